This is an optimization exercise on Yosys and OpenROAD, whose aim is a short achievable clock period and few clock cycles, not a production implementation.
RTL that was checked went through simulation tests only; none was proved equivalent to the original.
The runs stand in the order in which they began. Some may have run side by side, so a run need not build on the results above it, and the first need not be the original design.
Not every run is shown, and edits may drop behaviour that the tests do not exercise.
For run 2, only the layout was checked, not whether the RTL still works.
Power figures rest on the tool's default switching activity, not on a simulated workload.

**design/flow/config.mk**
```make
export PLATFORM = sky130hd
export DESIGN_NAME = mips_multicycle_core
export DESIGN_NICKNAME = mips_multicycle_core
export VERILOG_FILES = /design/flow/design.v
export SDC_FILE = /design/flow/constraint.sdc
export NUM_CORES = 4
export LEC_CHECK = 0
export CAP_MARGIN = 20
export CORE_MARGIN = 2
export CORE_UTILIZATION = 40
export SLEW_MARGIN = 20
```
**design/flow/constraint.sdc**
```tcl
create_clock -name core_clock -period 10.0 [get_ports {clk}]
set_input_delay 2.0000 -clock core_clock [delete_from_list [all_inputs] [get_ports {clk}]]
set_output_delay 2.0000 -clock core_clock [all_outputs]
set_load 0.01 [all_outputs]
```
**design/flow/design.v**
```verilog
module mips_multicycle_core #(
  parameter int unsigned ADDR_W   = 10,
  parameter logic [31:0] RESET_PC = 32'h0000_0000,
  parameter int unsigned CNT_W    = 32
) (
  input  logic              clk,
  input  logic              rst,
  output logic              mem_req,
  output logic              mem_we,
  output logic [ADDR_W-1:0] mem_addr,
  output logic [31:0]       mem_wdata,
  input  logic [31:0]       mem_rdata,
  input  logic              mem_ready,
  input  logic [4:0]        dbg_reg_addr,
  output logic [31:0]       dbg_reg_data,
  output logic [31:0]       pc_out,
  output logic              halted,
  output logic [CNT_W-1:0]  instr_count
);
  localparam bit EXT_OPS = 1'b0;
  localparam logic [5:0] OP_RTYPE = 6'h00, OP_J   = 6'h02, OP_BEQ = 6'h04, OP_BNE = 6'h05;
  localparam logic [5:0] OP_ADDI  = 6'h08, OP_ORI = 6'h0D, OP_LW  = 6'h23, OP_SW  = 6'h2B;
  localparam logic [5:0] FN_ADD = 6'h20, FN_SUB = 6'h22, FN_AND = 6'h24;
  localparam logic [5:0] FN_OR  = 6'h25, FN_NOR = 6'h27, FN_SLT = 6'h2A;
  logic [31:0]      pc, ir;
  logic             ir_valid, halt_q;
  logic [31:0]      rf [32];
  logic [CNT_W-1:0] cnt;
  logic [5:0]  opcode, funct;
  logic [4:0]  rs, rt, rd;
  logic [31:0] imm_sext, imm_zext, a, b;
  logic        is_r, is_addi, is_ori, is_lw, is_sw, is_beq, is_bne, is_j, legal;
  assign opcode   = ir[31:26];
  assign rs       = ir[25:21];
  assign rt       = ir[20:16];
  assign rd       = ir[15:11];
  assign funct    = ir[5:0];
  assign imm_sext = {{16{ir[15]}}, ir[15:0]};
  assign imm_zext = {16'h0000, ir[15:0]};
  function automatic logic funct_legal(input logic [5:0] f);
    case (f)
      FN_ADD, FN_SUB, FN_AND, FN_OR, FN_SLT: funct_legal = 1'b1;
      FN_NOR:  funct_legal = EXT_OPS;
      default: funct_legal = 1'b0;
    endcase
  endfunction
  assign is_r    = (opcode == OP_RTYPE) && funct_legal(funct);
  assign is_addi = (opcode == OP_ADDI);
  assign is_ori  = EXT_OPS && (opcode == OP_ORI);
  assign is_lw   = (opcode == OP_LW);
  assign is_sw   = (opcode == OP_SW);
  assign is_beq  = (opcode == OP_BEQ);
  assign is_bne  = EXT_OPS && (opcode == OP_BNE);
  assign is_j    = (opcode == OP_J);
  assign legal   = is_r | is_addi | is_ori | is_lw | is_sw | is_beq | is_bne | is_j;
  assign a = rf[rs];
  assign b = rf[rt];
  logic [31:0] alu_r, imm_r, ea, wb_data;
  logic [4:0]  wb_addr;
  logic        wb_en, taken;
  always_comb begin
    case (funct)
      FN_SUB:  alu_r = a - b;
      FN_AND:  alu_r = a & b;
      FN_OR:   alu_r = a | b;
      FN_NOR:  alu_r = ~(a | b);
      FN_SLT:  alu_r = {31'b0, $signed(a) < $signed(b)};
      default: alu_r = a + b;
    endcase
  end
  assign ea    = a + imm_sext;
  assign imm_r = is_ori ? (a | imm_zext) : ea;
  assign taken = is_bne ? (a != b) : (a == b);
  logic [31:0] br_tgt, j_tgt, fetch_pc;
  logic        exec, is_mem, adv;
  assign exec   = ir_valid && !halt_q && legal;
  assign is_mem = is_lw | is_sw;
  assign br_tgt = pc + {imm_sext[29:0], 2'b00};
  assign j_tgt  = {pc[31:28], ir[25:0], 2'b00};
  always_comb begin
    fetch_pc = pc;
    if (ir_valid) begin
      if ((is_beq | is_bne) && taken) fetch_pc = br_tgt;
      if (is_j)                       fetch_pc = j_tgt;
    end
  end
  assign mem_req   = !halt_q && !(ir_valid && !legal);
  assign mem_we    = ir_valid && is_sw;
  assign mem_addr  = (ir_valid && is_mem) ? ea[ADDR_W+1:2] : fetch_pc[ADDR_W+1:2];
  assign mem_wdata = b;
  assign adv       = mem_req && mem_ready;
  always_comb begin
    wb_en   = 1'b0;
    wb_addr = rt;
    wb_data = imm_r;
    if (is_r) begin
      wb_en   = 1'b1;
      wb_addr = rd;
      wb_data = alu_r;
    end else if (is_addi | is_ori) begin
      wb_en = 1'b1;
    end else if (is_lw) begin
      wb_en   = 1'b1;
      wb_data = mem_rdata;
    end
  end
  always_ff @(posedge clk) begin
    if (rst) begin
      pc       <= RESET_PC;
      ir       <= '0;
      ir_valid <= 1'b0;
      halt_q   <= 1'b0;
      cnt      <= '0;
      for (int i = 0; i < 32; i++) rf[i] <= '0;
    end else begin
      if (ir_valid && !legal) halt_q <= 1'b1;
      if (adv) begin
        if (exec && wb_en && wb_addr != 5'd0) rf[wb_addr] <= wb_data;
        if (exec) cnt <= cnt + CNT_W'(1);
        if (exec && is_mem) begin
          ir_valid <= 1'b0;
        end else begin
          ir       <= mem_rdata;
          ir_valid <= 1'b1;
          pc       <= fetch_pc + 32'd4;
        end
      end
    end
  end
  assign dbg_reg_data = (dbg_reg_addr == 5'd0) ? 32'd0 : rf[dbg_reg_addr];
  assign pc_out       = pc;
  assign halted       = halt_q || (ir_valid && !legal);
  assign instr_count  = cnt;
endmodule
```
**design/flow/run.sh**
```bash
#!/bin/bash
# synth_recipe.tcl (not shown) runs the flow's synth.tcl, then flattens the netlist and writes it again
# the make line also repeats each setting of config.mk as NAME=value (left out here)
make -C /OpenROAD-flow-scripts/flow DESIGN_CONFIG=/design/flow/config.mk WORK_HOME=/design/flow/orfs CLKGATE_MAP_FILE= SYNTH_SCRIPT=/design/flow/synth_recipe.tcl finish
```
==> results of run 1 <==
power by group through the flow:
stage                     Clock, mW  Combinational, mW  Sequential (mW)
after floorplan                   0               3.14             5.50
after global routing           5.09               5.13             5.56
after global placement            0               4.74             5.62
after detailed placement          0               4.77             5.64
final                          4.88               4.91             5.55
after CTS                      4.90               4.78             5.54
sequential cells by signal, summed over array words and instances (netlist names), named ones only:
name,cells
cnt,32
halt_q,1
pc,30
ir,32
ir_valid,1
rf,1024
cells in the final DEF, fill, tap and decap left out, types with 20 or more instances in the layout:
master	instances
edfxtp_1	1024
nor2_1	1008
mux4_2	960
nand2_1	233
a21oi_1	198
buf_4	176
nor3_1	172
clkdlybuf4s50_1	172
ha_1	166
clkbuf_16	134
inv_1	128
mux2i_1	109
o21ai_0	106
dfxtp_1	93
nor4_1	80
xnor2_1	72
xor2_1	54
a21o_1	52
nand3_1	52
a22oi_1	39
nand2_2	34
conb_1	34
o21bai_1	30
a211oi_1	27
buf_12	25
nand4_1	23
clkinv_2	23
clkinv_1	23
o22ai_1	22
clkbuf_1	22
and3_1	20
nor2b_1	20
o21a_1	20
through the flow:
step / total power [mW] / hold slack [ps] / cells
floorplan: 8.64 / 451 / 5681
global placement: 10.4 / 464 / 7970
detailed placement: 10.4 / 469 / 7970
CTS: 15.2 / 484 / 8211
global route: 15.8 / 517 / 8212
finish: 15.3 / 484 / 8225
logic make-up (layout without fill, tap and decap cells):
family | count (synthesis) | count (layout) | share of synthesized area, %
simple gates | 1785 | 1785 | 10.7
flops | 1130 | 1130 | 44.5
mux | 1070 | 1070 | 30.8
compound gates | 686 | 686 | 6.07
buf+inv | 680 | 746 | 3.57
fa+ha+maj | 170 | 170 | 2.92
xor+xnor | 126 | 126 | 1.49
other cells | 1 | 48 | 0.00508
worst min-delay path by stage:
stage / startpoint / to / slack [ps] / depth (start not counted)
floorplan: ir[23] / flip-flop / 450 / 2
global placement: ir[23] / flip-flop / 460 / 2
detailed placement: ir[23] / flip-flop / 470 / 2
CTS: ir[25] / flip-flop / 480 / 2
global route: ir[25] / flip-flop / 520 / 2
finish: ir[25] / flip-flop / 480 / 2
metal layers:
| layer | GRT usage, % | vias to the layer above | wire [microns] |
|---|---|---|---|
| li1 | - | 22200 | - |
| met3 | 10.8 | 859 | 43500 |
| met4 | 17.1 | 10 | 18300 |
| met5 | 0 | - | 73 |
| met1 | 42.8 | 28900 | 110000 |
| met2 | 45.8 | 4580 | 130000 |
critical path: stages (launching register included):
cell and delay, ps:
dfxtp_4 810, buf_12 310, mux4_2 530, mux4_2 540, mux2i_1 470, ha_1 480, nor3_1 530, nand2_1 200
nor4_1 900, nand3_1 460, o21ai_0 800, mux2i_1 230, clkdlybuf4s50_1 550
layout make-up:
cell class	instances	area share (%)
sequential	1130	39.5
clock buffer	161	4.19
clock inverter	80	0.915
multi-input combinational	3871	46.7
timing repair buffer	377	4.32
antenna	14	0.0421
inverter	128	0.577
tap	2464	3.70
==> results.toml, run 1 <==
[run_status]
status = "complete, no violations"

[logic_synthesis]
syn_inst = 5648
ys_top_cells_by_area = "edfxtp_1, mux4_2, nor2_1"
synth_edf_count = 1024
syn_area_sq_um = 73800
ys_ff_latch = 1130
synth_area_per_cell_sq_um = 13.1
synth_top_area_share_pct = 41.6
synthTopCellsByCount = "edfxtp_1, nor2_1, mux4_2"
synth_top_area_cell = "edfxtp_1"
yosysUniqueCellTypes = 97
synth.most_common_cell = "edfxtp_1"
yosys_warnings = 1
async_reset_ff_share_pct = 0
synth_top_flop_cell = "edfxtp_1"
synth_seq_area_share_pct = 44.5

[detailed_routing]
vias = 56500
initialDrtViolationCount = 9683
via_per_inst = 6.87
drt-total-wl_microns = 302000
drtAntennaViolNets = 0
routedWlPerCell_microns = 36.7
drc = 0
drtPass1Iterations = 8

[clock_network]
clock_latency_ps = 830
path_clk_slew_ps = 60
cts_max_path_buffers = 3
cts-resized-gates = 0
cts_root_buf = "clkbuf_16"
cts_made_buffers = 133
post_cts_buffers = 0
cts_hold_buffers = 0
tritoncts = "done"
cts_max_level = 4
clock-sinks = 1130

[sta]
worst_slew_pin_slew_ps = 1220
setup_violations = 0
rsz0062_at_grt = "false"
finalSetupTns_ps = 0
final.setup.worst_slack_ps = 305
finalClockSkew_ps = 42.6
relSlewSlack_pct = 17.5
fin_crit_ps = 9690
min_period_over_period_pct = 96.9
hold_violations = 0
slew_viol_final = 0
max_freq_mhz = 103

[placement]
dp_worst_setup_slack_ps = 1360
gp_congestion = 0.978
numPortBuffers = 178
placed_cell_area_sq_um = 79000
hpwl_microns = 187000

[setup_path]
crit_path_end = "mem_addr[8]"
required_ps = 8000
r2r_cells = 20
cp_max_fo = 26
critical_path_class = "reg2out"
start_kind = "flip-flop"
reg2reg_slack_ps = 2140
arrival_ps = 7690
cp-end-kind = "primary output"
r2r-end = "rf[4][30]"

[worst_hold_path]
hp-class = "reg2reg"

[power]
p_comb_share_pct = 32.0
p_int_mw = 9.80
switching_power_mw = 5.54
p_leak_nw = 28.1
netSwitchingFraction_pct = 36.1
pwr-share-clk_pct = 31.8
p_seq_share_pct = 36.2
power_density_nw_per_um2 = 184
ir_drop_mv = 0.187

[die]
initial_core_util_pct = 40.3
coreArea_sq_um = 183000
io_pins = 181
dieArea_sq_um = 188000
die_y_microns = 434
row_count = 157
die_w_microns = 434

[global_route]
grt_pass1_vias = 54600
grt_max_degree = 90
grt_pass1_wl_microns = 420000
grtUsageTotal_pct = 31.9
antenna_found_initial = 15
overflow = 0

[finish]
area_delta_synth_final_pct = 12.8
finalNetCount = 5851
multiInputGateArea_sq_um = 38900
seq_area_sq_um = 32900
drive_above_1_share_pct = 26.6
fillers = 16200
final_util_pct = 45.4
fin_area_sq_um = 83300

[flow_run]
maxCapViolations = 0
Testbench counts, summed over its fixed seeds: cycles 91,636.
==> inputs of run 2 (changes only) <==
==> design/flow/design.v (replaced) <==
module mips_multicycle_core #(
  parameter int unsigned ADDR_W   = 10,
  parameter logic [31:0] RESET_PC = 32'h0000_0000,
  parameter int unsigned CNT_W    = 32
) (
  input  logic              clk,
  input  logic              rst,
  output logic              mem_req,
  output logic              mem_we,
  output logic [ADDR_W-1:0] mem_addr,
  output logic [31:0]       mem_wdata,
  input  logic [31:0]       mem_rdata,
  input  logic              mem_ready,
  input  logic [4:0]        dbg_reg_addr,
  output logic [31:0]       dbg_reg_data,
  output logic [31:0]       pc_out,
  output logic              halted,
  output logic [CNT_W-1:0]  instr_count
);
  localparam bit EXT_OPS = 1'b0;
  localparam logic [5:0] OP_RTYPE = 6'h00, OP_J   = 6'h02, OP_BEQ = 6'h04, OP_BNE = 6'h05;
  localparam logic [5:0] OP_ADDI  = 6'h08, OP_ORI = 6'h0D, OP_LW  = 6'h23, OP_SW  = 6'h2B;
  localparam logic [5:0] FN_ADD = 6'h20, FN_SUB = 6'h22, FN_AND = 6'h24;
  localparam logic [5:0] FN_OR  = 6'h25, FN_NOR = 6'h27, FN_SLT = 6'h2A;
  localparam int CI_W = 5;                     
  localparam int CT_W = ADDR_W - CI_W;         
  function automatic logic funct_legal(input logic [5:0] f);
    case (f)
      FN_ADD, FN_SUB, FN_AND, FN_OR, FN_SLT: funct_legal = 1'b1;
      FN_NOR:  funct_legal = EXT_OPS;
      default: funct_legal = 1'b0;
    endcase
  endfunction
  typedef struct packed {
    logic legal;
    logic r, imm, ori, lw, sw, mem, br, bne, j;
    logic wr;           
    logic [4:0] dst;    
    logic use_rs, use_rt;
    logic pt;           
  } dec_t;
  function automatic dec_t decode(input logic [31:0] w);
    dec_t d;
    logic [5:0] op;
    op      = w[31:26];
    d.r     = (op == OP_RTYPE) && funct_legal(w[5:0]);
    d.ori   = EXT_OPS && (op == OP_ORI);
    d.imm   = (op == OP_ADDI) || d.ori;
    d.lw    = (op == OP_LW);
    d.sw    = (op == OP_SW);
    d.mem   = d.lw || d.sw;
    d.bne   = EXT_OPS && (op == OP_BNE);
    d.br    = (op == OP_BEQ) || d.bne;
    d.j     = (op == OP_J);
    d.legal = d.r | d.imm | d.lw | d.sw | d.br | d.j;
    d.wr    = d.r | d.imm | d.lw;
    d.dst   = d.r ? w[15:11] : w[20:16];
    d.use_rs = d.r | d.imm | d.lw | d.sw | d.br;
    d.use_rt = d.r | d.sw | d.br;
    d.pt    = d.j || ((op == OP_BEQ) && w[25:21] == w[20:16]);
    decode  = d;
  endfunction
  function automatic logic pairable(input logic [31:0] w0, input logic [31:0] w1);
    dec_t d0, d1;
    logic raw;
    d0  = decode(w0);
    d1  = decode(w1);
    raw = d0.wr && d0.dst != 5'd0 &&
          ((d1.use_rs && w1[25:21] == d0.dst) || (d1.use_rt && w1[20:16] == d0.dst));
    pairable = d0.legal && d1.legal && !d0.pt && !raw && !(d0.mem && d1.mem) &&
               !(d0.br && d1.sw);
  endfunction
  function automatic logic [31:0] target(input logic [31:0] w, input logic [31:0] pc);
    logic [31:0] p4;
    p4 = pc + 32'd4;
    if (w[31:26] == OP_J) target = {p4[31:28], w[25:0], 2'b00};
    else                  target = p4 + {{14{w[15]}}, w[15:0], 2'b00};
  endfunction
  logic [31:0]      pc0;           
  logic [31:0]      ir0, ir1;
  logic             v0;            
  logic             pair;          
  logic             halt_q;
  logic [31:0]      rf [32];
  logic [CNT_W-1:0] cnt;
  logic [31:0]      nfa;           
  logic [ADDR_W-1:0] nfa1_w;       
  logic             mreq, mwe;     
  logic [ADDR_W-1:0] maddr;
  logic [31:0]      mwdata;
  logic [31:0]        c_data [2**CI_W];
  logic [CT_W-1:0]    c_tag  [2**CI_W];
  logic [2**CI_W-1:0] c_val;
  dec_t d0, d1;
  assign d0 = decode(ir0);
  assign d1 = decode(ir1);
  logic [31:0] a0, b0, a1, b1;                   
  function automatic logic [31:0] alu(input logic [31:0] w, input dec_t d,
                                      input logic [31:0] a, input logic [31:0] b);
    logic [31:0] s, z;
    s = {{16{w[15]}}, w[15:0]};
    z = {16'h0000, w[15:0]};
    if (d.r) begin
      case (w[5:0])
        FN_SUB:  alu = a - b;
        FN_AND:  alu = a & b;
        FN_OR:   alu = a | b;
        FN_NOR:  alu = ~(a | b);
        FN_SLT:  alu = {31'b0, $signed(a) < $signed(b)};
        default: alu = a + b;
      endcase
    end else if (d.ori) begin
      alu = a | z;
    end else begin
      alu = a + s;
    end
  endfunction
  logic [31:0] r0, r1;
  assign r0 = alu(ir0, d0, a0, b0);
  assign r1 = alu(ir1, d1, a1, b1);
  logic taken0, taken1, ex0, ex1, halt_now, mis0, mis1, smc0, e_mem, e_sw, g1;
  assign taken0   = d0.bne ? (a0 != b0) : (a0 == b0);
  assign taken1   = d1.bne ? (a1 != b1) : (a1 == b1);
  assign halt_now = v0 && !d0.legal;
  assign ex0      = v0 && d0.legal && !halt_q;
  assign g1       = ex0 && pair;                        
  assign mis0     = ex0 && d0.br && !d0.pt && taken0;   
  assign smc0     = g1 && d0.sw && maddr == pc1_w;       
  assign ex1      = g1 && !mis0 && !smc0;
  assign mis1     = ex1 && d1.br && !d1.pt && taken1;
  assign e_mem    = (ex0 && d0.mem) || (g1 && d1.mem);
  assign e_sw     = (ex0 && d0.sw) || (g1 && d1.sw);
  logic [31:0] pc_p4, tgt0, tgt1;
  logic [ADDR_W-1:0] pc1_w;
  assign pc_p4 = pc0 + 32'd4;
  assign pc1_w = pc_p4[ADDR_W+1:2];
  assign tgt0  = target(ir0, pc0);
  assign tgt1  = target(ir1, pc_p4);
  logic we0, we1, fw0, fw1;
  logic [31:0] wd0, wd1;
  assign we0 = ex0 && d0.wr;
  assign we1 = ex1 && d1.wr;
  assign wd0 = d0.lw ? mem_rdata : r0;
  assign wd1 = d1.lw ? mem_rdata : r1;
  assign fw0 = ex0 && d0.wr && d0.dst != 5'd0;
  assign fw1 = g1 && d1.wr && d1.dst != 5'd0;
  logic port_f, adv;
  assign mem_req   = mreq;
  assign mem_we    = mwe;
  assign mem_addr  = maddr;
  assign mem_wdata = mwdata;
  assign port_f    = !e_mem;                   
  assign adv       = mreq && mem_ready;
  logic [ADDR_W-1:0] f_w0;
  logic        hit0, hit1, kill0, kill1, f_v0, f_pair;
  logic [31:0] f_ir0, f_ir1;
  dec_t        fd0, fd1;
  assign f_w0  = nfa[ADDR_W+1:2];
  assign hit0  = c_val[f_w0[CI_W-1:0]] && c_tag[f_w0[CI_W-1:0]] == f_w0[ADDR_W-1:CI_W];
  assign hit1  = c_val[nfa1_w[CI_W-1:0]] && c_tag[nfa1_w[CI_W-1:0]] == nfa1_w[ADDR_W-1:CI_W];
  assign kill0 = e_sw && maddr == f_w0;
  assign kill1 = e_sw && maddr == nfa1_w;
  assign f_ir0 = port_f ? mem_rdata : c_data[f_w0[CI_W-1:0]];
  assign f_ir1 = c_data[nfa1_w[CI_W-1:0]];
  assign fd0   = decode(f_ir0);
  assign fd1   = decode(f_ir1);
  logic [31:0] fea0, fea1, fsd;
  logic        haz0, haz1, g_v0, g_pair, g_mem0, g_mem1;
  assign fea0 = rf[f_ir0[25:21]] + {{16{f_ir0[15]}}, f_ir0[15:0]};
  assign fea1 = rf[f_ir1[25:21]] + {{16{f_ir1[15]}}, f_ir1[15:0]};
  assign haz0 = fd0.mem && ((fw0 && d0.dst == f_ir0[25:21]) || (fw1 && d1.dst == f_ir0[25:21]));
  assign haz1 = fd1.mem && ((fw0 && d0.dst == f_ir1[25:21]) || (fw1 && d1.dst == f_ir1[25:21]));
  assign f_v0   = (port_f || hit0) && !kill0;
  assign f_pair = f_v0 && hit1 && !kill1 && pairable(f_ir0, f_ir1);
  assign g_v0   = f_v0 && !haz0 && !mis0 && !smc0 && !mis1;
  assign g_pair = g_v0 && f_pair && !haz1;
  assign g_mem0 = g_v0 && fd0.mem;
  assign g_mem1 = g_pair && fd1.mem;
  function automatic logic [31:0] fwd(input logic [4:0] r);
    if (fw1 && d1.dst == r)      fwd = wd1;
    else if (fw0 && d0.dst == r) fwd = wd0;
    else                         fwd = rf[r];
  endfunction
  logic [31:0] fa0, fb0, fa1, fb1;
  assign fa0 = fwd(f_ir0[25:21]);
  assign fb0 = fwd(f_ir0[20:16]);
  assign fa1 = fwd(f_ir1[25:21]);
  assign fb1 = fwd(f_ir1[20:16]);
  assign fsd = fd0.mem ? fb0 : fb1;
  logic [31:0] n_pc0, n_nfa;
  always_comb begin
    if (mis0)                 begin n_pc0 = tgt0; n_nfa = tgt0; end
    else if (smc0)            begin n_pc0 = pc_p4; n_nfa = pc_p4; end
    else if (mis1)            begin n_pc0 = tgt1; n_nfa = tgt1; end
    else begin
      n_pc0 = nfa;
      if (!g_v0)              n_nfa = nfa;
      else if (fd0.pt)        n_nfa = target(f_ir0, nfa);
      else if (!g_pair)       n_nfa = nfa + 32'd4;
      else if (fd1.pt)        n_nfa = target(f_ir1, nfa + 32'd4);
      else                    n_nfa = nfa + 32'd8;
    end
  end
  logic st_hit;
  assign st_hit = c_val[maddr[CI_W-1:0]] && c_tag[maddr[CI_W-1:0]] == maddr[ADDR_W-1:CI_W];
  always_ff @(posedge clk) begin
    if (rst) begin
      c_val <= '0;
    end else if (adv && port_f) begin
      c_val[f_w0[CI_W-1:0]] <= 1'b1;
    end
  end
  always_ff @(posedge clk) begin
    if (adv && port_f) begin
      c_data[f_w0[CI_W-1:0]] <= mem_rdata;
      c_tag[f_w0[CI_W-1:0]]  <= f_w0[ADDR_W-1:CI_W];
    end else if (adv && e_sw && st_hit) begin
      c_data[maddr[CI_W-1:0]] <= mwdata;
    end
  end
  logic n_halt;
  assign n_halt = g_v0 && !fd0.legal;
  always_ff @(posedge clk) begin
    if (rst) begin
      pc0    <= RESET_PC;
      ir0    <= '0;
      ir1    <= '0;
      a0     <= '0;
      b0     <= '0;
      a1     <= '0;
      b1     <= '0;
      v0     <= 1'b0;
      pair   <= 1'b0;
      halt_q <= 1'b0;
      cnt    <= '0;
      nfa    <= RESET_PC;
      nfa1_w <= RESET_PC[ADDR_W+1:2] + ADDR_W'(1);
      mreq   <= 1'b1;
      mwe    <= 1'b0;
      maddr  <= RESET_PC[ADDR_W+1:2];
      mwdata <= '0;
      for (int i = 0; i < 32; i++) rf[i] <= '0;
    end else begin
      if (halt_now) halt_q <= 1'b1;
      if (adv) begin
        for (int i = 1; i < 32; i++) begin
          if (we1 && d1.dst == 5'(i))      rf[i] <= wd1;
          else if (we0 && d0.dst == 5'(i)) rf[i] <= wd0;
        end
        cnt    <= cnt + CNT_W'(ex0) + CNT_W'(ex1);
        ir0    <= f_ir0;
        ir1    <= f_ir1;
        a0     <= fa0;
        b0     <= fb0;
        a1     <= fa1;
        b1     <= fb1;
        pc0    <= n_pc0;
        v0     <= g_v0;
        pair   <= g_pair;
        nfa    <= n_nfa;
        nfa1_w <= n_nfa[ADDR_W+1:2] + ADDR_W'(1);
        mreq   <= !n_halt;
        mwe    <= (g_mem0 && fd0.sw) || (g_mem1 && fd1.sw);
        maddr  <= g_mem0 ? fea0[ADDR_W+1:2] : g_mem1 ? fea1[ADDR_W+1:2] : n_nfa[ADDR_W+1:2];
        mwdata <= fsd;
      end
    end
  end
  assign dbg_reg_data = (dbg_reg_addr == 5'd0) ? 32'd0 : rf[dbg_reg_addr];
  assign pc_out       = pc_p4;
  assign halted       = halt_q || halt_now;
  assign instr_count  = cnt;
endmodule
--- a/design/flow/config.mk
+++ b/design/flow/config.mk
@@ -7,2 +7,3 @@
 export LEC_CHECK = 0
+export ABC_CLOCK_PERIOD_IN_PS = 4000
 export CAP_MARGIN = 20
@@ -10,2 +11,4 @@
 export CORE_UTILIZATION = 40
+export SETUP_SLACK_MARGIN = 4.5
 export SLEW_MARGIN = 20
+export TNS_END_PERCENT = 5
==> results.toml, run 2 <==
[run_status]
status = "stopped before the end"
failed_stage = "global routing"
stop_error = "[ERROR GRT-0232] Routing congestion too high. Check the congestion heatmap in the GUI."

[logic_synthesis]
synth_area_per_cell_sq_um = 8.89
ys_ff_latch = 2568
synth_seq_area_share_pct = 35.7
synth_edf_count = 1184
yosys_warnings = 2
ys_top_cells_by_area = "edfxtp_1, dfxtp_1, mux4_2"
synth_top_flop_cell = "dfxtp_1"
syn_area_sq_um = 177000
synthTopCellsByCount = "nand2_1, nor2_1, clkbuf_1"
syn_inst = 19900
synth_top_area_share_pct = 20.1
synth_top_area_cell = "edfxtp_1"
async_reset_ff_share_pct = 0
synth.most_common_cell = "nand2_1"
yosysUniqueCellTypes = 108

[clock_network]
cts_max_level = 5
cts_root_buf = "clkbuf_16"
clock-sinks = 2568
cts_max_path_buffers = 4
cts_made_buffers = 310

[die]
die_w_microns = 670
initial_core_util_pct = 40.1
row_count = 244
io_pins = 181
die_y_microns = 670

[global_route]
grt_max_degree = 194
grtUsageTotal_pct = 70.9
overflow = 1

[placement]
gp_congestion = 1.17
hpwl_microns = 1040000
numPortBuffers = 180
run 2: changes by cell type after synthesis, moves of 443 or more:
cell,before,now
a221oi_1,14,590
clkbuf_1,434,1585
dfxtp_1,106,1384
nand3_1,52,511
nor2_1,1015,2164
a21oi_1,203,1054
nor3_1,172,735
o211ai_1,15,458
nand2_1,267,2289
a22o_1,3,534
a22oi_1,39,1104
run 2: power groups by stage:
stage               clock [mW]  sequential, mW  combinational, mW
global placement             0            11.5               5.75
floorplan                    0            11.4               3.03
CTS                       12.3            11.2               6.85
detailed placement           0            11.5               5.76
run 2: logic make-up after synthesis:
kind of cell | Yosys count | synth area share, %
buffers and inverters | 2267 | 5.10
AO/OA/AOI/OAI | 6146 | 25.4
XOR/XNOR | 529 | 2.64
flip-flops | 2568 | 35.7
multiplexers | 1128 | 10.9
AND/OR/NAND/NOR | 6874 | 17.3
adder cells (fa/ha/maj) | 411 | 2.94
run 2: through the flow:
stage / hold WS, ps / setup WS, ps / std cells / utilization (%) / instance area [sq um]
after floorplan: 432 / 4010 / 19900 / - / 178000
after CTS: 458 / 3760 / 26800 / 50.2 / 222000
after global placement: 444 / 1400 / 25200 / 43.2 / 191000
after detailed placement: 448 / 1450 / 25200 / 43.3 / 191000
run 2: worst max-delay path by stage:
stage	startpoint	endpoint	slack, ps
2_1_floorplan	flip-flop	maddr[8]	4010
3_3_place_gp	dbg_reg_addr[3]	dbg_reg_data[13]	1400
3_5_place_dp	dbg_reg_addr[3]	dbg_reg_data[13]	1450
4_1_cts	flip-flop	c_data[21][24]	3760
run 2: routing by layer:
metal  overflow  global-route usage, %
met5          0                   34.3
met4          1                   63.8
met3          0                   57.1
met2          0                   83.1
met1          0                   75.4
run 2: timing repair:
item	CTS
hold buffers	0
endpoints found under the setup margin	2993
gates resized for setup	1834
cloned	102
setup buffers	936
pin swaps	405
hold endpoints to repair	0
==> inputs of run 3 (changes only) <==
--- a/design/flow/design.v
+++ b/design/flow/design.v
@@ -24,3 +24,3 @@
   localparam logic [5:0] FN_OR  = 6'h25, FN_NOR = 6'h27, FN_SLT = 6'h2A;
-  localparam int CI_W = 5;                     
+  localparam int CI_W = 4;                     
   localparam int CT_W = ADDR_W - CI_W;         
@@ -78,6 +78,13 @@
   endfunction
-  logic [31:0]      pc0;           
+  logic [31:0]      pc0, pc0_p4;   
   logic [31:0]      ir0, ir1;
+  logic [31:0]      a0, b0, a1, b1;    
   logic             v0;            
   logic             pair;          
+  logic [31:0]      q_pc0, q_pc0_p4;
+  logic [31:0]      q_ir0, q_ir1;
+  logic             q_v0, q_pair;
+  logic [ADDR_W-1:0] nfa_w, nfa1_w;    
+  logic [2:0]       fsel;
+  logic [31:0]      redir_pc;
   logic             halt_q;
@@ -85,4 +92,2 @@
   logic [CNT_W-1:0] cnt;
-  logic [31:0]      nfa;           
-  logic [ADDR_W-1:0] nfa1_w;       
   logic             mreq, mwe;     
@@ -96,3 +101,2 @@
   assign d1 = decode(ir1);
-  logic [31:0] a0, b0, a1, b1;                   
   function automatic logic [31:0] alu(input logic [31:0] w, input dec_t d,
@@ -121,2 +125,4 @@
   logic taken0, taken1, ex0, ex1, halt_now, mis0, mis1, smc0, e_mem, e_sw, g1;
+  logic [ADDR_W-1:0] pc1_w;
+  assign pc1_w    = pc0_p4[ADDR_W+1:2];
   assign taken0   = d0.bne ? (a0 != b0) : (a0 == b0);
@@ -132,8 +138,5 @@
   assign e_sw     = (ex0 && d0.sw) || (g1 && d1.sw);
-  logic [31:0] pc_p4, tgt0, tgt1;
-  logic [ADDR_W-1:0] pc1_w;
-  assign pc_p4 = pc0 + 32'd4;
-  assign pc1_w = pc_p4[ADDR_W+1:2];
+  logic [31:0] tgt0, tgt1;
   assign tgt0  = target(ir0, pc0);
-  assign tgt1  = target(ir1, pc_p4);
+  assign tgt1  = target(ir1, pc0_p4);
   logic we0, we1, fw0, fw1;
@@ -146,2 +149,6 @@
   assign fw1 = g1 && d1.wr && d1.dst != 5'd0;
+  logic        e_redir;
+  logic [31:0] e_tgt;
+  assign e_redir = mis0 || smc0 || mis1;
+  assign e_tgt   = mis0 ? tgt0 : smc0 ? pc0_p4 : tgt1;
   logic port_f, adv;
@@ -153,2 +160,49 @@
   assign adv       = mreq && mem_ready;
+  dec_t dq0, dq1;
+  assign dq0 = decode(q_ir0);
+  assign dq1 = decode(q_ir1);
+  function automatic logic [31:0] fwd(input logic [4:0] r);
+    if (fw1 && d1.dst == r)      fwd = wd1;
+    else if (fw0 && d0.dst == r) fwd = wd0;
+    else                         fwd = rf[r];
+  endfunction
+  logic [31:0] qa0, qb0, qa1, qb1, qsd, qea0, qea1;
+  assign qa0 = fwd(q_ir0[25:21]);
+  assign qb0 = fwd(q_ir0[20:16]);
+  assign qa1 = fwd(q_ir1[25:21]);
+  assign qb1 = fwd(q_ir1[20:16]);
+  assign qsd = dq0.mem ? qb0 : qb1;
+  assign qea0 = rf[q_ir0[25:21]] + {{16{q_ir0[15]}}, q_ir0[15:0]};
+  assign qea1 = rf[q_ir1[25:21]] + {{16{q_ir1[15]}}, q_ir1[15:0]};
+  logic q_mem0, q_mem1, q_haz, q_smc, q_redo;
+  logic [ADDR_W-1:0] q_pc0_w, q_pc1_w;
+  assign q_pc0_w = q_pc0[ADDR_W+1:2];
+  assign q_pc1_w = q_pc0_p4[ADDR_W+1:2];
+  assign q_mem0  = q_v0 && dq0.mem;
+  assign q_mem1  = q_pair && dq1.mem;
+  assign q_haz   = (q_mem0 && ((fw0 && d0.dst == q_ir0[25:21]) || (fw1 && d1.dst == q_ir0[25:21]))) ||
+                   (q_mem1 && ((fw0 && d0.dst == q_ir1[25:21]) || (fw1 && d1.dst == q_ir1[25:21])));
+  assign q_smc   = e_sw && q_v0 && (maddr == q_pc0_w || (q_pair && maddr == q_pc1_w));
+  assign q_redo  = q_v0 && (q_haz || q_smc);
+  logic n_v0, n_mem0, n_mem1;
+  assign n_v0   = q_v0 && !e_redir && !q_redo;
+  assign n_mem0 = n_v0 && dq0.mem;
+  assign n_mem1 = n_v0 && q_pair && dq1.mem;
+  localparam logic [2:0] FS_SAME = 3'd0, FS_T0 = 3'd1, FS_P4 = 3'd2, FS_T1 = 3'd3, FS_P8 = 3'd4,
+                         FS_REDIR = 3'd5;
+  logic [31:0] f_pc;
+  always_comb begin
+    case (fsel)
+      FS_SAME: f_pc = q_pc0;
+      FS_T0:   f_pc = target(q_ir0, q_pc0);
+      FS_P4:   f_pc = q_pc0_p4;
+      FS_T1:   f_pc = target(q_ir1, q_pc0_p4);
+      FS_P8:   f_pc = q_pc0_p4 + 32'd4;
+      default: f_pc = redir_pc;
+    endcase
+  end
+  function automatic logic [ADDR_W-1:0] target_w(input logic [31:0] w, input logic [ADDR_W-1:0] pw);
+    if (w[31:26] == OP_J) target_w = w[ADDR_W-1:0];
+    else                  target_w = pw + ADDR_W'(1) + w[ADDR_W-1:0];
+  endfunction
   logic [ADDR_W-1:0] f_w0;
@@ -157,7 +211,10 @@
   dec_t        fd0, fd1;
-  assign f_w0  = nfa[ADDR_W+1:2];
+  logic              upd_v, upd_hit, fill;
+  logic [ADDR_W-1:0] upd_w;
+  logic [31:0]       upd_d;
+  assign f_w0  = nfa_w;
   assign hit0  = c_val[f_w0[CI_W-1:0]] && c_tag[f_w0[CI_W-1:0]] == f_w0[ADDR_W-1:CI_W];
   assign hit1  = c_val[nfa1_w[CI_W-1:0]] && c_tag[nfa1_w[CI_W-1:0]] == nfa1_w[ADDR_W-1:CI_W];
-  assign kill0 = e_sw && maddr == f_w0;
-  assign kill1 = e_sw && maddr == nfa1_w;
+  assign kill0 = (e_sw && maddr == f_w0) || (upd_v && upd_w == f_w0);
+  assign kill1 = (e_sw && maddr == nfa1_w) || (upd_v && upd_w == nfa1_w);
   assign f_ir0 = port_f ? mem_rdata : c_data[f_w0[CI_W-1:0]];
@@ -166,41 +223,47 @@
   assign fd1   = decode(f_ir1);
-  logic [31:0] fea0, fea1, fsd;
-  logic        haz0, haz1, g_v0, g_pair, g_mem0, g_mem1;
-  assign fea0 = rf[f_ir0[25:21]] + {{16{f_ir0[15]}}, f_ir0[15:0]};
-  assign fea1 = rf[f_ir1[25:21]] + {{16{f_ir1[15]}}, f_ir1[15:0]};
-  assign haz0 = fd0.mem && ((fw0 && d0.dst == f_ir0[25:21]) || (fw1 && d1.dst == f_ir0[25:21]));
-  assign haz1 = fd1.mem && ((fw0 && d0.dst == f_ir1[25:21]) || (fw1 && d1.dst == f_ir1[25:21]));
   assign f_v0   = (port_f || hit0) && !kill0;
   assign f_pair = f_v0 && hit1 && !kill1 && pairable(f_ir0, f_ir1);
-  assign g_v0   = f_v0 && !haz0 && !mis0 && !smc0 && !mis1;
-  assign g_pair = g_v0 && f_pair && !haz1;
-  assign g_mem0 = g_v0 && fd0.mem;
-  assign g_mem1 = g_pair && fd1.mem;
-  function automatic logic [31:0] fwd(input logic [4:0] r);
-    if (fw1 && d1.dst == r)      fwd = wd1;
-    else if (fw0 && d0.dst == r) fwd = wd0;
-    else                         fwd = rf[r];
-  endfunction
-  logic [31:0] fa0, fb0, fa1, fb1;
-  assign fa0 = fwd(f_ir0[25:21]);
-  assign fb0 = fwd(f_ir0[20:16]);
-  assign fa1 = fwd(f_ir1[25:21]);
-  assign fb1 = fwd(f_ir1[20:16]);
-  assign fsd = fd0.mem ? fb0 : fb1;
-  logic [31:0] n_pc0, n_nfa;
+  logic              redir;
+  logic [31:0]       n_redir_pc;
+  logic [ADDR_W-1:0] n_nfa_w, n_nfa1_w, t0_w, t1_w;
+  logic [2:0]        n_fsel;
+  assign redir      = e_redir || q_redo;
+  assign n_redir_pc = e_redir ? e_tgt : q_pc0;
+  assign t0_w       = target_w(f_ir0, nfa_w);
+  assign t1_w       = target_w(f_ir1, nfa1_w);
   always_comb begin
-    if (mis0)                 begin n_pc0 = tgt0; n_nfa = tgt0; end
-    else if (smc0)            begin n_pc0 = pc_p4; n_nfa = pc_p4; end
-    else if (mis1)            begin n_pc0 = tgt1; n_nfa = tgt1; end
-    else begin
-      n_pc0 = nfa;
-      if (!g_v0)              n_nfa = nfa;
-      else if (fd0.pt)        n_nfa = target(f_ir0, nfa);
-      else if (!g_pair)       n_nfa = nfa + 32'd4;
-      else if (fd1.pt)        n_nfa = target(f_ir1, nfa + 32'd4);
-      else                    n_nfa = nfa + 32'd8;
+    if (redir) begin
+      n_fsel   = FS_REDIR;
+      n_nfa_w  = n_redir_pc[ADDR_W+1:2];
+      n_nfa1_w = n_redir_pc[ADDR_W+1:2] + ADDR_W'(1);
+    end else if (!f_v0) begin
+      n_fsel   = FS_SAME;
+      n_nfa_w  = nfa_w;
+      n_nfa1_w = nfa1_w;
+    end else if (fd0.pt) begin
+      n_fsel   = FS_T0;
+      n_nfa_w  = t0_w;
+      n_nfa1_w = t0_w + ADDR_W'(1);
+    end else if (!f_pair) begin
+      n_fsel   = FS_P4;
+      n_nfa_w  = nfa1_w;
+      n_nfa1_w = nfa_w + ADDR_W'(2);
+    end else if (fd1.pt) begin
+      n_fsel   = FS_T1;
+      n_nfa_w  = t1_w;
+      n_nfa1_w = t1_w + ADDR_W'(1);
+    end else begin
+      n_fsel   = FS_P8;
+      n_nfa_w  = nfa_w + ADDR_W'(2);
+      n_nfa1_w = nfa_w + ADDR_W'(3);
     end
   end
-  logic st_hit;
-  assign st_hit = c_val[maddr[CI_W-1:0]] && c_tag[maddr[CI_W-1:0]] == maddr[ADDR_W-1:CI_W];
+  assign fill    = adv && port_f;
+  assign upd_hit = upd_v && c_val[upd_w[CI_W-1:0]] && c_tag[upd_w[CI_W-1:0]] == upd_w[ADDR_W-1:CI_W];
+  always_ff @(posedge clk) begin
+    if (rst) upd_v <= 1'b0;
+    else     upd_v <= adv && e_sw;
+    upd_w <= maddr;
+    upd_d <= mwdata;
+  end
   always_ff @(posedge clk) begin
@@ -208,3 +271,3 @@
       c_val <= '0;
-    end else if (adv && port_f) begin
+    end else if (fill) begin
       c_val[f_w0[CI_W-1:0]] <= 1'b1;
@@ -213,30 +276,38 @@
   always_ff @(posedge clk) begin
-    if (adv && port_f) begin
+    if (fill) begin
       c_data[f_w0[CI_W-1:0]] <= mem_rdata;
       c_tag[f_w0[CI_W-1:0]]  <= f_w0[ADDR_W-1:CI_W];
-    end else if (adv && e_sw && st_hit) begin
-      c_data[maddr[CI_W-1:0]] <= mwdata;
+    end
+    if (upd_hit && !(fill && f_w0[CI_W-1:0] == upd_w[CI_W-1:0])) begin
+      c_data[upd_w[CI_W-1:0]] <= upd_d;
     end
   end
-  logic n_halt;
-  assign n_halt = g_v0 && !fd0.legal;
   always_ff @(posedge clk) begin
     if (rst) begin
-      pc0    <= RESET_PC;
-      ir0    <= '0;
-      ir1    <= '0;
-      a0     <= '0;
-      b0     <= '0;
-      a1     <= '0;
-      b1     <= '0;
-      v0     <= 1'b0;
-      pair   <= 1'b0;
-      halt_q <= 1'b0;
-      cnt    <= '0;
-      nfa    <= RESET_PC;
-      nfa1_w <= RESET_PC[ADDR_W+1:2] + ADDR_W'(1);
-      mreq   <= 1'b1;
-      mwe    <= 1'b0;
-      maddr  <= RESET_PC[ADDR_W+1:2];
-      mwdata <= '0;
+      pc0      <= RESET_PC;
+      pc0_p4   <= RESET_PC + 32'd4;
+      ir0      <= '0;
+      ir1      <= '0;
+      a0       <= '0;
+      b0       <= '0;
+      a1       <= '0;
+      b1       <= '0;
+      v0       <= 1'b0;
+      pair     <= 1'b0;
+      q_pc0    <= RESET_PC;
+      q_pc0_p4 <= RESET_PC + 32'd4;
+      q_ir0    <= '0;
+      q_ir1    <= '0;
+      q_v0     <= 1'b0;
+      q_pair   <= 1'b0;
+      nfa_w    <= RESET_PC[ADDR_W+1:2];
+      nfa1_w   <= RESET_PC[ADDR_W+1:2] + ADDR_W'(1);
+      fsel     <= FS_REDIR;
+      redir_pc <= RESET_PC;
+      halt_q   <= 1'b0;
+      cnt      <= '0;
+      mreq     <= 1'b1;
+      mwe      <= 1'b0;
+      maddr    <= RESET_PC[ADDR_W+1:2];
+      mwdata   <= '0;
       for (int i = 0; i < 32; i++) rf[i] <= '0;
@@ -249,24 +320,55 @@
         end
-        cnt    <= cnt + CNT_W'(ex0) + CNT_W'(ex1);
-        ir0    <= f_ir0;
-        ir1    <= f_ir1;
-        a0     <= fa0;
-        b0     <= fb0;
-        a1     <= fa1;
-        b1     <= fb1;
-        pc0    <= n_pc0;
-        v0     <= g_v0;
-        pair   <= g_pair;
-        nfa    <= n_nfa;
-        nfa1_w <= n_nfa[ADDR_W+1:2] + ADDR_W'(1);
-        mreq   <= !n_halt;
-        mwe    <= (g_mem0 && fd0.sw) || (g_mem1 && fd1.sw);
-        maddr  <= g_mem0 ? fea0[ADDR_W+1:2] : g_mem1 ? fea1[ADDR_W+1:2] : n_nfa[ADDR_W+1:2];
-        mwdata <= fsd;
+        cnt      <= cnt + CNT_W'(ex0) + CNT_W'(ex1);
+        pc0      <= q_pc0;
+        pc0_p4   <= q_pc0_p4;
+        ir0      <= q_ir0;
+        ir1      <= q_ir1;
+        a0       <= qa0;
+        b0       <= qb0;
+        a1       <= qa1;
+        b1       <= qb1;
+        v0       <= n_v0;
+        pair     <= n_v0 && q_pair;
+        q_pc0    <= f_pc;
+        q_pc0_p4 <= f_pc + 32'd4;
+        q_ir0    <= f_ir0;
+        q_ir1    <= f_ir1;
+        q_v0     <= f_v0 && !redir;
+        q_pair   <= f_pair && !redir;
+        nfa_w    <= n_nfa_w;
+        nfa1_w   <= n_nfa1_w;
+        fsel     <= n_fsel;
+        redir_pc <= n_redir_pc;
+        mreq     <= !(n_v0 && !dq0.legal);
+        mwe      <= (n_mem0 && dq0.sw) || (n_mem1 && dq1.sw);
+        maddr    <= n_mem0 ? qea0[ADDR_W+1:2] : n_mem1 ? qea1[ADDR_W+1:2] : n_nfa_w;
+        mwdata   <= qsd;
+      end
+    end
+  end
+  logic [31:0] dbg_rf [32];
+  logic        dw0, dw1;
+  logic [4:0]  dwa0, dwa1;
+  logic [31:0] dwd0, dwd1;
+  always_ff @(posedge clk) begin
+    if (rst) begin
+      dw0 <= 1'b0;
+      dw1 <= 1'b0;
+      for (int i = 0; i < 32; i++) dbg_rf[i] <= '0;
+    end else begin
+      dw0 <= adv && we0;
+      dw1 <= adv && we1;
+      for (int i = 1; i < 32; i++) begin
+        if (dw1 && dwa1 == 5'(i))      dbg_rf[i] <= dwd1;
+        else if (dw0 && dwa0 == 5'(i)) dbg_rf[i] <= dwd0;
       end
     end
+    dwa0 <= d0.dst;
+    dwa1 <= d1.dst;
+    dwd0 <= wd0;
+    dwd1 <= wd1;
   end
-  assign dbg_reg_data = (dbg_reg_addr == 5'd0) ? 32'd0 : rf[dbg_reg_addr];
-  assign pc_out       = pc_p4;
-  assign halted       = halt_q || halt_now;
+  assign dbg_reg_data = (dbg_reg_addr == 5'd0) ? 32'd0 : dbg_rf[dbg_reg_addr];
+  assign pc_out       = pc0_p4;
+  assign halted       = halt_q;
   assign instr_count  = cnt;
--- a/design/flow/config.mk
+++ b/design/flow/config.mk
@@ -10,5 +10,7 @@
 export CORE_MARGIN = 2
-export CORE_UTILIZATION = 40
-export SETUP_SLACK_MARGIN = 4.5
+export CORE_UTILIZATION = 30
+export MIN_ROUTING_LAYER = met2
+export PLACE_DENSITY = 0.5
+export SETUP_SLACK_MARGIN = 5
 export SLEW_MARGIN = 20
-export TNS_END_PERCENT = 5
+export TNS_END_PERCENT = 20
==> results.toml, run 3 <==
[clock_network]
cts_made_buffers = 414
clock-sinks = 3251
cts_root_buf = "clkbuf_16"
cts_max_path_buffers = 4
cts_hold_buffers = 0
cts_max_level = 5

[placement]
hpwl_microns = 1130000
gp_congestion = 1.22
numPortBuffers = 180

[logic_synthesis]
synth_top_area_share_pct = 25.9
synthTopCellsByCount = "nor2_1, dfxtp_1, clkbuf_1"
async_reset_ff_share_pct = 0
synth_top_area_cell = "dfxtp_1"
synth_seq_area_share_pct = 34.8
ys_ff_latch = 3251
syn_inst = 23800
syn_area_sq_um = 205000
synth.most_common_cell = "nor2_1"
synth_area_per_cell_sq_um = 8.59
synth_edf_count = 608
synth_top_flop_cell = "dfxtp_1"
yosysUniqueCellTypes = 108
ys_top_cells_by_area = "dfxtp_1, edfxtp_1, a211oi_1"
yosys_warnings = 3

[global_route]
grt_pass1_wl_microns = 2940000
grtUsageTotal_pct = 92.4
overflow = 8208
grt_max_degree = 196
grt_pass1_vias = 359000

[die]
initial_core_util_pct = 30.1
die_y_microns = 830
io_pins = 181
row_count = 303
die_w_microns = 830

[run_status]
status = "stopped before the end"
stop_error = "[ERROR GRT-0116] Global routing finished with congestion. Check the congestion regions in the DRC Viewer."
failed_stage = "global routing"
[run 3: timing repair]
| action | 4_1_cts |
|---|---|
| gates resized for setup | 1150 |
| cloned | 35 |
| pin swaps | 318 |
| setup endpoints to repair | 2348 |
| setup buffers | 480 |
[run 3: through the flow]
stage | power [mW] | cell area [sq um] | cells | worst slack [ps]
4_1_cts | 37.1 | 246000 | 32900 | 3790
3_5_place_dp | 20.5 | 222000 | 31600 | 1580
3_3_place_gp | 20.5 | 221000 | 31600 | 1600
2_1_floorplan | 17.3 | 205000 | 23800 | 4570
[run 3: worst min path at each step]
| stage | end | slack (ps) | cells past startpoint |
|---|---|---|---|
| 2_1_floorplan | upd_d[29] | 390 | 0 |
| 4_1_cts | upd_d[13] | 450 | 0 |
| 3_5_place_dp | upd_d[13] | 440 | 0 |
| 3_3_place_gp | redir_pc[23] | 440 | 2 |
[run 3: power groups by stage]
stage          Clock [mW]  Sequential, mW  Combinational [mW]
2_1_floorplan           0            14.0                3.34
3_3_place_gp            0            14.4                6.17
3_5_place_dp            0            14.4                6.17
4_1_cts              16.4            14.1                6.59
[run 3: kinds of logic after synthesis]
logic type / count (synthesis) / share of synthesized area [%]
AO/OA/AOI/OAI: 7550 / 26.7
AND/OR/NAND/NOR: 7070 / 15.1
flip-flops: 3251 / 34.8
buffers and inverters: 2884 / 5.37
multiplexers: 2063 / 12.9
XOR/XNOR: 563 / 2.41
adder cells (fa/ha/maj): 437 / 2.72
[run 3: per-layer routing]
metal / GRT overflow / global-route usage, %
met1: - / -
met2: 1653 / 92.7
met3: 4769 / 98.0
met4: 1100 / 83.7
met5: 686 / 87.1
Testbench counts for the RTL of run 3, summed over its fixed seeds: cycles 53,526.
==> inputs of run 4 (changes only) <==
==> design/flow/design.v (replaced) <==
module mips_multicycle_core #(
  parameter int unsigned ADDR_W   = 10,
  parameter logic [31:0] RESET_PC = 32'h0000_0000,
  parameter int unsigned CNT_W    = 32
) (
  input  logic              clk,
  input  logic              rst,
  output logic              mem_req,
  output logic              mem_we,
  output logic [ADDR_W-1:0] mem_addr,
  output logic [31:0]       mem_wdata,
  input  logic [31:0]       mem_rdata,
  input  logic              mem_ready,
  input  logic [4:0]        dbg_reg_addr,
  output logic [31:0]       dbg_reg_data,
  output logic [31:0]       pc_out,
  output logic              halted,
  output logic [CNT_W-1:0]  instr_count
);
  localparam bit EXT_OPS = 1'b0;
  localparam logic [5:0] OP_RTYPE = 6'h00, OP_J   = 6'h02, OP_BEQ = 6'h04, OP_BNE = 6'h05;
  localparam logic [5:0] OP_ADDI  = 6'h08, OP_ORI = 6'h0D, OP_LW  = 6'h23, OP_SW  = 6'h2B;
  localparam logic [5:0] FN_ADD = 6'h20, FN_SUB = 6'h22, FN_AND = 6'h24;
  localparam logic [5:0] FN_OR  = 6'h25, FN_NOR = 6'h27, FN_SLT = 6'h2A;
  localparam int W    = 3;                     
  localparam int CI_W = 4;                     
  localparam int CT_W = ADDR_W - CI_W;         
  function automatic logic funct_legal(input logic [5:0] f);
    case (f)
      FN_ADD, FN_SUB, FN_AND, FN_OR, FN_SLT: funct_legal = 1'b1;
      FN_NOR:  funct_legal = EXT_OPS;
      default: funct_legal = 1'b0;
    endcase
  endfunction
  typedef struct packed {
    logic legal;
    logic r, imm, ori, lw, sw, mem, br, bne, j;
    logic wr;           
    logic [4:0] dst;    
    logic use_rs, use_rt;
    logic pt;           
  } dec_t;
  function automatic dec_t decode(input logic [31:0] w);
    dec_t d;
    logic [5:0] op;
    op      = w[31:26];
    d.r     = (op == OP_RTYPE) && funct_legal(w[5:0]);
    d.ori   = EXT_OPS && (op == OP_ORI);
    d.imm   = (op == OP_ADDI) || d.ori;
    d.lw    = (op == OP_LW);
    d.sw    = (op == OP_SW);
    d.mem   = d.lw || d.sw;
    d.bne   = EXT_OPS && (op == OP_BNE);
    d.br    = (op == OP_BEQ) || d.bne;
    d.j     = (op == OP_J);
    d.legal = d.r | d.imm | d.lw | d.sw | d.br | d.j;
    d.wr    = d.r | d.imm | d.lw;
    d.dst   = d.r ? w[15:11] : w[20:16];
    d.use_rs = d.r | d.imm | d.lw | d.sw | d.br;
    d.use_rt = d.r | d.sw | d.br;
    d.pt    = d.j || ((op == OP_BEQ) && w[25:21] == w[20:16]);
    decode  = d;
  endfunction
  function automatic logic [31:0] target(input logic [31:0] w, input logic [31:0] pc);
    logic [31:0] p4;
    p4 = pc + 32'd4;
    if (w[31:26] == OP_J) target = {p4[31:28], w[25:0], 2'b00};
    else                  target = p4 + {{14{w[15]}}, w[15:0], 2'b00};
  endfunction
  function automatic logic reads(input logic [31:0] w, input logic [4:0] r);
    dec_t d;
    d     = decode(w);
    reads = (d.use_rs && w[25:21] == r) || (d.use_rt && w[20:16] == r);
  endfunction
  function automatic logic [31:0] alu(input logic [31:0] w, input dec_t d,
                                      input logic [31:0] a, input logic [31:0] b);
    logic [31:0] s, z;
    s = {{16{w[15]}}, w[15:0]};
    z = {16'h0000, w[15:0]};
    if (d.r) begin
      case (w[5:0])
        FN_SUB:  alu = a - b;
        FN_AND:  alu = a & b;
        FN_OR:   alu = a | b;
        FN_NOR:  alu = ~(a | b);
        FN_SLT:  alu = {31'b0, $signed(a) < $signed(b)};
        default: alu = a + b;
      endcase
    end else if (d.ori) begin
      alu = a | z;
    end else begin
      alu = a + s;
    end
  endfunction
  localparam int NW = (W < 2) ? 1 : (W < 4) ? 2 : (W < 8) ? 3 : 4;   
  logic [31:0]            pc0, pc0_p4;
  logic [W-1:0][31:0]     ir, opa, opb;      
  logic [NW-1:0]          e_n;
  logic [31:0]            q_pc0, q_pc0_p4;
  logic [W-1:0][31:0]     q_ir;
  logic [NW-1:0]          q_n;
  logic [W-1:0][ADDR_W-1:0] nfa_w;           
  logic [NW:0]            fsel;              
  logic [31:0]            redir_pc, redir_pc_p4;
  logic              halt_q;
  logic [31:0]       rf [32];
  logic [CNT_W-1:0]  cnt;
  logic              mreq, mwe;              
  logic [ADDR_W-1:0] maddr;
  logic [31:0]       mwdata;
  logic [31:0]        c_data [2**CI_W];
  logic [CT_W-1:0]    c_tag  [2**CI_W];
  logic [2**CI_W-1:0] c_val;
  localparam logic [NW:0] FS_SAME  = '0;
  localparam logic [NW:0] FS_REDIR = (NW+1)'(2 * W + 1);
  logic [W-1:0]           e_wr, e_sw_k, e_mem_k, e_legal, in_g, smc, ex, mis, we, fw;
  logic [W-1:0][4:0]      e_dst;
  logic [W-1:0][31:0]     wd, tgt;
  logic [W:0]             sw_before, kill_before;
  logic [W:0][31:0]       tgt_chain, tgt4_chain;    
  logic [W:0][CNT_W-1:0]  cnt_chain;
  logic                   halt_now, e_mem, e_sw, e_redir;
  logic [31:0]            e_tgt, e_tgt_p4;
  logic [CNT_W-1:0]       e_cnt;
  assign sw_before[0]   = 1'b0;
  assign kill_before[0] = 1'b0;
  assign tgt_chain[0]   = '0;
  assign tgt4_chain[0]  = '0;
  assign cnt_chain[0]   = '0;
  for (genvar k = 0; k < W; k++) begin : g_e
    dec_t        d;
    logic [31:0] res;
    logic        taken;
    assign d        = decode(ir[k]);
    assign res      = alu(ir[k], d, opa[k], opb[k]);
    assign taken    = d.bne ? (opa[k] != opb[k]) : (opa[k] == opb[k]);
    assign e_wr[k]  = d.wr;
    assign e_sw_k[k]  = d.sw;
    assign e_mem_k[k] = d.mem;
    assign e_legal[k] = d.legal;
    assign e_dst[k] = d.dst;
    assign wd[k]    = d.lw ? mem_rdata : res;
    assign tgt[k]   = target(ir[k], pc0 + 32'(4 * k));
    assign in_g[k]  = (NW'(k) < e_n) && !halt_q && e_legal[0];
    assign smc[k]   = sw_before[k] && maddr == pc0[ADDR_W+1:2] + ADDR_W'(k);
    assign sw_before[k+1] = sw_before[k] || (in_g[k] && d.sw);
    assign ex[k]    = in_g[k] && !kill_before[k] && !smc[k];
    assign mis[k]   = ex[k] && d.br && !d.pt && taken;
    assign kill_before[k+1] = kill_before[k] || (in_g[k] && smc[k]) || mis[k];
    assign tgt_chain[k+1] = (!kill_before[k] && in_g[k] && smc[k]) ? pc0 + 32'(4 * k) :
                            mis[k] ? tgt[k] : tgt_chain[k];
    assign tgt4_chain[k+1] = (!kill_before[k] && in_g[k] && smc[k]) ? pc0 + 32'(4 * k + 4) :
                             mis[k] ? tgt[k] + 32'd4 : tgt4_chain[k];
    assign we[k]    = ex[k] && d.wr;
    assign fw[k]    = in_g[k] && d.wr && d.dst != 5'd0;
    assign cnt_chain[k+1] = cnt_chain[k] + CNT_W'(ex[k]);
  end
  assign e_mem    = |(in_g & e_mem_k);
  assign e_sw     = |(in_g & e_sw_k);
  assign e_redir  = kill_before[W];
  assign e_tgt    = tgt_chain[W];
  assign e_tgt_p4 = tgt4_chain[W];
  assign e_cnt    = cnt_chain[W];
  assign halt_now = (e_n != '0) && !e_legal[0];
  logic port_f, adv;
  assign mem_req   = mreq;
  assign mem_we    = mwe;
  assign mem_addr  = maddr;
  assign mem_wdata = mwdata;
  assign port_f    = !e_mem;                   
  assign adv       = mreq && mem_ready;
  function automatic logic [31:0] fwd(input logic [4:0] r);
    logic [31:0] v;
    v = rf[r];
    for (int k = 0; k < W; k++)
      if (fw[k] && e_dst[k] == r) v = wd[k];
    fwd = v;
  endfunction
  function automatic logic q_base_hit(input logic [4:0] r);
    logic h;
    h = 1'b0;
    for (int j = 0; j < W; j++)
      if (fw[j] && e_dst[j] == r) h = 1'b1;
    q_base_hit = h;
  endfunction
  logic [W-1:0][31:0] qa, qb, qea, qsd_k, qea_k;
  logic [W-1:0]       q_mem_k, q_sw_k, q_haz_k, q_smc_k, q_legal;
  logic [31:0]        qsd, q_ea;
  logic               q_mem, q_sw, q_haz, q_smc, q_redo;
  for (genvar k = 0; k < W; k++) begin : g_r
    dec_t d;
    logic in_q;
    assign d          = decode(q_ir[k]);
    assign in_q       = NW'(k) < q_n;
    assign q_legal[k] = d.legal;
    assign qa[k]      = fwd(q_ir[k][25:21]);
    assign qb[k]      = fwd(q_ir[k][20:16]);
    assign qea[k]     = rf[q_ir[k][25:21]] + {{16{q_ir[k][15]}}, q_ir[k][15:0]};
    assign q_mem_k[k] = in_q && d.mem;
    assign q_sw_k[k]  = in_q && d.sw;
    assign qsd_k[k]   = q_mem_k[k] ? qb[k] : '0;
    assign qea_k[k]   = q_mem_k[k] ? qea[k] : '0;
    assign q_haz_k[k] = q_mem_k[k] && q_base_hit(q_ir[k][25:21]);
    assign q_smc_k[k] = in_q && e_sw && maddr == q_pc0[ADDR_W+1:2] + ADDR_W'(k);
  end
  always_comb begin
    qsd  = '0;
    q_ea = '0;
    for (int k = 0; k < W; k++) begin
      qsd  = qsd | qsd_k[k];
      q_ea = q_ea | qea_k[k];
    end
  end
  assign q_mem  = |q_mem_k;
  assign q_sw   = |q_sw_k;
  assign q_haz  = |q_haz_k;
  assign q_smc  = |q_smc_k;
  assign q_redo = (q_n != '0) && (q_haz || q_smc);
  logic n_go;
  assign n_go = (q_n != '0) && !e_redir && !q_redo;
  logic [W-1:0][31:0] f_tgt;
  for (genvar k = 0; k < W; k++) begin : g_ft
    assign f_tgt[k] = target(q_ir[k], q_pc0 + 32'(4 * k));
  end
  logic [31:0] f_pc, f_pc_p4;
  always_comb begin
    f_pc    = redir_pc;
    f_pc_p4 = redir_pc_p4;
    if (fsel == FS_SAME) begin
      f_pc    = q_pc0;
      f_pc_p4 = q_pc0_p4;
    end
    for (int k = 1; k <= W; k++)
      if (fsel == (NW+1)'(k)) begin
        f_pc    = q_pc0 + 32'(4 * k);
        f_pc_p4 = q_pc0 + 32'(4 * k + 4);
      end
    for (int k = 0; k < W; k++)
      if (fsel == (NW+1)'(W + 1 + k)) begin
        f_pc    = f_tgt[k];
        f_pc_p4 = f_tgt[k] + 32'd4;
      end
  end
  logic [W-1:0][31:0]       fw_ir;
  logic [W-1:0]             f_pt, f_wr, f_mem, f_br, f_sw, f_legal, fok;
  logic [W-1:0][4:0]        f_dst;
  logic [W:0]               go, anymem, anybr;
  logic [NW-1:0]            f_n;
  logic              upd_v, upd_hit, fill;
  logic [ADDR_W-1:0] upd_w;
  logic [31:0]       upd_d;
  assign go[0]     = 1'b1;
  assign anymem[0] = 1'b0;
  assign anybr[0]  = 1'b0;
  for (genvar k = 0; k < W; k++) begin : g_f
    dec_t d;
    logic hit, kill, raw;
    logic [W-1:0] raw_j;
    assign fw_ir[k] = (k == 0 && port_f) ? mem_rdata : c_data[nfa_w[k][CI_W-1:0]];
    assign d        = decode(fw_ir[k]);
    assign f_pt[k]  = d.pt;
    assign f_legal[k] = d.legal;
    assign f_wr[k]  = d.wr && d.dst != 5'd0;
    assign f_dst[k] = d.dst;
    assign f_mem[k] = d.mem;
    assign f_br[k]  = d.br;
    assign f_sw[k]  = d.sw;
    assign hit      = c_val[nfa_w[k][CI_W-1:0]] && c_tag[nfa_w[k][CI_W-1:0]] == nfa_w[k][ADDR_W-1:CI_W];
    assign kill     = (e_sw && maddr == nfa_w[k]) || (upd_v && upd_w == nfa_w[k]);
    for (genvar j = 0; j < W; j++) begin : g_raw
      if (j < k) begin : g_lt
        assign raw_j[j] = f_wr[j] && reads(fw_ir[k], f_dst[j]);
      end else begin : g_ge
        assign raw_j[j] = 1'b0;
      end
    end
    assign raw = |raw_j;
    if (k == 0) begin : g_first
      assign fok[k] = (port_f || hit) && !kill;
    end else begin : g_next
      assign fok[k] = hit && !kill && d.legal && f_legal[0] && !f_pt[k-1] && !raw &&
                      !(anymem[k] && d.mem) && !(anybr[k] && d.sw);
    end
    assign go[k+1]     = go[k] && fok[k];
    assign anymem[k+1] = anymem[k] || d.mem;
    assign anybr[k+1]  = anybr[k] || d.br;
  end
  always_comb begin
    f_n = '0;
    for (int k = 0; k < W; k++)
      if (go[k+1]) f_n = NW'(k + 1);
  end
  logic              redir;
  logic [31:0]       n_redir_pc;
  logic [W-1:0][ADDR_W-1:0] n_nfa_w;
  logic [NW:0]       n_fsel;
  logic [31:0]       n_redir_pc_p4;
  assign redir         = e_redir || q_redo;
  assign n_redir_pc    = e_redir ? e_tgt : q_pc0;
  assign n_redir_pc_p4 = e_redir ? e_tgt_p4 : q_pc0_p4;
  function automatic logic [ADDR_W-1:0] seq_w(input int j, input int k);
    if (j + 1 + k < W) seq_w = nfa_w[j + 1 + k];
    else               seq_w = nfa_w[0] + ADDR_W'(j + 1 + k);
  endfunction
  function automatic logic [ADDR_W-1:0] tgt_w(input int j, input int k);
    if (fw_ir[j][31:26] == OP_J) tgt_w = fw_ir[j][ADDR_W-1:0] + ADDR_W'(k);
    else                         tgt_w = nfa_w[j] + fw_ir[j][ADDR_W-1:0] + ADDR_W'(1 + k);
  endfunction
  always_comb begin
    n_fsel = FS_SAME;
    for (int k = 0; k < W; k++) n_nfa_w[k] = nfa_w[k];
    if (redir) begin
      n_fsel = FS_REDIR;
      for (int k = 0; k < W; k++) n_nfa_w[k] = n_redir_pc[ADDR_W+1:2] + ADDR_W'(k);
    end else begin
      for (int j = 0; j < W; j++) begin
        if (f_n == NW'(j + 1)) begin
          if (f_pt[j]) begin
            n_fsel = (NW+1)'(W + 1 + j);
            for (int k = 0; k < W; k++) n_nfa_w[k] = tgt_w(j, k);
          end else begin
            n_fsel = (NW+1)'(j + 1);
            for (int k = 0; k < W; k++) n_nfa_w[k] = seq_w(j, k);
          end
        end
      end
    end
  end
  assign fill    = adv && port_f;
  assign upd_hit = upd_v && c_val[upd_w[CI_W-1:0]] && c_tag[upd_w[CI_W-1:0]] == upd_w[ADDR_W-1:CI_W];
  always_ff @(posedge clk) begin
    if (rst) upd_v <= 1'b0;
    else     upd_v <= adv && e_sw;
    upd_w <= maddr;
    upd_d <= mwdata;
  end
  always_ff @(posedge clk) begin
    if (rst) begin
      c_val <= '0;
    end else if (fill) begin
      c_val[nfa_w[0][CI_W-1:0]] <= 1'b1;
    end
  end
  always_ff @(posedge clk) begin
    if (fill) begin
      c_data[nfa_w[0][CI_W-1:0]] <= mem_rdata;
      c_tag[nfa_w[0][CI_W-1:0]]  <= nfa_w[0][ADDR_W-1:CI_W];
    end
    if (upd_hit && !(fill && nfa_w[0][CI_W-1:0] == upd_w[CI_W-1:0])) begin
      c_data[upd_w[CI_W-1:0]] <= upd_d;
    end
  end
  always_ff @(posedge clk) begin
    if (rst) begin
      pc0      <= RESET_PC;
      pc0_p4   <= RESET_PC + 32'd4;
      e_n      <= '0;
      q_pc0    <= RESET_PC;
      q_pc0_p4 <= RESET_PC + 32'd4;
      q_n      <= '0;
      ir       <= '0;
      opa      <= '0;
      opb      <= '0;
      q_ir     <= '0;
      for (int k = 0; k < W; k++) nfa_w[k] <= RESET_PC[ADDR_W+1:2] + ADDR_W'(k);
      fsel     <= FS_REDIR;
      redir_pc <= RESET_PC;
      redir_pc_p4 <= RESET_PC + 32'd4;
      halt_q   <= 1'b0;
      cnt      <= '0;
      mreq     <= 1'b1;
      mwe      <= 1'b0;
      maddr    <= RESET_PC[ADDR_W+1:2];
      mwdata   <= '0;
      for (int i = 0; i < 32; i++) rf[i] <= '0;
    end else begin
      if (halt_now) halt_q <= 1'b1;
      if (adv) begin
        for (int i = 1; i < 32; i++)
          for (int k = 0; k < W; k++)
            if (we[k] && e_dst[k] == 5'(i)) rf[i] <= wd[k];
        cnt      <= cnt + e_cnt;
        pc0      <= q_pc0;
        pc0_p4   <= q_pc0_p4;
        e_n      <= n_go ? q_n : '0;
        ir       <= q_ir;
        opa      <= qa;
        opb      <= qb;
        q_pc0    <= f_pc;
        q_pc0_p4 <= f_pc_p4;
        q_n      <= redir ? '0 : f_n;
        q_ir     <= fw_ir;
        nfa_w    <= n_nfa_w;
        fsel     <= n_fsel;
        redir_pc <= n_redir_pc;
        redir_pc_p4 <= n_redir_pc_p4;
        mreq     <= !(n_go && !q_legal[0]);
        mwe      <= n_go && q_mem && q_sw;
        maddr    <= (n_go && q_mem) ? q_ea[ADDR_W+1:2] : n_nfa_w[0];
        mwdata   <= qsd;
      end
    end
  end
  assign dbg_reg_data = (dbg_reg_addr == 5'd0) ? 32'd0 : rf[dbg_reg_addr];
  assign pc_out       = pc0_p4;
  assign halted       = halt_q || halt_now;
  assign instr_count  = cnt;
endmodule
==> results.toml, run 4 <==
[run_status]
status = "stopped before the end"
failed_stage = "global routing"
stop_error = "[ERROR GRT-0116] Global routing finished with congestion. Check the congestion regions in the DRC Viewer."

[clock_network]
clock-sinks = 2361
cts_root_buf = "clkbuf_16"
cts_max_level = 5
cts_hold_buffers = 0
cts_made_buffers = 337
cts_max_path_buffers = 4

[logic_synthesis]
synthTopCellsByCount = "clkbuf_1, nand2_1, nor2_1"
ys_ff_latch = 2361
syn_inst = 29400
synth_top_area_share_pct = 15.6
async_reset_ff_share_pct = 0
synth_area_per_cell_sq_um = 7.67
synth_top_flop_cell = "dfxtp_1"
yosys_warnings = 2
synth_seq_area_share_pct = 23.7
yosysUniqueCellTypes = 118
syn_area_sq_um = 225000
synth_top_area_cell = "dfxtp_1"
ys_top_cells_by_area = "dfxtp_1, edfxtp_1, mux4_2"
synth.most_common_cell = "clkbuf_1"
synth_edf_count = 608

[die]
row_count = 318
initial_core_util_pct = 30.1
die_y_microns = 871
die_w_microns = 871
io_pins = 181

[global_route]
overflow = 79000
grt_max_degree = 129
grt_pass1_wl_microns = 4020000
grtUsageTotal_pct = 117
grt_pass1_vias = 465000

[placement]
gp_congestion = 1.64
hpwl_microns = 1930000
dp_worst_setup_slack_ps = 1150
numPortBuffers = 180
run 4: cell types whose count changed after synthesis, moves of 672 or more:
cell,delta
dfxtp_1,-890
clkbuf_1,+939
nand2_1,+1209
mux2i_1,-805
a21oi_1,+996
o211ai_1,+672
run 4: logic make-up after synthesis:
kind of cell	share of synthesized area [%]
fa+ha+maj	3.89
compound gates	32.7
flops	23.7
simple gates	17.7
mux	9.78
xor+xnor	4.77
buf+inv	7.51
run 4: layer usage:
metal	overflow	global-route usage [%]
met4	6562	99.3
met3	53400	143
met2	15800	106
met5	3243	114
met1	-	-
run 4: repair_timing:
action | in CTS
resized for setup | 2493
pin swaps | 539
endpoints found under the setup margin | 2463
cloned | 62
setup buffers | 958
run 4: stage by stage:
step	std cells	power, mW	hold WS (ps)	area [sq um]
3_3_place_gp	38100	19.8	441	251000
3_5_place_dp	38200	19.8	447	251000
2_1_floorplan	29400	15.1	389	227000
4_1_cts	39800	34.1	455	284000
run 4: worst min-delay path by stage:
stage / slack, ps / startpoint / end / depth (start not counted)
2_1_floorplan: 390 / mwdata[14] / upd_d[14] / 0
3_3_place_gp: 440 / rf[21][10] / rf[21][10] / 2
3_5_place_dp: 450 / rf[22][20] / rf[22][20] / 2
4_1_cts: 460 / rf[22][20] / rf[22][20] / 2
run 4: power by group through the flow:
stage / clock network, mW / registers [mW] / logic [mW]
4_1_cts: 13.5 / 10.4 / 10.2
3_5_place_dp: 0 / 10.7 / 9.11
3_3_place_gp: 0 / 10.7 / 9.08
2_1_floorplan: 0 / 10.4 / 4.78
Testbench counts for the RTL of run 4, summed over its fixed seeds: cycles 48,209.
==> inputs of run 5 (changes only) <==
--- a/design/flow/design.v
+++ b/design/flow/design.v
@@ -98,3 +98,4 @@
   logic [NW-1:0]          e_n;
-  logic [31:0]            q_pc0, q_pc0_p4;
+  logic                   e_ill;             
+  logic [31:0]            q_pc0;
   logic [W-1:0][31:0]     q_ir;
@@ -103,3 +104,3 @@
   logic [NW:0]            fsel;              
-  logic [31:0]            redir_pc, redir_pc_p4;
+  logic [31:0]            redir_pc;
   logic              halt_q;
@@ -119,6 +120,6 @@
   logic [W:0]             sw_before, kill_before;
-  logic [W:0][31:0]       tgt_chain, tgt4_chain;    
+  logic [W:0][31:0]       tgt_chain;         
   logic [W:0][CNT_W-1:0]  cnt_chain;
   logic                   halt_now, e_mem, e_sw, e_redir;
-  logic [31:0]            e_tgt, e_tgt_p4;
+  logic [31:0]            e_tgt;
   logic [CNT_W-1:0]       e_cnt;
@@ -127,3 +128,2 @@
   assign tgt_chain[0]   = '0;
-  assign tgt4_chain[0]  = '0;
   assign cnt_chain[0]   = '0;
@@ -151,4 +151,2 @@
                             mis[k] ? tgt[k] : tgt_chain[k];
-    assign tgt4_chain[k+1] = (!kill_before[k] && in_g[k] && smc[k]) ? pc0 + 32'(4 * k + 4) :
-                             mis[k] ? tgt[k] + 32'd4 : tgt4_chain[k];
     assign we[k]    = ex[k] && d.wr;
@@ -161,5 +159,4 @@
   assign e_tgt    = tgt_chain[W];
-  assign e_tgt_p4 = tgt4_chain[W];
   assign e_cnt    = cnt_chain[W];
-  assign halt_now = (e_n != '0) && !e_legal[0];
+  assign halt_now = e_ill;
   logic port_f, adv;
@@ -224,20 +221,10 @@
   end
-  logic [31:0] f_pc, f_pc_p4;
+  logic [31:0] f_pc;
   always_comb begin
-    f_pc    = redir_pc;
-    f_pc_p4 = redir_pc_p4;
-    if (fsel == FS_SAME) begin
-      f_pc    = q_pc0;
-      f_pc_p4 = q_pc0_p4;
-    end
+    f_pc = redir_pc;
+    if (fsel == FS_SAME) f_pc = q_pc0;
     for (int k = 1; k <= W; k++)
-      if (fsel == (NW+1)'(k)) begin
-        f_pc    = q_pc0 + 32'(4 * k);
-        f_pc_p4 = q_pc0 + 32'(4 * k + 4);
-      end
+      if (fsel == (NW+1)'(k)) f_pc = q_pc0 + 32'(4 * k);
     for (int k = 0; k < W; k++)
-      if (fsel == (NW+1)'(W + 1 + k)) begin
-        f_pc    = f_tgt[k];
-        f_pc_p4 = f_tgt[k] + 32'd4;
-      end
+      if (fsel == (NW+1)'(W + 1 + k)) f_pc = f_tgt[k];
   end
@@ -296,6 +283,4 @@
   logic [NW:0]       n_fsel;
-  logic [31:0]       n_redir_pc_p4;
   assign redir         = e_redir || q_redo;
   assign n_redir_pc    = e_redir ? e_tgt : q_pc0;
-  assign n_redir_pc_p4 = e_redir ? e_tgt_p4 : q_pc0_p4;
   function automatic logic [ADDR_W-1:0] seq_w(input int j, input int k);
@@ -329,6 +314,10 @@
   assign fill    = adv && port_f;
-  assign upd_hit = upd_v && c_val[upd_w[CI_W-1:0]] && c_tag[upd_w[CI_W-1:0]] == upd_w[ADDR_W-1:CI_W];
   always_ff @(posedge clk) begin
-    if (rst) upd_v <= 1'b0;
-    else     upd_v <= adv && e_sw;
+    if (rst) begin
+      upd_v   <= 1'b0;
+      upd_hit <= 1'b0;
+    end else begin
+      upd_v   <= adv && e_sw;
+      upd_hit <= adv && e_sw && c_val[maddr[CI_W-1:0]] && c_tag[maddr[CI_W-1:0]] == maddr[ADDR_W-1:CI_W];
+    end
     upd_w <= maddr;
@@ -357,4 +346,4 @@
       e_n      <= '0;
+      e_ill    <= 1'b0;
       q_pc0    <= RESET_PC;
-      q_pc0_p4 <= RESET_PC + 32'd4;
       q_n      <= '0;
@@ -367,3 +356,2 @@
       redir_pc <= RESET_PC;
-      redir_pc_p4 <= RESET_PC + 32'd4;
       halt_q   <= 1'b0;
@@ -383,4 +371,5 @@
         pc0      <= q_pc0;
-        pc0_p4   <= q_pc0_p4;
+        pc0_p4   <= q_pc0 + 32'd4;
         e_n      <= n_go ? q_n : '0;
+        e_ill    <= n_go && !q_legal[0];
         ir       <= q_ir;
@@ -389,3 +378,2 @@
         q_pc0    <= f_pc;
-        q_pc0_p4 <= f_pc_p4;
         q_n      <= redir ? '0 : f_n;
@@ -395,3 +383,2 @@
         redir_pc <= n_redir_pc;
-        redir_pc_p4 <= n_redir_pc_p4;
         mreq     <= !(n_go && !q_legal[0]);
--- a/design/flow/config.mk
+++ b/design/flow/config.mk
@@ -10,5 +10,3 @@
 export CORE_MARGIN = 2
-export CORE_UTILIZATION = 30
-export MIN_ROUTING_LAYER = met2
-export PLACE_DENSITY = 0.5
+export CORE_UTILIZATION = 35
 export SETUP_SLACK_MARGIN = 5
==> results.toml, run 5 <==
[clock_network]
cts_hold_buffers = 0
clock-sinks = 2301
cts_made_buffers = 313
cts_max_path_buffers = 4
cts_root_buf = "clkbuf_16"
cts_max_level = 5

[logic_synthesis]
async_reset_ff_share_pct = 0
ys_ff_latch = 2301
synth_mux_area_share_pct = 9.63
synth_comb_area_leader = "compound AO/OA/AOI/OAI gates"
synth_edf_count = 608
synth.most_common_cell = "clkbuf_1"
synth_seq_area_share_pct = 24.3
synth_compound_area_share_pct = 33.3
synth_xor_area_share_pct = 4.11
yosys.area_share.simple_pct = 16.7
synth_top_area_share_pct = 15.8
synthAdderAreaFrac_pct = 4.04
yosysUniqueCellTypes = 121
yosys_warnings = 2
syn_area_sq_um = 215000
synth_top_area_cell = "dfxtp_1"
synthTopCellsByCount = "clkbuf_1, nor2_1, nand2_1"
synth_top_flop_cell = "dfxtp_1"
ys_top_cells_by_area = "dfxtp_1, edfxtp_1, mux4_2"
syn_inst = 27700
synth_area_per_cell_sq_um = 7.75

[run_status]
failed_stage = "global routing"
status = "stopped before the end"
stop_error = "[ERROR GRT-0116] Global routing finished with congestion. Check the congestion regions in the DRC Viewer."

[die]
io_pins = 181
initial_core_util_pct = 35.1
row_count = 287
die_y_microns = 787
die_w_microns = 787

[placement]
dp.cells = 34000
hpwl_microns = 1550000
numPortBuffers = 180
dp_worst_setup_slack_ps = 1330
gp_congestion = 1.25
placed_cell_area_sq_um = 231000

[global_route]
grtUsageTotal_pct = 80.0
overflow = 499
grt_max_degree = 163
grt_pass1_vias = 298000
grt_pass1_wl_microns = 3380000
==> run 5: cell families after synthesis <==
group	count (synthesis)
AOI/OAI and AO/OA	10100
xor gates and xnor gates	992
adders and majority gates	681
buffers and inverters	4280
DFF	2301
muxes	1298
and+or+nand+nor	7986
==> run 5: per-layer routing <==
metal,GRT overflow,global-route usage (%)
met3,55,73.1
met4,206,66.1
met2,192,87.0
met1,40,85.9
met5,6,53.6
==> run 5: power by group through the flow <==
stage / Combinational [mW] / Sequential, mW / Clock (mW)
after floorplan: 4.14 / 10.1 / 0
after global placement: 7.50 / 10.4 / 0
after detailed placement: 7.56 / 10.4 / 0
after CTS: 8.09 / 10.2 / 12.4
==> run 5: how the worst min path moves through the flow <==
stage,from,cells past startpoint,to
4_1_cts,q_ir[78],2,q_ir[78]
3_5_place_dp,q_ir[78],2,q_ir[78]
3_3_place_gp,e_ill,2,e_ill
2_1_floorplan,mwdata[20],0,upd_d[20]
==> run 5: what timing repair did <==
action | CTS
setup endpoints to repair | 1867
resized for setup | 2057
pin swaps | 455
endpoints found under the hold margin | 0
setup buffers | 806
cloned | 110
Testbench counts for the RTL of run 5, summed over its fixed seeds: cycles 48,209.
==> inputs of run 6 (changes only) <==
==> design/flow/flow/run.sh (new file) <==
#!/bin/bash
# The standard layout (standard.sh, standard synthesis included), with global routing
# told to keep more of met1 and met2 free for the detailed router (flow/fastroute.tcl).
set -euo pipefail
here="$(pwd)"
bash standard.sh FASTROUTE_TCL="$here/flow/fastroute.tcl" finish > "$here/standard_flow.log" 2>&1
==> design/flow/flow/fastroute.tcl (new file) <==
# Global routing resources: leave more room on met1 and met2, where the cells' pins are, so
# the detailed router has space to reach them; the upper layers take the longer wires.
set_global_routing_layer_adjustment met1 0.5
set_global_routing_layer_adjustment met2 0.35
set_global_routing_layer_adjustment met3 0.2
set_global_routing_layer_adjustment met4 0.2
set_global_routing_layer_adjustment met5 0.2

set_routing_layers -clock met3-met5
set_routing_layers -signal met1-met5
==> design/flow/standard.sh (new file) <==
#!/bin/bash
# synth_recipe.tcl (not shown) runs the flow's synth.tcl, then flattens the netlist and writes it again
# the make line also repeats each setting of config.mk as NAME=value (left out here)
make -C /OpenROAD-flow-scripts/flow DESIGN_CONFIG=/design/flow/config.mk WORK_HOME=/design/flow/orfs CLKGATE_MAP_FILE= SYNTH_SCRIPT=/design/flow/synth_recipe.tcl "${@:-finish}"
--- a/design/flow/config.mk
+++ b/design/flow/config.mk
@@ -10,3 +10,3 @@
 export CORE_MARGIN = 2
-export CORE_UTILIZATION = 35
+export CORE_UTILIZATION = 30
 export SETUP_SLACK_MARGIN = 5
removed: design/flow/run.sh
==> results.toml, run 6 <==
[logic_synthesis]
ys_ff_latch = 2301
synth_mux_area_share_pct = 9.63
synth_top_area_cell = "dfxtp_1"
synth_compound_area_share_pct = 33.3
synth_seq_area_share_pct = 24.3
yosys_warnings = 2
synthAdderAreaFrac_pct = 4.04
synth_edf_count = 608
synth_top_area_share_pct = 15.8
ys_top_cells_by_area = "dfxtp_1, edfxtp_1, mux4_2"
synth_comb_area_leader = "compound AO/OA/AOI/OAI gates"
synthTopCellsByCount = "clkbuf_1, nor2_1, nand2_1"
syn_area_sq_um = 215000
yosysUniqueCellTypes = 121
synth_top_flop_cell = "dfxtp_1"
syn_inst = 27700
yosys.area_share.simple_pct = 16.7
synth_xor_area_share_pct = 4.11
synth.most_common_cell = "clkbuf_1"
synth_area_per_cell_sq_um = 7.75
async_reset_ff_share_pct = 0

[clock_network]
cts_root_buf = "clkbuf_16"
cts_max_path_buffers = 4
cts_max_level = 5
clock-sinks = 2301
cts_made_buffers = 320

[placement]
dp.cells = 35800
gp_congestion = 1.30
hpwl_microns = 1720000
dp_worst_setup_slack_ps = 1410
numPortBuffers = 180

[die]
row_count = 310
initial_core_util_pct = 30.1
die_y_microns = 850
io_pins = 181
die_w_microns = 850

[run_status]
stop_error = "[ERROR GRT-0116] Global routing finished with congestion. Check the congestion regions in the DRC Viewer."
failed_stage = "global routing"
status = "stopped before the end"

[global_route]
overflow = 15000
grt_pass1_vias = 349000
grt_pass1_wl_microns = 3820000
grt_max_degree = 139
grtUsageTotal_pct = 93.1
run 6: worst min-delay path by stage:
| stage | from | endpoint | slack [ps] | cells past startpoint |
|---|---|---|---|---|
| after floorplan | mwdata[20] | upd_d[20] | 390 | 0 |
| after global placement | mwdata[21] | upd_d[21] | 360 | 0 |
| after detailed placement | mwdata[21] | upd_d[21] | 360 | 0 |
| after CTS | mwdata[21] | upd_d[21] | 370 | 0 |
run 6: what timing repair did:
| item | CTS |
|---|---|
| gates cloned | 110 |
| pin swaps | 547 |
| hold buffers | 0 |
| gates resized for setup | 2324 |
| endpoints found under the setup margin | 2307 |
| setup buffers | 970 |
run 6: power groups by stage:
stage               Sequential [mW]  Combinational, mW  Clock (mW)
global placement               10.4               7.66           0
CTS                            10.2               8.36        12.9
floorplan                      10.1               4.14           0
detailed placement             10.4               7.71           0
run 6: cell families after synthesis:
logic type,after synthesis
AOI/OAI and AO/OA,10100
xor gates and xnor gates,992
adders and majority gates,681
buffers and inverters,4280
DFF,2301
muxes,1298
and+or+nand+nor,7986
run 6: per-stage QoR:
| step | instance area, sq um | util, % |
|---|---|---|
| global placement | 236000 | 33.1 |
| detailed placement | 237000 | 33.2 |
| CTS | 270000 | 37.9 |
| floorplan | 216000 | - |
run 6: layer usage:
| metal | global-route usage (%) | overflow |
|---|---|---|
| met5 | 79.1 | 370 |
| met4 | 87.7 | 3750 |
| met3 | 90.7 | 2986 |
| met2 | 98.6 | 5630 |
| met1 | 94.7 | 2235 |
==> inputs of run 7 (changes only) <==
==> design/flow/run.sh (new file) <==
#!/bin/bash
# synth_recipe.tcl (not shown) runs the flow's synth.tcl, then flattens the netlist and writes it again
# the make line also repeats each setting of config.mk as NAME=value (left out here)
make -C /OpenROAD-flow-scripts/flow DESIGN_CONFIG=/design/flow/config.mk WORK_HOME=/design/flow/orfs CLKGATE_MAP_FILE= SYNTH_SCRIPT=/design/flow/synth_recipe.tcl finish
--- a/design/flow/config.mk
+++ b/design/flow/config.mk
@@ -10,5 +10,5 @@
 export CORE_MARGIN = 2
-export CORE_UTILIZATION = 30
+export CORE_UTILIZATION = 28
 export SETUP_SLACK_MARGIN = 5
 export SLEW_MARGIN = 20
-export TNS_END_PERCENT = 20
+export TNS_END_PERCENT = 10
removed: design/flow/flow/run.sh
removed: design/flow/flow/fastroute.tcl
removed: design/flow/standard.sh
==> results.toml, run 7 <==
[run_status]
stop_error = "[ERROR GRT-0232] Routing congestion too high. Check the congestion heatmap in the GUI."
status = "stopped before the end"
failed_stage = "global routing"

[logic_synthesis]
syn_area_sq_um = 215000
ys_ff_latch = 2301
synth_seq_area_share_pct = 24.3
synth_top_area_share_pct = 15.8
synth_top_area_cell = "dfxtp_1"
yosysUniqueCellTypes = 121
async_reset_ff_share_pct = 0
synth_area_per_cell_sq_um = 7.75
synth_edf_count = 608
synthTopCellsByCount = "clkbuf_1, nor2_1, nand2_1"
yosys_warnings = 2
ys_top_cells_by_area = "dfxtp_1, edfxtp_1, mux4_2"
synth_top_flop_cell = "dfxtp_1"
synth.most_common_cell = "clkbuf_1"
syn_inst = 27700

[clock_network]
cts_made_buffers = 321
cts_hold_buffers = 0
cts_max_path_buffers = 4
cts_root_buf = "clkbuf_16"
clock-sinks = 2301
cts_max_level = 5

[die]
die_w_microns = 880
die_y_microns = 880
initial_core_util_pct = 28.1
io_pins = 181
row_count = 321

[placement]
numPortBuffers = 180
placed_cell_area_sq_um = 235000
hpwl_microns = 1600000
dp_worst_setup_slack_ps = 943
gp_congestion = 1.23

[global_route]
grt_max_degree = 166
overflow = 1
grtUsageTotal_pct = 63.6
## run 7: cell counts after synthesis
Identical to the previous run, type by type.
## run 7: metal layers
layer  GRT usage (%)  GRT overflow
met1            67.5             0
met2            71.7             0
met3            56.4             0
met4            52.5             1
met5            40.5             0
## run 7: kinds of logic after synthesis
logic type	after synthesis	synth area share (%)
AO/OA/AOI/OAI	10100	33.3
AND/OR/NAND/NOR	7986	16.7
buffers and inverters	4280	7.90
flip-flops	2301	24.3
multiplexers	1298	9.63
XOR/XNOR	992	4.11
adder cells (fa/ha/maj)	681	4.04
## run 7: stage by stage
stage / hold slack [ps] / instances
floorplan: 390 / 27700
global placement: 376 / 36200
detailed placement: 379 / 36200
CTS: 390 / 37400
## run 7: repair_timing
item,CTS
cloned,81
pin swaps,274
setup endpoints to repair,1780
setup buffers,497
gates resized for setup,1356
## run 7: power groups by stage
stage / logic [mW] / clock network [mW] / registers (mW)
floorplan: 4.14 / 0 / 10.1
global placement: 7.51 / 0 / 10.4
detailed placement: 7.55 / 0 / 10.4
CTS: 7.87 / 12.9 / 10.2
## run 7: worst max-delay path by stage
stage / from / endpoint / slack, ps / depth (start not counted)
3_5_place_dp: dbg_reg_addr[2] / dbg_reg_data[18] / 940 / 11
2_1_floorplan: dbg_reg_addr[2] / dbg_reg_data[18] / 4570 / 9
3_3_place_gp: dbg_reg_addr[2] / dbg_reg_data[18] / 930 / 11
4_1_cts: flip-flop / flip-flop / 3580 / 18
==> inputs of run 8 (changes only) <==
==> design/flow/design.v: back to that of run 1 <==
--- a/design/flow/config.mk
+++ b/design/flow/config.mk
@@ -7,7 +7,7 @@
 export LEC_CHECK = 0
-export ABC_CLOCK_PERIOD_IN_PS = 4000
+export ABC_CLOCK_PERIOD_IN_PS = 5000
 export CAP_MARGIN = 20
 export CORE_MARGIN = 2
-export CORE_UTILIZATION = 28
-export SETUP_SLACK_MARGIN = 5
+export CORE_UTILIZATION = 40
+export SETUP_SLACK_MARGIN = 3
 export SLEW_MARGIN = 20
==> results.toml, run 8 <==
[sta]
rsz0062_at_grt = "true"
slew_viol_final = 0
final.setup.worst_slack_ps = 2730
setup_violations = 0
finalSetupTns_ps = 0
relSlewSlack_pct = 16.6
min_period_over_period_pct = 72.7
worst_slew_pin_slew_ps = 1240
hold_violations = 0
max_freq_mhz = 138
finalClockSkew_ps = 62.8
fin_crit_ps = 7270

[logic_synthesis]
synth_seq_area_share_pct = 44.5
ys_top_cells_by_area = "edfxtp_1, mux4_2, nor2_1"
synth.most_common_cell = "edfxtp_1"
synth_top_area_cell = "edfxtp_1"
async_reset_ff_share_pct = 0
syn_area_sq_um = 73800
yosys_warnings = 1
synth_top_area_share_pct = 41.6
yosysUniqueCellTypes = 97
ys_ff_latch = 1130
synth_edf_count = 1024
syn_inst = 5648
synth_area_per_cell_sq_um = 13.1
synthTopCellsByCount = "edfxtp_1, nor2_1, mux4_2"
synth_top_flop_cell = "edfxtp_1"

[placement]
dp.cells = 7987
gp_congestion = 0.968
dp_worst_setup_slack_ps = 1340
hpwl_microns = 186000
placed_cell_area_sq_um = 79000
numPortBuffers = 178

[power]
pwr-share-clk_pct = 29.8
p_comb_share_pct = 35.2
switching_power_mw = 5.66
netSwitchingFraction_pct = 35.8
total_power_mw = 15.8
ir_drop_mv = 0.174
p_leak_nw = 29.3
p_seq_share_pct = 35.0
p_int_mw = 10.1
power_density_nw_per_um2 = 182

[setup_path]
critical_path_class = "reg2out"
r2r-end = "rf[10][28]"
path_cells = "buf_12 > buf_16 > buf_12 > buf_16 > mux4_2 > mux4_2 > mux2i_4 > ha_4 > nor4_4 > nand3_1 > nor4_4 > nand3_4 > o22ai_4 > nor2_1 > nand2_1 > nand2_1 > clkdlybuf4s15_2"
crit_path_top_delay_cell = "mux4_2"
start_kind = "flip-flop"
reg2reg_slack_ps = 3130
arrival_ps = 5270
required_ps = 8000
max_stage_delay_ps = 520
cpLargestDelayFamily = "multiplexers"
r2r_cells = 24
crit_path_end = "mem_addr[6]"
cp.depth = 17
cp-end-kind = "primary output"
crit_buf_inv = 5
cp_max_fo = 7

[global_route]
grtUsageTotal_pct = 33.2
grt_pass1_vias = 55500
grt_pass1_wl_microns = 434000
antenna_found_initial = 24
overflow = 0
grt_max_degree = 81

[finish]
largest_reg_flops = 1024
finalNetCount = 6012
layout_common_cells = "edfxtp_1, nor2_1, mux4_2, buf_4, nand2_1"
largest_register = "rf"
area_delta_synth_final_pct = 17.5
stdcell_count = 8368
layout_commonest_cell = "edfxtp_1"
fin_area_sq_um = 86700
drive_above_1_share_pct = 31.0

[clock_network]
clock_latency_ps = 820
cts_root_buf = "clkbuf_16"
clock-sinks = 1130
cts_made_buffers = 131
cts_hold_buffers = 0
path_clk_slew_ps = 80
tritoncts = "done"
cts_max_level = 4
cts_max_path_buffers = 3

[die]
io_pins = 181
dieArea_sq_um = 188000
initial_core_util_pct = 40.3
die_w_microns = 434
row_count = 157
die_y_microns = 434
coreArea_sq_um = 183000

[detailed_routing]
met1Wirelength_microns = 109000
via_per_inst = 6.95
drt-total-wl_microns = 315000
drtPass1Iterations = 6
route.met2.wl_microns = 134000
vias = 58200
routed.top_layer = "met5"
routedWlPerCell_microns = 37.6
initialDrtViolationCount = 9375
dr_wl_met3_microns = 50100
drtAntennaViolNets = 0
drc = 0

[worst_hold_path]
hp-class = "reg2reg"
holdPathStages = 2

[run_status]
status = "complete, no violations"

[flow_run]
maxCapViolations = 0
run 8: cell count changes after synthesis, sizes merged, moves of 932 or more:
cell	delta
a211oi	-1004
a21oi	-1970
a221oi	-991
a22o	-932
a22oi	-1351
clkbuf	-2744
dfxtp	-1587
nand2	-2309
nor2	-1606
o211ai	-1017
o21ai	-1004
run 8: worst reg2reg max path, delay by kind of cell (launching register included):
| kind | cells | cell delay, ps |
|---|---|---|
| buffers and inverters | 7 | 1390 |
| adders and majority gates | 2 | 770 |
| AOI/OAI and AO/OA | 8 | 1970 |
| muxes | 3 | 1340 |
| and+or+nand+nor | 4 | 660 |
| DFF | 1 | 380 |
run 8: cell type report:
class                   count  area [sq um]
multi-input cells        3871         40200
repair buffers            540          6040
well taps                2464          3080
clock inverters            73           596
inverters                 128           490
clock buffers             155          3450
fillers                 15900         96500
diodes                      7          17.5
flip-flops and latches   1130         32900
run 8: cells by family (layout without fill, tap and decap cells):
kind of cell / count (synthesis) / count (layout) / synth area share, %
AND/OR/NAND/NOR: 1785 / 1785 / 10.7
flip-flops: 1130 / 1130 / 44.5
multiplexers: 1070 / 1070 / 30.8
AO/OA/AOI/OAI: 686 / 686 / 6.07
buffers and inverters: 680 / 896 / 3.57
adder cells (fa/ha/maj): 170 / 170 / 2.92
XOR/XNOR: 126 / 126 / 1.49
other: 1 / 41 / 0.00508
run 8: worst min-delay path by stage:
stage | slack [ps] | endpoint | startpoint
4_1_cts | 480 | flip-flop | ir[25]
2_1_floorplan | 450 | flip-flop | ir[23]
5_1_grt | 520 | flip-flop | ir[25]
6_report | 470 | flip-flop | ir[25]
3_5_place_dp | 470 | flip-flop | ir[25]
3_3_place_gp | 460 | flip-flop | ir[25]
run 8: layer usage:
layer	global-route usage, %	vias to the layer above
li1	-	22500
met1	43.2	29300
met2	47.5	5247
met3	12.2	1080
met4	19.1	22
met5	0.442	-
run 8: through the flow:
step / hold WS (ps) / util, %
3_3_place_gp: 456 / 43.1
2_1_floorplan: 451 / -
6_report: 472 / 47.3
3_5_place_dp: 466 / 43.1
4_1_cts: 476 / 47.1
5_1_grt: 517 / 47.3
run 8: repair_timing:
action	4_1_cts	5_1_grt
setup buffers	98	23
gates resized for setup	356	22
endpoints found under the hold margin	0	0
gates cloned	25	0
endpoints found under the setup margin	392	58
pin swaps	39	18
run 8: power by group through the flow:
stage	registers [mW]	clock network, mW	logic [mW]
CTS	5.51	4.73	5.33
floorplan	5.50	0	3.14
finish	5.53	4.70	5.56
detailed placement	5.63	0	4.78
global placement	5.62	0	4.76
global route	5.54	4.89	5.79
Testbench counts for the RTL of run 8, summed over its fixed seeds: cycles 91,636.
==> inputs of run 9 (changes only) <==
--- a/design/flow/design.v
+++ b/design/flow/design.v
@@ -106,2 +106,32 @@
   end
+  localparam int CI_W = 5;                     
+  localparam int CT_W = ADDR_W - CI_W;         
+  logic [31:0]     c_data [2**CI_W];
+  logic [CT_W-1:0] c_tag  [2**CI_W];
+  logic [2**CI_W-1:0] c_val;
+  logic [ADDR_W-1:0] pc_w, ea_w, fill_w;
+  logic              c_hit, use_c, fill, st_hit;
+  assign pc_w   = pc[ADDR_W+1:2];
+  assign ea_w   = ea[ADDR_W+1:2];
+  assign fill_w = fetch_pc[ADDR_W+1:2];
+  assign c_hit  = c_val[pc_w[CI_W-1:0]] && c_tag[pc_w[CI_W-1:0]] == pc_w[ADDR_W-1:CI_W]
+                  && !(is_sw && ea_w == pc_w);
+  assign use_c  = exec && is_mem && c_hit;
+  assign fill   = adv && !(exec && is_mem);
+  assign st_hit = c_val[ea_w[CI_W-1:0]] && c_tag[ea_w[CI_W-1:0]] == ea_w[ADDR_W-1:CI_W];
+  always_ff @(posedge clk) begin
+    if (rst) begin
+      c_val <= '0;
+    end else if (fill) begin
+      c_val[fill_w[CI_W-1:0]] <= 1'b1;
+    end
+  end
+  always_ff @(posedge clk) begin
+    if (fill) begin
+      c_data[fill_w[CI_W-1:0]] <= mem_rdata;
+      c_tag[fill_w[CI_W-1:0]]  <= fill_w[ADDR_W-1:CI_W];
+    end else if (adv && exec && is_sw && st_hit) begin
+      c_data[ea_w[CI_W-1:0]] <= b;
+    end
+  end
   always_ff @(posedge clk) begin
@@ -119,3 +149,6 @@
         if (exec) cnt <= cnt + CNT_W'(1);
-        if (exec && is_mem) begin
+        if (use_c) begin
+          ir <= c_data[pc_w[CI_W-1:0]];
+          pc <= pc + 32'd4;
+        end else if (exec && is_mem) begin
           ir_valid <= 1'b0;
==> results.toml, run 9 <==
[setup_path]
cp_max_fo = 8
cpLargestDelayFamily = "multiplexers"
r2r-end = "c_data[4][12]"
required_ps = 8000
crit_path_end = "mem_addr[7]"
arrival_ps = 6110
reg2reg_slack_ps = 2250
r2r_cells = 32
crit_path_top_delay_cell = "or4_4"
cp-end-kind = "primary output"
start_kind = "flip-flop"
cp.depth = 17
critical_path_class = "reg2out"
path_cells = "buf_6 > buf_12 > buf_16 > mux4_2 > mux4_2 > mux2_4 > inv_4 > ha_4 > or3_1 > or4_4 > or4_4 > buf_12 > a2111oi_4 > o31ai_4 > a21boi_4 > mux2_4 > buf_6"
crit_buf_inv = 6
max_stage_delay_ps = 590

[placement]
hpwl_microns = 287000
dp_worst_setup_slack_ps = 880
dp.cells = 12000
numPortBuffers = 178
placed_cell_area_sq_um = 132000
gp_congestion = 0.974

[die]
coreArea_sq_um = 308000
die_y_microns = 560
die_w_microns = 560
io_pins = 181
dieArea_sq_um = 313000
initial_core_util_pct = 40.1
row_count = 204

[finish]
area_delta_synth_final_pct = 18.8
finalNetCount = 8657
drive_above_1_share_pct = 32.7
stdcell_count = 12800
layout_commonest_cell = "edfxtp_1"
fillers = 26000
fin_area_sq_um = 147000
layout_common_cells = "edfxtp_1, mux4_2, nor2_1, buf_4, clkbuf_16"

[global_route]
grtUsageTotal_pct = 29.7
overflow = 0
antenna_found_initial = 32
grt_pass1_wl_microns = 657000
grt_pass1_vias = 83000
grt_max_degree = 124

[clock_network]
clock-sinks = 2351
cts_root_buf = "clkbuf_16"
cts_max_path_buffers = 4
tritoncts = "done"
cts_made_buffers = 268
cts_hold_buffers = 0
cts_max_level = 5
path_clk_slew_ps = 60
clock_latency_ps = 940

[sta]
relSlewSlack_pct = 19.1
finalSetupTns_ps = 0
final.setup.worst_slack_ps = 1890
finalClockSkew_ps = 64.8
slew_viol_final = 0
setup_violations = 0
rsz0062_at_grt = "true"
min_period_over_period_pct = 81.1
worst_slew_pin_slew_ps = 1210
max_freq_mhz = 123
hold_violations = 0
fin_crit_ps = 8110

[run_status]
status = "complete, no violations"

[power]
power_density_nw_per_um2 = 198
total_power_mw = 29.0
ir_drop_mv = 0.140
p_leak_nw = 48.3

[logic_synthesis]
async_reset_ff_share_pct = 0
synthTopCellsByCount = "edfxtp_1, mux4_2, nor2_1"
synth_area_per_cell_sq_um = 15.5
synth_edf_count = 2208
synth_top_area_share_pct = 53.7
synth_top_flop_cell = "edfxtp_1"
yosys_warnings = 1
ys_ff_latch = 2351
synth_top_area_cell = "edfxtp_1"
syn_area_sq_um = 124000
syn_inst = 7996
yosysUniqueCellTypes = 99
synth_seq_area_share_pct = 56.0
ys_top_cells_by_area = "edfxtp_1, mux4_2, nor2_1"
synth.most_common_cell = "edfxtp_1"

[detailed_routing]
routedWlPerCell_microns = 37.4
via_per_inst = 6.65
drtPass1Iterations = 8
vias = 85000
initialDrtViolationCount = 14000
drc = 0
drtAntennaViolNets = 0
drt-total-wl_microns = 479000

[flow_run]
maxCapViolations = 0

[worst_hold_path]
hp-class = "reg2reg"
[run 9: worst min path at each step]
stage / from / end / slack, ps / depth (start not counted)
global placement: c_val[13] / c_val[13] / 470 / 2
floorplan: c_val[14] / c_val[14] / 450 / 2
global route: c_val[6] / c_val[6] / 520 / 2
finish: c_val[15] / c_val[15] / 500 / 2
CTS: c_val[9] / c_val[9] / 490 / 2
detailed placement: c_val[9] / c_val[9] / 480 / 2
[run 9: area by class of cell]
type | instances | area (sq um) | share of cell area [%]
antenna | 16 | 40.0 | 0.0273
tap | 4120 | 5150 | 3.51
timing repair buffer | 806 | 9530 | 6.49
sequential | 2351 | 69200 | 47.2
multi-input combinational | 4883 | 53700 | 36.6
clock inverter | 142 | 1430 | 0.971
inverter | 141 | 538 | 0.367
clock buffer | 332 | 7160 | 4.88
[run 9: what timing repair did]
item	4_1_cts	5_1_grt
gates cloned	45	34
setup buffers	148	89
gates resized for setup	306	145
endpoints found under the setup margin	3046	2562
pin swaps	34	24
[run 9: through the flow]
| stage | utilization [%] | hold WS, ps |
|---|---|---|
| floorplan | - | 448 |
| global placement | 42.9 | 470 |
| detailed placement | 42.9 | 480 |
| CTS | 47.0 | 495 |
| global route | 47.6 | 515 |
| finish | 47.6 | 496 |
[run 9: cell families after synthesis]
logic type                 count (synthesis)  share of synthesized area, %
AOI/OAI and AO/OA                        857                          4.54
xor gates and xnor gates                 134                         0.990
adders and majority gates                166                          1.71
buffers and inverters                    825                          2.55
DFF                                     2351                          56.0
muxes                                   1642                          27.2
other                                      1                       0.00303
and+or+nand+nor                         2020                          7.02
[run 9: worst min-delay path: cells and delay by family (launching register included)]
kind	cells	cell delay [ps]
flops	1	340
simple gates	1	70
compound gates	1	50
[run 9: routing by layer]
| layer | up-vias | part of all wire, % | global-route usage [%] |
|---|---|---|---|
| li1 | 33000 | - | - |
| met4 | 10 | 7.3 | 18.2 |
| met1 | 44200 | 36 | 38.5 |
| met5 | - | 0.011 | 0 |
| met3 | 1413 | 12 | 6.67 |
| met2 | 6364 | 45 | 45.6 |
[run 9: power breakdown]
group | internal (mW) | switching (mW) | leakage, nW
clock network | 5.58 | 4.20 | 4.16
registers | 11.0 | 0.270 | 22.4
logic | 3.10 | 4.88 | 21.7
Testbench counts for the RTL of run 9, summed over its fixed seeds: cycles 76,171.
==> inputs of run 10 (changes only) <==
--- a/design/flow/config.mk
+++ b/design/flow/config.mk
@@ -7,3 +7,3 @@
 export LEC_CHECK = 0
-export ABC_CLOCK_PERIOD_IN_PS = 5000
+export ABC_CLOCK_PERIOD_IN_PS = 4000
 export CAP_MARGIN = 20
@@ -11,4 +11,4 @@
 export CORE_UTILIZATION = 40
-export SETUP_SLACK_MARGIN = 3
+export SETUP_SLACK_MARGIN = 4.5
 export SLEW_MARGIN = 20
-export TNS_END_PERCENT = 10
+export TNS_END_PERCENT = 25
==> results.toml, run 10 <==
[run_status]
status = "failed layout checks"
check.faults = "max-capacitance violations, max-slew violations"

[detailed_routing]
initialDrtViolationCount = 13700
vias = 86400
routedWlPerCell_microns = 38.7
drtAntennaViolNets = 0
drc = 0
drtPass1Iterations = 7
via_per_inst = 6.68
drt-total-wl_microns = 501000

[clock_network]
path_clk_slew_ps = 60
cts_max_path_buffers = 4
cts_max_level = 5
cts_root_buf = "clkbuf_16"
clock_latency_ps = 950
cts_hold_buffers = 0
cts_made_buffers = 268
tritoncts = "done"
clock-sinks = 2351

[logic_synthesis]
syn_area_sq_um = 124000
ys_top_cells_by_area = "edfxtp_1, mux4_2, nor2_1"
synthTopCellsByCount = "edfxtp_1, mux4_2, nor2_1"
synth_seq_area_share_pct = 56.0
syn_inst = 7996
synth_top_area_cell = "edfxtp_1"
synth_area_per_cell_sq_um = 15.5
yosys_warnings = 1
async_reset_ff_share_pct = 0
yosysUniqueCellTypes = 99
synth.most_common_cell = "edfxtp_1"
ys_ff_latch = 2351
synth_top_area_share_pct = 53.7
synth_edf_count = 2208
synth_top_flop_cell = "edfxtp_1"

[sta]
min_period_over_period_pct = 80.9
hold_violations = 0
fin_crit_ps = 8090
finalClockSkew_ps = 112
finalSetupTns_ps = 0
rsz0062_at_grt = "true"
relSlewSlack_pct = -8.22
slew_viol_final = 4
setup_violations = 0
worst_hold_slack_ps = 498
max_freq_mhz = 124
worst_slew_pin_slew_ps = 1610

[global_route]
overflow = 0
antenna_found_initial = 26
grt_pass1_vias = 82600
grt_pass1_wl_microns = 655000
grtUsageTotal_pct = 29.7
grt_max_degree = 129

[setup_path]
crit_buf_inv = 3
cpLargestDelayFamily = "multiplexers"
required_ps = 8000
cp-end-kind = "primary output"
arrival_ps = 6090
path_common_cell = "buf_4"
start_kind = "flip-flop"
path_cells = "buf_4 > mux4_2 > mux2i_1 > ha_2 > nor3_4 > nand3_4 > or4_4 > buf_4 > o22ai_1 > a2bb2oi_4 > nand2_1 > o21ai_2 > buf_2"
critical_path_class = "reg2out"
crit_path_top_delay_cell = "dfxtp_4"
r2r_cells = 29
reg2reg_slack_ps = 2570
cp_max_fo = 12
max_stage_delay_ps = 850
r2r-end = "c_data[30][18]"

[die]
coreArea_sq_um = 308000
die_y_microns = 560
initial_core_util_pct = 40.1
dieArea_sq_um = 313000
die_w_microns = 560
io_pins = 181
row_count = 204

[worst_hold_path]
hp-class = "reg2reg"
hold_end = "c_val[14]"
holdPathStages = 2
hold_start = "c_val[14]"

[finish]
layout_common_cells = "edfxtp_1, mux4_2, nor2_1, buf_4, clkbuf_16"
layout_commonest_cell = "edfxtp_1"
final_util_pct = 48.7
fillers = 25700
fin_area_sq_um = 150000
drive_above_1_share_pct = 34.7
area_delta_synth_final_pct = 21.5
stdcell_count = 12900
finalNetCount = 8783

[placement]
placed_cell_area_sq_um = 132000
hpwl_microns = 281000
dp.cells = 11900
numPortBuffers = 178
gp_congestion = 0.989

[power]
power_density_nw_per_um2 = 199
p_leak_nw = 49.8
ir_drop_mv = 0.152

[flow_run]
maxCapViolations = 1
## run 10: layer usage
metal | global-route usage, % | vias up | part of all wire, %
li1 | - | 33300 | -
met1 | 38.4 | 44800 | 35
met2 | 45.0 | 6703 | 45
met3 | 7.15 | 1610 | 12
met4 | 19.4 | 10 | 8.0
met5 | 0 | - | 0.020
## run 10: cell families after synthesis
logic type      share of synthesized area (%)
other cells                           0.00303
buf+inv                                  2.55
simple gates                             7.02
xor+xnor                                0.990
fa+ha+maj                                1.71
mux                                      27.2
flops                                    56.0
compound gates                           4.54
## run 10: final cells by class
cell class                      count  area [sq um]  share of cell area, %
Timing Repair Buffer              950         12200                   8.10
Clock inverter                    165          2030                   1.36
Inverter                          141           557                  0.371
Tap cell                         4120          5150                   3.43
Sequential cell                  2351         69200                   46.1
Multi-Input combinational cell   4865         54000                   36.0
Antenna cell                       17          42.5                 0.0283
Clock buffer                      315          6900                   4.60
## run 10: per-stage QoR
step	worst slack (ps)	total power [mW]
2_1_floorplan	3340	15.9
3_3_place_gp	997	18.5
6_report	1910	29.9
5_1_grt	1880	30.6
4_1_cts	1790	29.0
3_5_place_dp	843	18.5
## run 10: report_power, final
part           switching, mW  total [mW]  internal (mW)
sequential             0.257        11.3           11.0
combinational           5.17        8.53           3.36
clock                   4.30        10.1           5.80
total                   9.72        29.9           20.2
## run 10: worst max path at each step
| stage | from | slack, ps | endpoint | cells after the start |
|---|---|---|---|---|
| finish | flip-flop | 1910 | mem_addr[4] | 13 |
| global route | flip-flop | 1880 | mem_addr[4] | 21 |
| CTS | flip-flop | 1790 | mem_addr[7] | 17 |
| floorplan | flip-flop | 3340 | c_data[0][0] | 21 |
| global placement | flip-flop | 1000 | mem_addr[9] | 14 |
| detailed placement | flip-flop | 840 | mem_addr[9] | 14 |
## run 10: worst min-delay path, cell delays in order, from the launching register on
cell     delay (ps)
dfxtp_1         340
a21oi_1          50
nor2_1           80
## run 10: timing repair
action | 4_1_cts | 5_1_grt
endpoints found under the hold margin | 0 | 0
setup endpoints to repair | 3892 | 4098
resized for setup | 228 | 504
gates cloned | 26 | 95
setup buffers | 121 | 236
pin swaps | 34 | 69

port drivers added, routing unchanged:
The results above use ideal ports. As a check the final layouts listed here were re-extracted and re-timed, cells and wires unchanged. Step 1, drivers: a clkbuf_16 drives clk and a buf_2 each remaining input, both assumed. Step 2 also shifts input and output timing later by t, the mid clock arrival at the registers, as if the neighbouring blocks saw the same clock. a / b / c = no drivers / after step 1 / after step 2; a / b = the first two.
| run | shift t [ns] | setup slack, ns | hold WS [ns] | worst setup path at the end | worst slew at a driven data input, ns |
|---|---|---|---|---|---|
| run 1 | 0.897 | 0.305 / 0.218 / 1.115 | 0.484 / 0.484 / 0.484 | register to output | 0.07 |
| run 8 | 0.877 | 2.732 / 2.646 / 2.725 | 0.472 / 0.472 / 0.472 | input to output | 0.19 |
| run 9 | 0.998 | 1.895 / 1.800 / 2.246 | 0.496 / 0.496 / 0.496 | register to register | 0.22 |
| run 10 | 0.995 | 1.914 / 1.816 / 1.819 | 0.498 / 0.498 / 0.498 | input to register | 0.52 |
For run 10, which loses most, drivers alone change the setup slack by -0.098 ns; drivers and shift together by -0.095 ns.
